Source: an optimization exercise on an open RTL-to-GDS flow (aim: small area and a short achievable clock period). Production flows keep margins and buffers that such runs may drop. In this exercise RTL edits were held to simulation tests only and were not proved equivalent to the original. The runs stand in the order in which they began. Some may have run side by side, so a run need not build on the results above it, and the first need not be the original design. Some runs may be left out. An edit can pass the tests and still lose a function that they never use. No activity file was given, so power comes from the tool's default toggle rates.

$ cat flow/design.v
package sspq_pkg;
    localparam int TAG_BITS = 16;
    typedef enum logic [1:0] {
        ACT_PUSH = 2'd0,
        ACT_POP  = 2'd1,
        ACT_PEEK = 2'd2
    } t_action;
    typedef enum logic [1:0] {
        ST_OK    = 2'd0,
        ST_FULL  = 2'd1,
        ST_EMPTY = 2'd2
    } t_status;
    typedef struct packed {
        logic push;
        logic pop;
    } t_cell_cmd;
    typedef struct packed {
        logic occ;   
        logic gt;    
    } t_cell_flags;
endpackage
module sspq_cell #(
    parameter int KEY_BITS = 16
) (
    input  logic                         i_clk,
    input  logic                         i_rst_n,
    input  sspq_pkg::t_cell_cmd          i_cmd,
    input  logic [KEY_BITS-1:0]          i_new_key,
    input  logic [sspq_pkg::TAG_BITS-1:0] i_new_tag,
    input  sspq_pkg::t_cell_flags        i_prev_flags,
    input  logic [KEY_BITS-1:0]          i_prev_key,
    input  logic [sspq_pkg::TAG_BITS-1:0] i_prev_tag,
    input  logic                         i_next_occ,
    input  logic [KEY_BITS-1:0]          i_next_key,
    input  logic [sspq_pkg::TAG_BITS-1:0] i_next_tag,
    output sspq_pkg::t_cell_flags        o_flags,
    output logic [KEY_BITS-1:0]          o_key,
    output logic [sspq_pkg::TAG_BITS-1:0] o_tag
);
    logic                r_occ, n_occ;
    logic [KEY_BITS-1:0] r_key, n_key;
    logic [sspq_pkg::TAG_BITS-1:0] r_tag, n_tag;
    logic                gt;
    assign gt = r_occ && (r_key > i_new_key);
    always_comb begin
        n_occ = r_occ;
        n_key = r_key;
        n_tag = r_tag;
        if (i_cmd.pop) begin
            n_occ = i_next_occ;
            n_key = i_next_key;
            n_tag = i_next_tag;
        end else if (i_cmd.push) begin
            if (i_prev_flags.gt) begin
                n_occ = 1'b1;
                n_key = i_prev_key;
                n_tag = i_prev_tag;
            end else if (i_prev_flags.occ && (!r_occ || gt)) begin
                n_occ = 1'b1;
                n_key = i_new_key;
                n_tag = i_new_tag;
            end
        end
    end
    always_ff @(posedge i_clk) begin
        if (!i_rst_n) begin
            r_occ <= 1'b0;
        end else begin
            r_occ <= n_occ;
        end
        r_key <= n_key;
        r_tag <= n_tag;
    end
    assign o_flags.occ = r_occ;
    assign o_flags.gt  = gt;
    assign o_key       = r_key;
    assign o_tag       = r_tag;
endmodule
module stable_sorted_priority_queue #(
    parameter int QUEUE_DEPTH = 32,
    parameter int KEY_BITS    = 16,
    localparam int CW         = $clog2(QUEUE_DEPTH + 1)
) (
    input  logic                          i_clk,
    input  logic                          i_rst_n,
    input  logic                          i_in_valid,
    output logic                          o_in_stall,
    input  logic [1:0]                    i_action,
    input  logic [sspq_pkg::TAG_BITS-1:0] i_entry_tag,
    input  logic [KEY_BITS-1:0]           i_base_key,
    input  logic [KEY_BITS-1:0]           i_key_increment,
    output logic                          o_out_valid,
    input  logic                          i_out_stall,
    output logic [sspq_pkg::TAG_BITS-1:0] o_out_tag,
    output logic [KEY_BITS-1:0]           o_out_key,
    output logic [1:0]                    o_status,
    output logic [CW-1:0]                 o_occupancy
);
    logic [QUEUE_DEPTH-1:0]                               occs;
    logic [QUEUE_DEPTH-1:0]                               gts;
    logic [QUEUE_DEPTH-1:0][KEY_BITS-1:0]                 keys;
    logic [QUEUE_DEPTH-1:0][sspq_pkg::TAG_BITS-1:0]       tags;
    sspq_pkg::t_cell_cmd           cmd;
    logic                accept;
    logic                is_push, is_pop, is_peek;
    logic                full, empty;
    logic [KEY_BITS:0]   key_sum;
    logic [KEY_BITS-1:0] new_key;
    logic [CW-1:0]       r_count, n_count;
    logic                r_out_valid;
    logic [sspq_pkg::TAG_BITS-1:0] r_out_tag, n_out_tag;
    logic [KEY_BITS-1:0] r_out_key, n_out_key;
    sspq_pkg::t_status             r_status, n_status;
    assign o_in_stall = r_out_valid && i_out_stall;
    assign accept     = i_in_valid && !o_in_stall;
    assign is_push = (i_action == sspq_pkg::ACT_PUSH);
    assign is_pop  = (i_action == sspq_pkg::ACT_POP);
    assign is_peek = (i_action == sspq_pkg::ACT_PEEK);
    assign full    = (r_count == CW'(QUEUE_DEPTH));
    assign empty   = (r_count == '0);
    assign key_sum = {1'b0, i_base_key} + {1'b0, i_key_increment};
    assign new_key = key_sum[KEY_BITS] ? {KEY_BITS{1'b1}} : key_sum[KEY_BITS-1:0];
    assign cmd.push = accept && is_push && !full;
    assign cmd.pop  = accept && is_pop && !empty;
    genvar gi;
    generate
        for (gi = 0; gi < QUEUE_DEPTH; gi++) begin : g_cell
            sspq_pkg::t_cell_flags         prev_flags;
            logic [KEY_BITS-1:0] prev_key;
            logic [sspq_pkg::TAG_BITS-1:0] prev_tag;
            logic                next_occ;
            logic [KEY_BITS-1:0] next_key;
            logic [sspq_pkg::TAG_BITS-1:0] next_tag;
            sspq_pkg::t_cell_flags         cell_flags;
            if (gi == 0) begin : g_head
                assign prev_flags.occ = 1'b1;
                assign prev_flags.gt  = 1'b0;
                assign prev_key       = '0;
                assign prev_tag       = '0;
            end else begin : g_body
                assign prev_flags.occ = occs[gi-1];
                assign prev_flags.gt  = gts[gi-1];
                assign prev_key   = keys[gi-1];
                assign prev_tag   = tags[gi-1];
            end
            if (gi == QUEUE_DEPTH - 1) begin : g_tail
                assign next_occ = 1'b0;
                assign next_key = '0;
                assign next_tag = '0;
            end else begin : g_mid
                assign next_occ = occs[gi+1];
                assign next_key = keys[gi+1];
                assign next_tag = tags[gi+1];
            end
            sspq_cell #(
                .KEY_BITS(KEY_BITS)
            ) u_cell (
                .i_clk        (i_clk),
                .i_rst_n      (i_rst_n),
                .i_cmd        (cmd),
                .i_new_key    (new_key),
                .i_new_tag    (i_entry_tag),
                .i_prev_flags (prev_flags),
                .i_prev_key   (prev_key),
                .i_prev_tag   (prev_tag),
                .i_next_occ   (next_occ),
                .i_next_key   (next_key),
                .i_next_tag   (next_tag),
                .o_flags      (cell_flags),
                .o_key        (keys[gi]),
                .o_tag        (tags[gi])
            );
            assign occs[gi] = cell_flags.occ;
            assign gts[gi]  = cell_flags.gt;
        end
    endgenerate
    always_comb begin
        n_count   = r_count;
        n_out_tag = '0;
        n_out_key = '0;
        n_status  = sspq_pkg::ST_OK;
        if (is_push) begin
            if (full) begin
                n_status = sspq_pkg::ST_FULL;
            end else begin
                n_count = r_count + CW'(1);
            end
        end else if (is_pop || is_peek) begin
            if (empty) begin
                n_status = sspq_pkg::ST_EMPTY;
            end else begin
                n_out_tag = tags[0];
                n_out_key = keys[0];
                if (is_pop) begin
                    n_count = r_count - CW'(1);
                end
            end
        end
    end
    always_ff @(posedge i_clk) begin
        if (!i_rst_n) begin
            r_count     <= '0;
            r_out_valid <= 1'b0;
        end else begin
            if (accept) begin
                r_count     <= n_count;
                r_out_valid <= 1'b1;
            end else if (!i_out_stall) begin
                r_out_valid <= 1'b0;
            end
        end
        if (accept) begin
            r_out_tag <= n_out_tag;
            r_out_key <= n_out_key;
            r_status  <= n_status;
        end
    end
    assign o_out_valid = r_out_valid;
    assign o_out_tag   = r_out_tag;
    assign o_out_key   = r_out_key;
    assign o_status    = r_status;
    assign o_occupancy = r_count;
endmodule
$ cat flow/run.sh
#!/bin/bash
# synth_recipe.tcl (not shown) runs the flow's synth.tcl, then flattens the netlist and writes it again
# the make line also repeats each setting of config.mk as NAME=value (left out here)
make -C /OpenROAD-flow-scripts/flow DESIGN_CONFIG=/design/flow/config.mk WORK_HOME=/design/flow/orfs CLKGATE_MAP_FILE= SYNTH_SCRIPT=/design/flow/synth_recipe.tcl finish
$ cat flow/config.mk
export PLATFORM = sky130hd
export DESIGN_NAME = stable_sorted_priority_queue
export DESIGN_NICKNAME = stable_sorted_priority_queue
export VERILOG_FILES = /design/flow/design.v
export SDC_FILE = /design/flow/constraint.sdc
export NUM_CORES = 4
export LEC_CHECK = 0
export CAP_MARGIN = 20
export CORE_MARGIN = 2
export CORE_UTILIZATION = 50
export PLACE_DENSITY = 0.6
export SETUP_SLACK_MARGIN = 0.2
export SLEW_MARGIN = 20
$ cat flow/constraint.sdc
create_clock -name core_clock -period 5.5 [get_ports {i_clk}]
set_input_delay 1.1000 -clock core_clock [delete_from_list [all_inputs] [get_ports {i_clk}]]
set_output_delay 1.1000 -clock core_clock [all_outputs]
set_load 0.01 [all_outputs]
==> notes.md, run 1 <==
status=no timing/DRC/antenna violations; area grow syn2layout=21.4%; Post-DP HPWL=169,000 um; violation count after the first detailed-route iteration=7,547; RSZ-0062 raised after global routing=no; die area=138,000 sq um; Max Fanout on Critical Path=8; GR Layer Usage met2=49.1%; largest family of logic cells by synthesized area=compound AO/OA/AOI/OAI gates; Clock Pin Slew Worst Setup and Hold Paths=60 ps; Clock Sinks=1,097; Slew @ Worst Pin=986 ps; Die H=372 um; GP Congestion=0.969; I/O Buffers=95; commonest non-fill, non-tap cell in the layout=edfxtp_1; met3 Track Usage GR=6.49%; worst hold path type=register to register; area of the core=135,000 sq um; Final min period=5210 ps; FF-to-FF setup slack=1650 ps; Cells after Synth=6,553; detailed-route via count=57.2k; Yosys cell types=93; max-cap violations=0; Via density=6.45; sequential fraction of the synthesis area=47.6%; clk buf depth=3; Finished Layout Cells=8,873; Arr. time, crit path=5710 ps; worst path required time=6000 ps; most frequent cell on the critical path=buf_12; # H-tree levels=4; post-synthesis net count=7,079; Slowest cell on crit path=clkdlybuf4s50_1; initial cell density of the core=50.2%; Top delay family on crit path=buffers and inverters; antenna-violating nets left=0; Total GRT Usage=34.4%; VDD IR max=0.266 mV; worst setup margin=289 ps; vias in the first global route=52.8k; Leak=32.8 nW; FP Rows=135; layout cell share with drive strength beyond 1=18.0%; Critical Path Max Stage Delay=460 ps; pre-CTS setup slack=-939 ps; post-synthesis compound-gate area fraction=16.4%; final WL=255,000 um; Tcrit/Tclk final=94.7%; post-synth top area share=45.5%; launch point of the critical path=i_key_increment[8]; critical path type=primary input to register; Nets=7,518; Syn Area/Cell=10.3 sq um; CTS tree=built; root buffer cell=clkbuf_16; simple-gate portion of the synthesized area=13.3%; post-route total power=0.0253 W; die width=372 um; xor/xnor share of the synthesized area=0.815%; reg2reg path depth=7; reg2reg start=r_count[1]; flip-flop and latch count after synthesis=1,097; Area contributors post-synth=edfxtp_1 (45%), ha_1 (8.7%), mux2i_1 (8.6%); adder-cell share of the synthesized area=8.92%; Clock Skew=25.9 ps; DR DRC count=0; number of synthesized flops with an enable pin=1,026; routing usage on met1=50.0%; WHS=483 ps; hold_buf cts=0; WP buf/inv=9; Synthesis Warnings=2; io pins=96; initial antenna violation count=2; TritonRoute pass-1 iters=6; Post-Syn Area=67,700 sq um; CTS buffer count=130; global-route wire length before repair=355,000 um; final hold vios=0; Slew Limit Fails=0; startpoint types=primary input; Post-synth ARST share=0%; post-synthesis mux area share=8.63%; Synth area leader=edfxtp_1; dpl cells=8,500; largest net degree at the start of global routing=180; Most Used Layer, Global Route=met1; Synth Flop Type=edfxtp_1; final setup vio count=0; drt wl/cell=28.8 um; worst setup path endpoint=g_cell[13].u_cell.r_tag[4]; grt ovf=0; most frequent cells in the layout=edfxtp_1 (1,026), nand2_1 (651), mux2i_1 (577); Slew HR=34.3%; max frequency=192 MHz; CP Depth=25; CP Capture Type=register; worst reg2reg endpoint=g_cell[13].u_cell.r_key[3]; power density over cell area=308 nW/um^2; clock latency (worst-skew pair)=780 ps
## sequential cells by signal, summed over array words and instances, names as in the netlist
name,cells
g_cell.u_cell.r_key,512
g_cell.u_cell.r_tag,512
g_cell.u_cell.r_occ,32
r_out_key,16
r_out_tag,16
r_count,6
r_status,2
r_out_valid,1
## metrics by stage
| stage | cell area (sq um) | util [%] | setup TNS, ps |
|---|---|---|---|
| after floorplan | 68600 | - | -390670 |
| after global placement | 75100 | 55.6 | -1362380 |
| after detailed placement | 75100 | 55.6 | -1498350 |
| after CTS | 80000 | 59.3 | 0 |
| after global routing | 82200 | 60.9 | 0 |
| final | 82200 | 60.9 | 0 |
## Yosys cell counts, types with 8 or more instances
library cell	n
a211oi_1	287
a211oi_2	19
a21o_1	125
a21oi_1	361
a221o_1	13
a221oi_1	40
a221oi_2	11
a31o_2	22
a31oi_1	40
and2_1	8
and3_1	55
and4_1	22
buf_1	27
buf_2	85
buf_4	49
buf_6	37
clkbuf_1	316
dfxtp_1	71
edfxtp_1	1026
ha_1	470
inv_1	108
maj3_1	12
mux2i_1	584
nand2_1	666
nand2b_1	43
nand3_1	137
nand4_1	65
nor2_1	565
nor2b_1	30
nor3_1	322
nor4_1	8
o2111ai_1	12
o211ai_1	67
o21a_1	14
o21ai_0	407
o21ai_1	159
o221a_2	32
o31ai_1	34
or3_1	9
xnor2_1	56
## power by group
| group | switching [W] | total (W) | internal [W] |
|---|---|---|---|
| Clock | 0.00365 | 0.00847 | 0.00482 |
| Sequential | 0.000385 | 0.0102 | 0.00981 |
| Combinational | 0.00389 | 0.00662 | 0.00273 |
| Total | 0.00793 | 0.0253 | 0.0174 |
## layer usage
| metal | routed length (um) | up-vias |
|---|---|---|
| met2 | 107000 | 3192 |
| met3 | 24700 | 657 |
| met5 | 25 | - |
| li1 | - | 25700 |
| met1 | 107000 | 27600 |
| met4 | 16200 | 4 |
## worst min path at each step
stage                           startpoint                          end  slack [ps]  cells after the start
2_1_floorplan   g_cell[31].u_cell.r_key[0]   g_cell[31].u_cell.r_key[0]         450                      2
3_3_place_gp    g_cell[31].u_cell.r_key[0]   g_cell[31].u_cell.r_key[0]         460                      2
3_5_place_dp    g_cell[31].u_cell.r_key[0]   g_cell[31].u_cell.r_key[0]         470                      2
4_1_cts         g_cell[31].u_cell.r_key[0]   g_cell[31].u_cell.r_key[0]         480                      2
5_1_grt        g_cell[31].u_cell.r_key[14]  g_cell[31].u_cell.r_key[14]         510                      2
6_report        g_cell[31].u_cell.r_key[0]   g_cell[31].u_cell.r_key[0]         480                      2
## area by class of cell
type	count	area, sq um
fill	11100	52800
multi-input combinational	4856	34900
sequential	1097	32200
timing repair buffer	799	8380
clock buffer	174	3540
tap	1781	2230
clock inverter	57	492
inverter	108	438
antenna	1	2.50
## timing repair
item,in CTS,in global routing
gates cloned,22,34
setup buffers,27,58
setup endpoints to repair,1805,1949
pin swaps,26,82
gates resized for setup,72,201
## worst min-delay path: stages (launching register included)
cell and delay [ps]:
dfxtp_1 320, nand2b_1 70, a21oi_1 50
## cells by family (layout without fill, tap and decap cells)
family,Yosys count,count (layout)
XOR/XNOR,63,63
multiplexers,584,584
flip-flops,1097,1097
AND/OR/NAND/NOR,1986,1986
AO/OA/AOI/OAI,1711,1739
adder cells (fa/ha/maj),484,484
buffers and inverters,628,1138
other,0,1
==> inputs of run 2 (changes only) <==
==> flow/design.v (replaced) <==
package sspq_pkg;
    localparam int TAG_BITS = 16;
    typedef enum logic [1:0] {
        ACT_PUSH = 2'd0,
        ACT_POP  = 2'd1,
        ACT_PEEK = 2'd2
    } t_action;
    typedef enum logic [1:0] {
        ST_OK    = 2'd0,
        ST_FULL  = 2'd1,
        ST_EMPTY = 2'd2
    } t_status;
    typedef struct packed {
        logic push;
        logic pop;
    } t_cell_cmd;
    typedef struct packed {
        logic occ;   
        logic gt;    
    } t_cell_flags;
endpackage
module sspq_cell #(
    parameter int W = 32
) (
    input  logic         i_clk,
    input  logic         i_sel_next,
    input  logic         i_sel_prev,
    input  logic         i_sel_new,
    input  logic [W-1:0] i_next,
    input  logic [W-1:0] i_prev,
    input  logic [W-1:0] i_new,
    output logic [W-1:0] o_q
);
    logic [W-1:0] r_q;
    logic         sel_hold;
    assign sel_hold = !(i_sel_next || i_sel_prev || i_sel_new);
    always_ff @(posedge i_clk) begin
        r_q <= ({W{i_sel_next}} & i_next) | ({W{i_sel_prev}} & i_prev)
             | ({W{i_sel_new}} & i_new) | ({W{sel_hold}} & r_q);
    end
    assign o_q = r_q;
endmodule
module stable_sorted_priority_queue #(
    parameter int QUEUE_DEPTH = 32,
    parameter int KEY_BITS    = 16,
    localparam int CW         = $clog2(QUEUE_DEPTH + 1)
) (
    input  logic                          i_clk,
    input  logic                          i_rst_n,
    input  logic                          i_in_valid,
    output logic                          o_in_stall,
    input  logic [1:0]                    i_action,
    input  logic [sspq_pkg::TAG_BITS-1:0] i_entry_tag,
    input  logic [KEY_BITS-1:0]           i_base_key,
    input  logic [KEY_BITS-1:0]           i_key_increment,
    output logic                          o_out_valid,
    input  logic                          i_out_stall,
    output logic [sspq_pkg::TAG_BITS-1:0] o_out_tag,
    output logic [KEY_BITS-1:0]           o_out_key,
    output logic [1:0]                    o_status,
    output logic [CW-1:0]                 o_occupancy
);
    localparam int TB = sspq_pkg::TAG_BITS;
    localparam int EW = KEY_BITS + TB;    
    logic [QUEUE_DEPTH-1:0]         occ;
    logic [QUEUE_DEPTH-1:0]         gt;     
    logic [QUEUE_DEPTH-1:0][EW-1:0] ent;
    logic                r_p_push, r_p_pop;
    logic [KEY_BITS-1:0] r_p_key;
    logic [TB-1:0]       r_p_tag;
    logic                accept, is_push, is_pop, is_peek, full, empty;
    logic [KEY_BITS:0]   key_sum;
    logic [KEY_BITS-1:0] new_key;
    logic [CW-1:0]       r_count, n_count;
    logic                r_out_valid;
    logic [TB-1:0]       r_out_tag, n_out_tag;
    logic [KEY_BITS-1:0] r_out_key, n_out_key;
    logic [1:0]          r_status, n_status;
    logic [EW-1:0]       front;
    function automatic logic key_gt(input logic [KEY_BITS-1:0] a, input logic [KEY_BITS-1:0] b);
        logic [KEY_BITS-1:0] g, l;
        g = a & ~b;
        l = ~a & b;
        for (int w = 1; w < KEY_BITS; w = w * 2) begin
            for (int i = 0; i + w < KEY_BITS; i = i + 2 * w) begin
                g[i] = g[i + w] || (!l[i + w] && g[i]);
                l[i] = l[i + w] || (!g[i + w] && l[i]);
            end
        end
        key_gt = g[0];
    endfunction
    assign o_in_stall = r_out_valid && i_out_stall;
    assign accept     = i_in_valid && !o_in_stall;
    assign is_push = (i_action == 2'd0);
    assign is_pop  = (i_action == 2'd1);
    assign is_peek = (i_action == 2'd2);
    assign full    = (r_count == CW'(QUEUE_DEPTH));
    assign empty   = (r_count == '0);
    assign key_sum = {1'b0, i_base_key} + {1'b0, i_key_increment};
    assign new_key = key_sum[KEY_BITS] ? {KEY_BITS{1'b1}} : key_sum[KEY_BITS-1:0];
    always_ff @(posedge i_clk) begin
        if (!i_rst_n) begin
            r_p_push <= 1'b0;
            r_p_pop  <= 1'b0;
        end else begin
            r_p_push <= accept && is_push && !full;
            r_p_pop  <= accept && is_pop && !empty;
        end
        r_p_key <= new_key;
        r_p_tag <= i_entry_tag;
    end
    genvar gi;
    generate
        for (gi = 0; gi < QUEUE_DEPTH; gi++) begin : g_slot
            logic          gt_prev, occ_prev, occ_next;
            logic [EW-1:0] ent_prev, ent_next;
            assign gt[gi] = !occ[gi] || key_gt(ent[gi][EW-1:TB], r_p_key);
            if (gi == 0) begin : g_head
                assign gt_prev  = 1'b0;
                assign occ_prev = 1'b1;
                assign ent_prev = '0;
            end else begin : g_body
                assign gt_prev  = gt[gi-1];
                assign occ_prev = occ[gi-1];
                assign ent_prev = ent[gi-1];
            end
            if (gi == QUEUE_DEPTH - 1) begin : g_tail
                assign occ_next = 1'b0;
                assign ent_next = '0;
            end else begin : g_mid
                assign occ_next = occ[gi+1];
                assign ent_next = ent[gi+1];
            end
            always_ff @(posedge i_clk) begin
                if (!i_rst_n) begin
                    occ[gi] <= 1'b0;
                end else if (r_p_pop) begin
                    occ[gi] <= occ_next;
                end else if (r_p_push) begin
                    occ[gi] <= occ_prev;
                end
            end
            sspq_cell #(.W(EW)) u_cell (
                .i_clk      (i_clk),
                .i_sel_next (r_p_pop),
                .i_sel_prev (r_p_push && gt_prev),
                .i_sel_new  (r_p_push && gt[gi] && !gt_prev),
                .i_next     (ent_next),
                .i_prev     (ent_prev),
                .i_new      ({r_p_key, r_p_tag}),
                .o_q        (ent[gi])
            );
        end
    endgenerate
    always_comb begin
        if (r_p_pop)                front = ent[1];
        else if (r_p_push && gt[0]) front = {r_p_key, r_p_tag};
        else                        front = ent[0];
    end
    always_comb begin
        n_count   = r_count;
        n_out_tag = '0;
        n_out_key = '0;
        n_status  = 2'd0;
        if (is_push) begin
            if (full) n_status = 2'd1;
            else      n_count  = r_count + CW'(1);
        end else if (is_pop || is_peek) begin
            if (empty) begin
                n_status = 2'd2;
            end else begin
                {n_out_key, n_out_tag} = front;
                if (is_pop) n_count = r_count - CW'(1);
            end
        end
    end
    always_ff @(posedge i_clk) begin
        if (!i_rst_n) begin
            r_count     <= '0;
            r_out_valid <= 1'b0;
        end else begin
            if (accept) begin
                r_count     <= n_count;
                r_out_valid <= 1'b1;
            end else if (!i_out_stall) begin
                r_out_valid <= 1'b0;
            end
        end
        if (accept) begin
            r_out_tag <= n_out_tag;
            r_out_key <= n_out_key;
            r_status  <= n_status;
        end
    end
    assign o_out_valid = r_out_valid;
    assign o_out_tag   = r_out_tag;
    assign o_out_key   = r_out_key;
    assign o_status    = r_status;
    assign o_occupancy = r_count;
endmodule
==> run 2 against run 1 <==
- worst setup slack improved by 810 ps
- sequential share of layout area decreased by 3.5 points
- highest routed layer is now met4
- total power decreased by 6.5%
- clock-buffer cell count increased by 17
==> notes.md, run 2 <==
DR DRC count=0; Synth area leader=dfxtp_1; adder-cell share of the synthesized area=5.21%; largest net degree at the start of global routing=203; root buffer cell=clkbuf_16; initial antenna violation count=0; RSZ-0062 raised after global routing=no; P_int=0.0162 W; Slew @ Worst Pin=1260 ps; Diodes inserted=0; Clock Sinks=1,131; Arr. time, crit path=5060 ps; sequential fraction of the synthesis area=39.4%; post-synth top area share=37.7%; Regs by FF count=g_slot.u_cell.r_q (1024), occ (32); reg2reg start=r_p_key[1]; Synth Flop Type=dfxtp_1; Total GRT Usage=34.8%; Yosys cell types=99; Clock Pin Slew Worst Setup and Hold Paths=60 ps; simple-gate portion of the synthesized area=11.5%; final hold vios=0; Seq pwr share=45.9%; clk buf depth=3; io pins=96; Post-Syn Area=58,300 sq um; Die H=345 um; Slew Limit Fails=0; detailed-route via count=54.4k; sw frac=31.6%; Critical Path Max Stage Delay=720 ps; initial cell density of the core=50.3%; GP Congestion=0.900; FP Rows=125; worst hold path type=register to register; startpoint types=register; vias in the first global route=52.5k; reg2reg path depth=11; I/O Buffers=95; critical path type=register to register; Top reg by flops=g_slot.u_cell.r_q; Via density=7.07; Area contributors post-synth=dfxtp_1 (38%), a221o_1 (12%), a22o_1 (7.4%); Nets=6,151; commonest non-fill, non-tap cell in the layout=dfxtp_1; number of synthesized flops with an enable pin=34; most frequent cells in the layout=dfxtp_1 (1,080), a221o_1 (675), nand2_1 (607); layout cell share with drive strength beyond 1=8.50%; CTS buffer count=121; Slew HR=16.0%; TNS Setup=0 ps; post-synthesis mux area share=1.79%; Syn Area/Cell=9.22 sq um; largest family of logic cells by synthesized area=compound AO/OA/AOI/OAI gates; worst reg2reg endpoint=g_slot[23].u_cell.r_q[5]; max frequency=227 MHz; max-cap violations=0; post-synthesis compound-gate area fraction=35.0%; Max Fanout on Critical Path=32; Post-DP Area=60,200 sq um; flip-flop count of the largest register after layout=1,024; VDD IR max=0.257 mV; global-route wire length before repair=330,000 um; area grow syn2layout=10.5%; most frequent cell on the critical path=buf_4; CTS tree=built; antenna-violating nets left=0; die area=119,000 sq um; cts repair resizes=0; final setup vio count=0; Logic pwr share=17.6%; flip-flop and latch count after synthesis=1,131; power density over cell area=367 nW/um^2; Synthesis Warnings=2; top-count cell post-synth=dfxtp_1; Post-CTS Setup Bufs=0; drt wl/cell=28.2 um; worst path required time=6160 ps; Final min period=4400 ps; hold_buf cts=0; commonest cells in the netlist=dfxtp_1 (1,097), a221o_1 (675), nand2_1 (609); # H-tree levels=3; status=no timing/DRC/antenna violations; Cells after Synth=6,318; Post-synth ARST share=0%; Tcrit/Tclk final=80.0%; Clock power frac=36.5%; worst-path cell chain=inv_2 > maj3_1 > a21oi_1 > o221ai_1 > a221oi_1 > o221a_2 > nor2_2 > buf_4 > nor3_4 > buf_4 > a221o_1; clock latency (worst-skew pair)=730 ps; post-route total power=0.0237 W; CP Capture Type=register; post-synthesis net count=6,396; WHS Endpoint=g_slot[8].u_cell.r_q[8]; Post-DP HPWL=147,000 um; final WL=217,000 um; FF-to-FF setup slack=1100 ps; final instance area=64,400 sq um; Leak=23.6 nW; grt ovf=0; die width=345 um; Clock Skew=20.4 ps; hold path startpoint=g_slot[8].u_cell.r_q[8]; Slowest cell on crit path=dfxtp_1; NetSw=0.00748 W; area of the core=116,000 sq um; hold depth=2; TritonRoute pass-1 iters=12; violation count after the first detailed-route iteration=7,048; xor/xnor share of the synthesized area=0.270%
## run 2: area by class of cell
| class | instances | area, sq um |
|---|---|---|
| Clock buffer | 191 | 3690 |
| Clock inverter | 32 | 459 |
| Fill cell | 10400 | 51500 |
| Inverter | 303 | 1140 |
| Multi-Input combinational cell | 4219 | 31600 |
| Sequential cell | 1131 | 23000 |
| Tap cell | 1524 | 1910 |
| Timing Repair Buffer | 297 | 2590 |
## run 2: critical path, delay by kind of cell, from the launching register on
kind	cells	cell delay [ps]
compound gates	5	1850
fa+ha+maj	1	420
buf+inv	3	1010
flops	1	720
simple gates	2	260
## run 2: stage by stage
step,std cells,hold WS [ps],setup WS [ps],utilization [%]
3_5_place_dp,7473,449,1260,52.0
4_1_cts,7696,457,1310,55.6
2_1_floorplan,6318,430,1580,-
6_report,7697,457,1100,55.6
3_3_place_gp,7472,447,1320,52.0
5_1_grt,7697,479,1020,55.6
## run 2: cells by family after synthesis
family / count (synthesis)
AOI/OAI and AO/OA: 2431
and+or+nand+nor: 1377
DFF: 1131
buffers and inverters: 968
adders and majority gates: 293
muxes: 100
xor gates and xnor gates: 18
## run 2: power groups by stage
stage                     Sequential (W)  Clock, W  Combinational, W
after floorplan                   0.0104         0           0.00300
after global placement            0.0110         0           0.00401
after detailed placement          0.0110         0           0.00408
after CTS                         0.0108   0.00871           0.00410
after global routing              0.0110   0.00905           0.00452
final                             0.0108   0.00863           0.00417
## run 2: per-layer routing
layer  track usage, %  vias up  wire, um
met1             46.6    27000     90500
li1                 -    24300         -
met5                0        -         0
met4             14.4        0      8830
met3             5.08      411     18500
met2             56.2     2672     99500
## run 2: worst max-delay path by stage
stage | from | to | slack [ps]
2_1_floorplan | i_out_stall | r_count[5] | 1580
6_report | r_p_key[1] | g_slot[23].u_cell.r_q[5] | 1100
3_5_place_dp | i_base_key[0] | r_p_key[0] | 1260
4_1_cts | r_p_key[1] | g_slot[15].u_cell.r_q[6] | 1310
5_1_grt | r_p_key[1] | g_slot[23].u_cell.r_q[26] | 1020
3_3_place_gp | r_p_key[1] | g_slot[15].u_cell.r_q[6] | 1320
==> inputs of run 3 (changes only) <==
==> flow/design.v (replaced) <==
package sspq_pkg;
    localparam int TAG_BITS = 16;
    typedef enum logic [1:0] {
        ACT_PUSH = 2'd0,
        ACT_POP  = 2'd1,
        ACT_PEEK = 2'd2
    } t_action;
    typedef enum logic [1:0] {
        ST_OK    = 2'd0,
        ST_FULL  = 2'd1,
        ST_EMPTY = 2'd2
    } t_status;
    typedef struct packed {
        logic push;
        logic pop;
    } t_cell_cmd;
    typedef struct packed {
        logic occ;   
        logic gt;    
    } t_cell_flags;
endpackage
module sspq_cell #(
    parameter int W = 32
) (
    input  logic         i_clk,
    input  logic         i_sel_next,
    input  logic         i_sel_prev,
    input  logic         i_sel_new,
    input  logic [W-1:0] i_next,
    input  logic [W-1:0] i_prev,
    input  logic [W-1:0] i_new,
    output logic [W-1:0] o_q,
    output logic [W-1:0] o_d      
);
    logic [W-1:0] r_q;
    logic         sel_hold;
    assign sel_hold = !(i_sel_next || i_sel_prev || i_sel_new);
    assign o_d = ({W{i_sel_next}} & i_next) | ({W{i_sel_prev}} & i_prev)
               | ({W{i_sel_new}} & i_new) | ({W{sel_hold}} & r_q);
    always_ff @(posedge i_clk) begin
        r_q <= o_d;
    end
    assign o_q = r_q;
endmodule
module stable_sorted_priority_queue #(
    parameter int QUEUE_DEPTH = 32,
    parameter int KEY_BITS    = 16,
    localparam int CW         = $clog2(QUEUE_DEPTH + 1)
) (
    input  logic                          i_clk,
    input  logic                          i_rst_n,
    input  logic                          i_in_valid,
    output logic                          o_in_stall,
    input  logic [1:0]                    i_action,
    input  logic [sspq_pkg::TAG_BITS-1:0] i_entry_tag,
    input  logic [KEY_BITS-1:0]           i_base_key,
    input  logic [KEY_BITS-1:0]           i_key_increment,
    output logic                          o_out_valid,
    input  logic                          i_out_stall,
    output logic [sspq_pkg::TAG_BITS-1:0] o_out_tag,
    output logic [KEY_BITS-1:0]           o_out_key,
    output logic [1:0]                    o_status,
    output logic [CW-1:0]                 o_occupancy
);
    localparam int TB = sspq_pkg::TAG_BITS;
    localparam int EW = KEY_BITS + TB;    
    localparam int N  = QUEUE_DEPTH;
    logic [N-1:0]         occ;
    logic [N-1:0][EW-1:0] ent;
    logic [N-1:0][EW-1:0] ent_d;
    logic                r1_push, r1_pop;
    logic [KEY_BITS-1:0] r1_key;
    logic [TB-1:0]       r1_tag;
    logic                r2_push, r2_pop;
    logic [KEY_BITS-1:0] r2_key;
    logic [TB-1:0]       r2_tag;
    logic [N:0]          r2_g;      
    logic                r2_x;      
    logic                r3_push, r3_pop;
    logic [N-1:0]        r3_gt;
    logic                apply, accept, is_push, is_pop, is_peek, full, empty, show;
    logic [KEY_BITS-1:0] new_key;
    logic [N:0]          g1;        
    logic                x21;       
    logic [N-1:0]        gt2;       
    logic                front_x1;  
    logic [CW-1:0]       r_count;
    logic                r_out_valid;
    logic [1:0]          r_status;
    logic [EW-1:0]       r_out;
    function automatic logic key_gt(input logic [KEY_BITS-1:0] a, input logic [KEY_BITS-1:0] b);
        logic [KEY_BITS-1:0] g, l;
        g = a & ~b;
        l = ~a & b;
        for (int w = 1; w < KEY_BITS; w = w * 2) begin
            for (int i = 0; i + w < KEY_BITS; i = i + 2 * w) begin
                g[i] = g[i + w] | (~l[i + w] & g[i]);
                l[i] = l[i + w] | (~g[i + w] & l[i]);
            end
        end
        key_gt = g[0];
    endfunction
    function automatic logic [KEY_BITS-1:0] sat_add(input logic [KEY_BITS-1:0] a, input logic [KEY_BITS-1:0] b);
        logic [KEY_BITS-1:0] p, g, gg, pp, gn, pn, s;
        p  = a ^ b;
        g  = a & b;
        gg = g;
        pp = p;
        for (int w = 1; w < KEY_BITS; w = w * 2) begin
            gn = gg;
            pn = pp;
            for (int i = w; i < KEY_BITS; i++) begin
                gn[i] = gg[i] | (pp[i] & gg[i - w]);
                pn[i] = pp[i] & pp[i - w];
            end
            gg = gn;
            pp = pn;
        end
        s = p ^ {gg[KEY_BITS-2:0], 1'b0};
        sat_add = gg[KEY_BITS-1] ? {KEY_BITS{1'b1}} : s;
    endfunction
    assign o_in_stall = r_out_valid && i_out_stall;
    assign apply      = !o_in_stall;
    assign accept     = i_in_valid && apply;
    assign is_push = (i_action == 2'd0);
    assign is_pop  = (i_action == 2'd1);
    assign is_peek = (i_action == 2'd2);
    assign full    = (r_count == CW'(N));
    assign empty   = (r_count == '0);
    assign show    = accept && (is_pop || is_peek) && !empty;
    assign new_key = sat_add(i_base_key, i_key_increment);
    genvar gi;
    generate
        for (gi = 0; gi < N; gi++) begin : g_fix
            if (gi == 0) begin : g_head
                assign gt2[gi] = r3_pop ? r2_g[gi+1] : (r3_push && r3_gt[gi]) ? r2_x : r2_g[gi];
            end else begin : g_body
                assign gt2[gi] = r3_pop ? r2_g[gi+1]
                               : !r3_push ? r2_g[gi]
                               : r3_gt[gi-1] ? r2_g[gi-1]
                               : r3_gt[gi] ? r2_x : r2_g[gi];
            end
        end
    endgenerate
    assign g1[N] = 1'b1;
    assign x21   = key_gt(r2_key, r1_key);
    generate
        for (gi = 0; gi < N; gi++) begin : g_cmp
            assign g1[gi] = !occ[gi] || key_gt(ent[gi][EW-1:TB], r1_key);
        end
    endgenerate
    assign front_x1 = r2_pop ? g1[1] : (r2_push && gt2[0]) ? x21 : g1[0];
    always_ff @(posedge i_clk) begin
        if (!i_rst_n) begin
            r1_push <= 1'b0;
            r1_pop  <= 1'b0;
            r2_push <= 1'b0;
            r2_pop  <= 1'b0;
            r3_push <= 1'b0;
            r3_pop  <= 1'b0;
        end else if (apply) begin
            r1_push <= accept && is_push && !full;
            r1_pop  <= accept && is_pop && !empty;
            r2_push <= r1_push;
            r2_pop  <= r1_pop;
            r3_push <= r2_push;
            r3_pop  <= r2_pop;
        end
        if (apply) begin
            r1_key <= new_key;
            r1_tag <= i_entry_tag;
            r2_key <= r1_key;
            r2_tag <= r1_tag;
            r2_g   <= g1;
            r2_x   <= x21;
            r3_gt  <= gt2;
        end
    end
    generate
        for (gi = 0; gi < N; gi++) begin : g_slot
            logic          gt_prev, occ_prev, occ_next;
            logic [EW-1:0] ent_prev, ent_next;
            if (gi == 0) begin : g_head
                assign gt_prev  = 1'b0;
                assign occ_prev = 1'b1;
                assign ent_prev = '0;
            end else begin : g_body
                assign gt_prev  = gt2[gi-1];
                assign occ_prev = occ[gi-1];
                assign ent_prev = ent[gi-1];
            end
            if (gi == N - 1) begin : g_tail
                assign occ_next = 1'b0;
                assign ent_next = '0;
            end else begin : g_mid
                assign occ_next = occ[gi+1];
                assign ent_next = ent[gi+1];
            end
            always_ff @(posedge i_clk) begin
                if (!i_rst_n) begin
                    occ[gi] <= 1'b0;
                end else if (apply && r2_pop) begin
                    occ[gi] <= occ_next;
                end else if (apply && r2_push) begin
                    occ[gi] <= occ_prev;
                end
            end
            sspq_cell #(.W(EW)) u_cell (
                .i_clk      (i_clk),
                .i_sel_next (apply && r2_pop),
                .i_sel_prev (apply && r2_push && gt_prev),
                .i_sel_new  (apply && r2_push && gt2[gi] && !gt_prev),
                .i_next     (ent_next),
                .i_prev     (ent_prev),
                .i_new      ({r2_key, r2_tag}),
                .o_q        (ent[gi]),
                .o_d        (ent_d[gi])
            );
        end
    endgenerate
    always_ff @(posedge i_clk) begin
        if (!i_rst_n) begin
            r_count     <= '0;
            r_out_valid <= 1'b0;
        end else begin
            if (accept) begin
                r_out_valid <= 1'b1;
                if (is_push && !full)      r_count <= r_count + CW'(1);
                else if (is_pop && !empty) r_count <= r_count - CW'(1);
            end else if (!i_out_stall) begin
                r_out_valid <= 1'b0;
            end
        end
        if (accept) begin
            r_status <= (is_push && full) ? 2'd1 : ((is_pop || is_peek) && empty) ? 2'd2 : 2'd0;
        end
        if (apply) begin
            r_out <= !show ? '0 : (r1_push && front_x1) ? {r1_key, r1_tag}
                   : r1_pop ? ent_d[1] : ent_d[0];
        end
    end
    assign o_out_valid = r_out_valid;
    assign {o_out_key, o_out_tag} = r_out;
    assign o_status    = r_status;
    assign o_occupancy = r_count;
endmodule
--- a/flow/config.mk
+++ b/flow/config.mk
@@ -10,4 +10,4 @@
 export CORE_UTILIZATION = 50
 export PLACE_DENSITY = 0.6
-export SETUP_SLACK_MARGIN = 0.2
+export SETUP_SLACK_MARGIN = 2.5
 export SLEW_MARGIN = 20
==> run 3 against run 2 <==
- still clean on timing, DRC and antenna
- first-iteration DRC count increased by 49%
- sequential share of layout area increased by 2.8 points
- utilization increased by 2.2 points
- maximum frequency increased by 37%
==> notes.md, run 3 <==
status=no timing/DRC/antenna violations; Synth Flop Type=dfxtp_1; commonest cells in the netlist=nand2_1 (2,296), dfxtp_1 (1,069), a222oi_1 (983); Slew @ Worst Pin=1040 ps; Arr. time, crit path=3830 ps; largest net degree at the start of global routing=110; launch point of the critical path=r1_key[6]; Clock Sinks=1,232; grt ovf=0; reg2reg start=r1_key[6]; WHS Endpoint=r2_tag[14]; footprint of the multi-input gates=30,900 sq um; Syn Area/Cell=8.35 sq um; sw frac=29.5%; Seq. cell area=26,300 sq um; critical path type=register to register; FP Rows=126; initial cell density of the core=50.4%; layout cell share with drive strength beyond 1=11.2%; # H-tree levels=4; TritonRoute pass-1 iters=13; root buffer cell=clkbuf_16; I/O Buffers=95; Synthesis Warnings=2; hold path startpoint=r1_tag[14]; antenna-violating nets left=0; global-route wire length before repair=304,000 um; Post-synth ARST share=0%; Yosys cell types=79; GR Layer Usage met2=47.1%; VDD IR max=0.330 mV; clock latency (worst-skew pair)=800 ps; drt wl/cell=22.5 um; Max Fanout on Critical Path=7; Top reg by flops=g_slot.u_cell.r_q; Via density=6.65; max frequency=312 MHz; worst reg2reg endpoint=r_out[1]; Slew HR=30.9%; Diodes inserted=0; power density over cell area=340 nW/um^2; io pins=96; Seq pwr share=44.9%; area grow syn2layout=14.7%; TNS Setup=0 ps; P_int=0.0163 W; final WL=193,000 um; CTS buffer count=141; flip-flop count of the largest register after layout=1,024; initial antenna violation count=1; DR DRC count=0; hold depth=0; CTS tree=built; RSZ-0062 raised after global routing=yes; Final min period=3200 ps; top-count cell post-synth=nand2_1; detailed-route via count=57.1k; WHS=450 ps; post-synthesis net count=7,204; Cells after Synth=7,126; worst setup margin=2300 ps; pre-CTS setup slack=729 ps; Synth area leader=dfxtp_1; post-synth top area share=36.0%; Leak=27.7 nW; Most Used Layer, Global Route=met2; startpoint types=register; sequential fraction of the synthesis area=44.2%; Logic pwr share=14.3%; met3 Track Usage GR=4.44%; clk buf depth=3; hold_buf cts=0; area of the core=118,000 sq um; Nets=7,015; Area contributors post-synth=dfxtp_1 (36%), a222oi_1 (17%), nand2_1 (14%); fin util=57.8%; worst hold path type=register to register; Tcrit/Tclk final=58.2%; GP Congestion=0.879; worst path required time=6120 ps; max-cap violations=0; Die H=349 um; routing usage on met1=43.5%; fillers=10.6k; Clock Skew=24.6 ps; Post-DP HPWL=131,000 um; Clock power frac=40.8%; die area=122,000 sq um; die width=349 um; violation count after the first detailed-route iteration=10.5k; number of synthesized flops with an enable pin=163; vias in the first global route=53.9k; final setup vio count=0; FF-to-FF setup slack=2300 ps; flip-flop and latch count after synthesis=1,232; final hold vios=0; commonest non-fill, non-tap cell in the layout=nand2_1; Clock Pin Slew Worst Setup and Hold Paths=60 ps; reg2reg path depth=11; most frequent cells in the layout=nand2_1 (2,291), dfxtp_1 (1,066), a222oi_1 (983); Total GRT Usage=30.3%; CP Capture Type=register; Slew Limit Fails=0; Post-Syn Area=59,500 sq um; NetSw=0.00685 W
run 3: what timing repair did:
item	CTS	global route
gates resized for setup	119	185
pin swaps	49	115
setup buffers	25	23
endpoints found under the setup margin	766	778
gates cloned	6	7
run 3: power groups by stage:
stage / clock network, W / registers [W] / logic (W)
after CTS: 0.00962 / 0.0104 / 0.00311
final: 0.00946 / 0.0104 / 0.00331
after global routing: 0.00996 / 0.0105 / 0.00361
after detailed placement: 0 / 0.0106 / 0.00293
after floorplan: 0 / 0.0103 / 0.00207
after global placement: 0 / 0.0106 / 0.00283
run 3: cells by family (layout without fill, tap and decap cells):
kind of cell	Yosys count	count (layout)	share of synthesized area [%]
and+or+nand+nor	2726	2731	18.1
adders and majority gates	137	137	2.51
AOI/OAI and AO/OA	2019	2020	28.1
buffers and inverters	960	878	6.22
xor gates and xnor gates	15	15	0.221
DFF	1232	1232	44.2
muxes	37	37	0.622
run 3: area by class of cell:
cell class	count	share of cell area (%)
multi-input cells	4940	45.2
flip-flops and latches	1232	38.5
clock buffers	214	6.08
repair buffers	378	5.25
well taps	1536	2.81
inverters	244	1.40
clock inverters	42	0.704
run 3: worst max-delay path, stage by stage, from the launching register on:
cell and delay (ps):
edfxtp_1 460, nor2b_1 170, maj3_1 420, a31oi_4 240, o211ai_1 250, o2111a_1 340, nor2_4 160, a21oi_2 60
o32ai_4 310, buf_12 210, buf_16 160, mux2i_1 230
run 3: how the worst max path moves through the flow:
stage                       endpoint  slack, ps  depth (start not counted)
after floorplan            r_out[29]       1950                         11
after global routing        r2_g[11]       2220                         11
after CTS                 o_in_stall       2190                          5
final                       r_out[1]       2300                         11
after global placement     r1_key[4]        730                         13
after detailed placement   r1_key[2]        730                         13
run 3: routing by layer:
metal	routed length, um	vias up
met4	4650	0
met2	86200	2407
met5	0	-
met1	86100	27800
met3	16300	278
li1	-	26600
run 3: through the flow:
stage	area [sq um]	cells	power (W)
after floorplan	59700	7126	0.0124
after global placement	61700	8260	0.0134
after detailed placement	61800	8266	0.0135
after CTS	67200	8553	0.0231
after global routing	68300	8586	0.0241
final	68300	8586	0.0232
==> inputs of run 4 (changes only) <==
==> flow/flow/run.sh (new file) <==
#!/bin/bash
# The standard layout, with two changes to how cells are sized:
# - the port buffers are plain buf_4 cells rather than the delay buffer
#   buffer_ports picks by default
# - timing repair may swap a cell for one of another footprint
# Everything else (synthesis, floorplan, power grid, CTS, routing) is the
# standard flow. make's full output is kept in flow_make.log.
set -euo pipefail
sed "s|CLKGATE_MAP_FILE= |CLKGATE_MAP_FILE= MATCH_CELL_FOOTPRINT=0 'BUFFER_PORTS_ARGS=-buffer_cell sky130_fd_sc_hd__buf_4' |" standard.sh > standard_sized.sh
grep -q "MATCH_CELL_FOOTPRINT=0" standard_sized.sh
bash standard_sized.sh > flow_make.log 2>&1
==> flow/standard.sh (new file) <==
#!/bin/bash
# synth_recipe.tcl (not shown) runs the flow's synth.tcl, then flattens the netlist and writes it again
# the make line also repeats each setting of config.mk as NAME=value (left out here)
make -C /OpenROAD-flow-scripts/flow DESIGN_CONFIG=/design/flow/config.mk WORK_HOME=/design/flow/orfs CLKGATE_MAP_FILE= SYNTH_SCRIPT=/design/flow/synth_recipe.tcl "${@:-finish}"
removed: flow/run.sh
==> run 4 against run 3 <==
- combinational power grew 1%
- total power grew 0.72%
- wire length grew 0.36%
- clock skew is essentially flat
- hold slack is essentially flat
- die area is the same
- utilization shrank 0.33 points
- clock-buffer cell count shrank 6
- still clean on timing, DRC and antenna
- maximum frequency shrank 0.94%
- clock power grew 2%
- via count grew 0.19%
==> notes.md, run 4 <==
initial antenna violation count=1; Syn Area/Cell=8.35 sq um; drt wl/cell=22.6 um; GP Congestion=0.888; highest metal used=met4; Slowest cell on crit path=edfxtp_1; power density over cell area=344 nW/um^2; fin util=57.5%; hold depth=0; flip-flop count of the largest register after layout=1,024; DR DRC count=0; worst-path cell chain=nor2_4 > buf_12 > a21oi_1 > nor2_1 > maj3_1 > maj3_2 > maj3_1 > maj3_2 > a221oi_4 > o211ai_1; Clock Sinks=1,232; die area=122,000 sq um; flip-flop and latch count after synthesis=1,232; TNS Setup=0 ps; Top reg by flops=g_slot.u_cell.r_q; Via density=6.66; Cells after Synth=7,126; max frequency=309 MHz; max-cap violations=0; die width=349 um; WP buf/inv=1; sequential fraction of the synthesis area=44.2%; most frequent cells in the layout=nand2_1 (2,289), dfxtp_1 (1,066), a222oi_1 (983); # H-tree levels=4; final setup vio count=0; largest net degree at the start of global routing=179; Slew Limit Fails=0; Die H=349 um; clock latency (worst-skew pair)=750 ps; post-synth top area share=36.0%; dpl cells=8,248; violation count after the first detailed-route iteration=10.5k; Nets=7,009; Slew @ Worst Pin=1000 ps; worst path required time=5950 ps; worst hold path type=register to register; layout cell share with drive strength beyond 1=11.8%; Post-Syn Area=59,500 sq um; WL met3=16,200 um; Slew HR=33.2%; post-synthesis net count=7,204; CP Depth=10; CP Capture Type=register; grt ovf=0; critical path type=register to register; final WL=194,000 um; Synth area leader=dfxtp_1; root buffer cell=clkbuf_16; area of the core=118,000 sq um; final hold vios=0; clk buf depth=3; Top delay family on crit path=adder cells; area grow syn2layout=14.1%; startpoint types=register; CTS buffer count=141; Final min period=3230 ps; RSZ-0062 raised after global routing=yes; Finished Layout Cells=8,578; top-count cell post-synth=nand2_1; Post-synth ARST share=0%; Clock Skew=24.5 ps; status=no timing/DRC/antenna violations; antenna-violating nets left=0; global-route wire length before repair=307,000 um; Post-DP HPWL=130,000 um; commonest non-fill, non-tap cell in the layout=nand2_1; Critical Path Max Stage Delay=480 ps; FP Rows=126; reg2reg path depth=10; Leak=27.8 nW; number of synthesized flops with an enable pin=163; initial cell density of the core=50.4%; Synth Flop Type=dfxtp_1; Clock Pin Slew Worst Setup and Hold Paths=60 ps; CTS tree=built; Tcrit/Tclk final=58.8%; Synthesis Warnings=2; Total GRT Usage=30.6%; vias in the first global route=53.4k; I/O Buffers=95; Diodes inserted=0; Arr. time, crit path=3690 ps; Area contributors post-synth=dfxtp_1 (36%), a222oi_1 (17%), nand2_1 (14%); M1 WL=85,100 um; Yosys cell types=79; TritonRoute pass-1 iters=14; io pins=96; detailed-route via count=57.2k; commonest cells in the netlist=nand2_1 (2,296), dfxtp_1 (1,069), a222oi_1 (983); Max Fanout on Critical Path=12; VDD IR max=0.400 mV; met2 wire len=87,000 um
run 4: cells by family after synthesis:
kind of cell / after synthesis / share of synthesized area [%]
adder cells (fa/ha/maj): 137 / 2.51
buffers and inverters: 960 / 6.22
XOR/XNOR: 15 / 0.221
AO/OA/AOI/OAI: 2019 / 28.1
flip-flops: 1232 / 44.2
AND/OR/NAND/NOR: 2726 / 18.1
multiplexers: 37 / 0.622
run 4: metrics by stage:
| step | hold WS (ps) | power (W) | worst slack [ps] | area (sq um) |
|---|---|---|---|---|
| 6_report | 450 | 0.0234 | 2270 | 67900 |
| 5_1_grt | 460 | 0.0242 | 2230 | 67900 |
| 4_1_cts | 447 | 0.0233 | 2310 | 67300 |
| 3_5_place_dp | 431 | 0.0135 | 1150 | 61400 |
| 3_3_place_gp | 430 | 0.0134 | 1180 | 61300 |
| 2_1_floorplan | 421 | 0.0124 | 2030 | 59700 |
run 4: worst paths after layout:
| path | from | endpoint | slack [ps] |
|---|---|---|---|
| worst max register to register | r1_key[1] | r2_g[26] | 2270 |
| worst min-delay path | r1_tag[13] | r2_tag[13] | 450 |
| worst max-delay path | r1_key[1] | r2_g[26] | 2270 |
| worst min register to register | r1_tag[13] | r2_tag[13] | 450 |
run 4: cell type report:
cell class / instances / area [sq um]
inverter: 244 / 962
sequential: 1232 / 26300
clock buffer: 208 / 4180
fill: 10500 / 50200
clock inverter: 46 / 538
timing repair inverter: 1 / 7.51
timing repair buffer: 372 / 3430
tap: 1536 / 1920
multi-input combinational: 4939 / 30600
run 4: timing repair:
| action | CTS | global route |
|---|---|---|
| resized for setup | 140 | 107 |
| pin swaps | 45 | 22 |
| endpoints found under the setup margin | 792 | 849 |
| cloned | 11 | 2 |
| hold buffers | 0 | 0 |
| setup buffers | 42 | 17 |
run 4: power by group:
group          internal (W)  switching (W)  leakage, nW  total [W]
combinational       0.00110        0.00225         15.3    0.00335
clock               0.00577        0.00384         2.33    0.00961
sequential          0.00973       0.000670         10.2     0.0104
total                0.0166        0.00676         27.8     0.0234
run 4: worst register-to-register path: stages, from the launching register on:
cell      delay (ps)
edfxtp_1         480
nor2_4           110
buf_12           170
a21oi_1          170
nor2_1            70
maj3_1           360
maj3_2           320
maj3_1           380
maj3_2           350
a221oi_4         360
o211ai_1         180
run 4: layer usage:
metal	track usage, %	vias up
met4	9.70	0
li1	-	26600
met1	43.8	27700
met5	0	-
met3	3.97	309
met2	47.7	2558
==> inputs of run 5 (changes only) <==
--- a/flow/design.v
+++ b/flow/design.v
@@ -20,26 +20,19 @@
     } t_cell_flags;
 endpackage
-module sspq_cell #(
-    parameter int W = 32
+module sspq_cmp #(
+    parameter int W = 16
 ) (
-    input  logic         i_clk,
-    input  logic         i_sel_next,
-    input  logic         i_sel_prev,
-    input  logic         i_sel_new,
-    input  logic [W-1:0] i_next,
-    input  logic [W-1:0] i_prev,
-    input  logic [W-1:0] i_new,
-    output logic [W-1:0] o_q,
-    output logic [W-1:0] o_d      
+    input  logic [W-1:0] i_a,
+    input  logic [W-1:0] i_b,
+    output logic         o_gt
 );
-    logic [W-1:0] r_q;
-    logic         sel_hold;
-    assign sel_hold = !(i_sel_next || i_sel_prev || i_sel_new);
-    assign o_d = ({W{i_sel_next}} & i_next) | ({W{i_sel_prev}} & i_prev)
-               | ({W{i_sel_new}} & i_new) | ({W{sel_hold}} & r_q);
-    always_ff @(posedge i_clk) begin
-        r_q <= o_d;
+    always_comb begin
+        logic c;
+        c = 1'b0;
+        for (int i = 0; i < W; i++) begin
+            c = (i_a[i] & ~i_b[i]) | (i_a[i] & c) | (~i_b[i] & c);
+        end
+        o_gt = c;
     end
-    assign o_q = r_q;
 endmodule
 module stable_sorted_priority_queue #(
@@ -75,30 +68,15 @@
     logic [KEY_BITS-1:0] r2_key;
     logic [TB-1:0]       r2_tag;
-    logic [N:0]          r2_g;      
-    logic                r2_x;      
-    logic                r3_push, r3_pop;
-    logic [N-1:0]        r3_gt;
+    logic [N-1:0]        r2_gt;
     logic                apply, accept, is_push, is_pop, is_peek, full, empty, show;
     logic [KEY_BITS-1:0] new_key;
     logic [N:0]          g1;        
     logic                x21;       
-    logic [N-1:0]        gt2;       
-    logic                front_x1;  
+    logic [N-1:0]        gt_new;    
     logic [CW-1:0]       r_count;
     logic                r_out_valid;
+    logic                r_out_valid_b;   
     logic [1:0]          r_status;
     logic [EW-1:0]       r_out;
-    function automatic logic key_gt(input logic [KEY_BITS-1:0] a, input logic [KEY_BITS-1:0] b);
-        logic [KEY_BITS-1:0] g, l;
-        g = a & ~b;
-        l = ~a & b;
-        for (int w = 1; w < KEY_BITS; w = w * 2) begin
-            for (int i = 0; i + w < KEY_BITS; i = i + 2 * w) begin
-                g[i] = g[i + w] | (~l[i + w] & g[i]);
-                l[i] = l[i + w] | (~g[i + w] & l[i]);
-            end
-        end
-        key_gt = g[0];
-    endfunction
     function automatic logic [KEY_BITS-1:0] sat_add(input logic [KEY_BITS-1:0] a, input logic [KEY_BITS-1:0] b);
         logic [KEY_BITS-1:0] p, g, gg, pp, gn, pn, s;
@@ -120,6 +98,6 @@
         sat_add = gg[KEY_BITS-1] ? {KEY_BITS{1'b1}} : s;
     endfunction
-    assign o_in_stall = r_out_valid && i_out_stall;
-    assign apply      = !o_in_stall;
+    assign o_in_stall = r_out_valid_b && i_out_stall;
+    assign apply      = !(r_out_valid && i_out_stall);
     assign accept     = i_in_valid && apply;
     assign is_push = (i_action == 2'd0);
@@ -131,24 +109,21 @@
     assign new_key = sat_add(i_base_key, i_key_increment);
     genvar gi;
-    generate
-        for (gi = 0; gi < N; gi++) begin : g_fix
-            if (gi == 0) begin : g_head
-                assign gt2[gi] = r3_pop ? r2_g[gi+1] : (r3_push && r3_gt[gi]) ? r2_x : r2_g[gi];
-            end else begin : g_body
-                assign gt2[gi] = r3_pop ? r2_g[gi+1]
-                               : !r3_push ? r2_g[gi]
-                               : r3_gt[gi-1] ? r2_g[gi-1]
-                               : r3_gt[gi] ? r2_x : r2_g[gi];
-            end
-        end
-    endgenerate
     assign g1[N] = 1'b1;
-    assign x21   = key_gt(r2_key, r1_key);
+    sspq_cmp #(.W(KEY_BITS)) u_cmp_x21 (.i_a(r2_key), .i_b(r1_key), .o_gt(x21));
     generate
         for (gi = 0; gi < N; gi++) begin : g_cmp
-            assign g1[gi] = !occ[gi] || key_gt(ent[gi][EW-1:TB], r1_key);
+            logic slot_gt;
+            sspq_cmp #(.W(KEY_BITS)) u_cmp (.i_a(ent[gi][EW-1:TB]), .i_b(r1_key), .o_gt(slot_gt));
+            assign g1[gi] = !occ[gi] || slot_gt;
+            if (gi == 0) begin : g_head
+                assign gt_new[gi] = r2_pop ? g1[gi+1] : (r2_push && r2_gt[gi]) ? x21 : g1[gi];
+            end else begin : g_body
+                assign gt_new[gi] = r2_pop ? g1[gi+1]
+                                  : !r2_push ? g1[gi]
+                                  : r2_gt[gi-1] ? g1[gi-1]
+                                  : r2_gt[gi] ? x21 : g1[gi];
+            end
         end
     endgenerate
-    assign front_x1 = r2_pop ? g1[1] : (r2_push && gt2[0]) ? x21 : g1[0];
     always_ff @(posedge i_clk) begin
         if (!i_rst_n) begin
@@ -157,6 +132,4 @@
             r2_push <= 1'b0;
             r2_pop  <= 1'b0;
-            r3_push <= 1'b0;
-            r3_pop  <= 1'b0;
         end else if (apply) begin
             r1_push <= accept && is_push && !full;
@@ -164,6 +137,4 @@
             r2_push <= r1_push;
             r2_pop  <= r1_pop;
-            r3_push <= r2_push;
-            r3_pop  <= r2_pop;
         end
         if (apply) begin
@@ -172,7 +143,5 @@
             r2_key <= r1_key;
             r2_tag <= r1_tag;
-            r2_g   <= g1;
-            r2_x   <= x21;
-            r3_gt  <= gt2;
+            r2_gt  <= gt_new;
         end
     end
@@ -186,5 +155,5 @@
                 assign ent_prev = '0;
             end else begin : g_body
-                assign gt_prev  = gt2[gi-1];
+                assign gt_prev  = r2_gt[gi-1];
                 assign occ_prev = occ[gi-1];
                 assign ent_prev = ent[gi-1];
@@ -206,15 +175,16 @@
                 end
             end
-            sspq_cell #(.W(EW)) u_cell (
-                .i_clk      (i_clk),
-                .i_sel_next (apply && r2_pop),
-                .i_sel_prev (apply && r2_push && gt_prev),
-                .i_sel_new  (apply && r2_push && gt2[gi] && !gt_prev),
-                .i_next     (ent_next),
-                .i_prev     (ent_prev),
-                .i_new      ({r2_key, r2_tag}),
-                .o_q        (ent[gi]),
-                .o_d        (ent_d[gi])
-            );
+            logic sel_next, sel_prev, sel_new, sel_hold;
+            logic [EW-1:0] r_q;
+            assign sel_next = apply && r2_pop;
+            assign sel_prev = apply && r2_push && gt_prev;
+            assign sel_new  = apply && r2_push && r2_gt[gi] && !gt_prev;
+            assign sel_hold = !(sel_next || sel_prev || sel_new);
+            assign ent_d[gi] = ({EW{sel_next}} & ent_next) | ({EW{sel_prev}} & ent_prev)
+                             | ({EW{sel_new}} & {r2_key, r2_tag}) | ({EW{sel_hold}} & r_q);
+            always_ff @(posedge i_clk) begin
+                r_q <= ent_d[gi];
+            end
+            assign ent[gi] = r_q;
         end
     endgenerate
@@ -232,9 +202,10 @@
             end
         end
+        r_out_valid_b <= i_rst_n && (i_in_valid || (r_out_valid_b && i_out_stall));
         if (accept) begin
             r_status <= (is_push && full) ? 2'd1 : ((is_pop || is_peek) && empty) ? 2'd2 : 2'd0;
         end
         if (apply) begin
-            r_out <= !show ? '0 : (r1_push && front_x1) ? {r1_key, r1_tag}
+            r_out <= !show ? '0 : (r1_push && gt_new[0]) ? {r1_key, r1_tag}
                    : r1_pop ? ent_d[1] : ent_d[0];
         end
--- a/flow/config.mk
+++ b/flow/config.mk
@@ -9,5 +9,10 @@
 export CORE_MARGIN = 2
 export CORE_UTILIZATION = 50
+export CTS_CLUSTER_DIAMETER = 100
+export CTS_CLUSTER_SIZE = 20
 export PLACE_DENSITY = 0.6
 export SETUP_SLACK_MARGIN = 2.5
 export SLEW_MARGIN = 20
+export SYNTH_HIERARCHICAL = 1
+export SYNTH_MINIMUM_KEEP_SIZE = 0
+export TNS_END_PERCENT = 5
==> run 5 against run 4 <==
- first-iteration DRC count decreased by 6.1%
- largest cell class unchanged
- critical path type unchanged
- maximum frequency increased by 3.8%
- critical endpoint is now r2_gt[19]
- worst setup slack better by 120 ps
- final area is 4.2% lower
- sequential share of layout area is 0.16 points higher
- still clean
- global-route usage rose by 1.1 points
- clock skew up 2.1 ps
- wire length up 3.8%
- sequential cell count fell by 34
- die area rose by 0.69%
- largest power group unchanged
==> notes.md, run 5 <==
TritonRoute pass-1 iters=12; initial antenna violation count=2; area of the core=119,000 sq um; hold_buf cts=0; Synthesis Warnings=8; Clock Skew=26.5 ps; Seq. cell area=25,300 sq um; largest net degree at the start of global routing=108; final WL=201,000 um; final setup vio count=0; power density over cell area=299 nW/um^2; startpoint types=register; Final min period=3110 ps; die width=350 um; Yosys cell types=61; footprint of the multi-input gates=31,200 sq um; WHS Endpoint=r2_tag[10]; vias in the first global route=52.6k; flip-flop count of the largest register after layout=1,024; clk buf depth=3; CTS tree=built; number of synthesized flops with an enable pin=130; Area contributors post-synth=dfxtp_1 (36%), a222oi_1 (17%), nand2_1 (14%); max frequency=321 MHz; reg2reg start=r1_key[2]; Nets=6,929; Post-Syn Area=59,900 sq um; global-route wire length before repair=316,000 um; detailed-route via count=56.0k; area grow syn2layout=8.48%; Via density=6.59; hold path startpoint=r1_tag[10]; final hold vios=0; post-synthesis net count=7,113; Die H=350 um; # H-tree levels=3; worst reg2reg endpoint=r2_gt[19]; grt ovf=0; Arr. time, crit path=3640 ps; flip-flop and latch count after synthesis=1,198; CP Capture Type=register; Top reg by flops=g_slot.r_q; drt wl/cell=23.7 um; RSZ-0062 raised after global routing=yes; violation count after the first detailed-route iteration=9,875; post-route total power=0.0195 W; worst hold path type=register to register; Syn Area/Cell=8.52 sq um; worst path required time=6030 ps; Leak=27.8 nW; Post-DP HPWL=133,000 um; Post-synth ARST share=0%; reg2reg path depth=12; sequential fraction of the synthesis area=42.2%; fillers=10.9k; DR DRC count=0; Clock Sinks=1,198; Slew Limit Fails=0; TNS Setup=0 ps; clock latency (worst-skew pair)=690 ps; Clock Pin Slew Worst Setup and Hold Paths=90 ps; GP Congestion=0.856; initial cell density of the core=50.2%; CTS buffer count=70; Synth area leader=dfxtp_1; Cells after Synth=7,034; FP Rows=127; Max Fanout on Critical Path=60; Synth Flop Type=dfxtp_1; Slew @ Worst Pin=1020 ps; Total GRT Usage=31.7%; hold depth=0; layout cell share with drive strength beyond 1=9.68%; Tcrit/Tclk final=56.6%; post-synth top area share=35.7%; most frequent cells in the layout=nand2_1 (2,198), dfxtp_1 (1,065), a222oi_1 (992); top-count cell post-synth=nand2_1; critical path type=register to register; commonest cells in the netlist=nand2_1 (2,200), dfxtp_1 (1,068), a222oi_1 (992); I/O Buffers=95; status=no timing/DRC/antenna violations; io pins=96; antenna-violating nets left=0; root buffer cell=clkbuf_16; FF-to-FF setup slack=2390 ps; max-cap violations=0; VDD IR max=0.239 mV; commonest non-fill, non-tap cell in the layout=nand2_1; die area=123,000 sq um; Slew HR=31.5%
run 5: cell count changes after synthesis, moves of 34 or more:
cell,delta
o21ai_0,-34
nor2_1,-183
nand2b_1,+179
a221o_1,-42
nand2_1,-96
a22o_1,+65
maj3_1,+56
inv_1,+210
a21oi_1,-152
clkbuf_1,-144
run 5: logic make-up (layout without fill, tap and decap cells):
logic type / after synthesis / count (layout) / share of synthesized area (%)
AO/OA/AOI/OAI: 1815 / 1816 / 27.2
multiplexers: 37 / 37 / 0.618
other: 0 / 2 / 0
flip-flops: 1198 / 1198 / 42.2
buffers and inverters: 1055 / 898 / 6.84
adder cells (fa/ha/maj): 190 / 190 / 3.37
XOR/XNOR: 10 / 10 / 0.146
AND/OR/NAND/NOR: 2729 / 2729 / 19.6
run 5: worst max-delay path by stage:
stage / endpoint / start / depth (start not counted) / slack [ps]
2_1_floorplan: r_out[0] / r1_key[9] / 11 / 1980
3_3_place_gp: g_slot[23].r_q[31] / i_out_stall / 8 / 1470
3_5_place_dp: g_slot[23].r_q[31] / i_out_stall / 8 / 1400
4_1_cts: r2_gt[6] / r1_key[2] / 11 / 2350
5_1_grt: r_out[24] / r1_key[2] / 14 / 2300
6_report: r2_gt[19] / r1_key[2] / 12 / 2390
run 5: worst max-delay path, cell delays in order (launching register included):
cell	delay, ps
edfxtp_1	440
buf_4	180
buf_8	170
nor2b_1	220
maj3_1	350
a221oi_1	360
o31ai_1	230
a21oi_2	270
nand2b_1	190
nand2_1	60
o21ai_0	90
a22oi_1	110
o21ai_0	170
run 5: area by class of cell:
cell class                      instances  area share (%)
Inverter                              478            2.83
Tap cell                             1612            3.10
Clock buffer                           92            2.89
Antenna cell                            2         0.00770
Timing Repair Buffer                  320            4.22
Clock inverter                          8           0.114
Sequential cell                      1198            38.9
Multi-Input combinational cell       4782            47.9
run 5: stage by stage:
stage / utilization (%) / hold WS [ps] / cell area, sq um / std cells / setup WS [ps]
after floorplan: - / 427 / 60000 / 7034 / 1980
after global placement: 52.1 / 437 / 62200 / 8354 / 1470
after detailed placement: 52.2 / 435 / 62200 / 8354 / 1400
after CTS: 54.0 / 456 / 64500 / 8473 / 2350
after global routing: 54.5 / 470 / 65000 / 8490 / 2300
final: 54.5 / 458 / 65000 / 8492 / 2390
run 5: layer usage:
metal	up-vias	wire length [um]	global-route usage, %
met4	4	5510	9.35
li1	25900	-	-
met1	27100	88500	44.9
met3	333	16900	4.14
met5	-	30	0
met2	2654	90400	50.3
run 5: power breakdown:
group	switching [W]	leakage (nW)	total [W]	internal (W)
registers	0.000860	9.92	0.0104	0.00957
logic	0.00225	16.9	0.00347	0.00122
clock network	0.00313	0.954	0.00556	0.00242
run 5: what timing repair did:
action	CTS	global route
cloned	1	2
setup endpoints to repair	153	149
setup buffers	18	12
gates resized for setup	40	67
pin swaps	6	12
==> inputs of run 6 (changes only) <==
--- a/flow/config.mk
+++ b/flow/config.mk
@@ -12,5 +12,5 @@
 export CTS_CLUSTER_SIZE = 20
 export PLACE_DENSITY = 0.6
-export SETUP_SLACK_MARGIN = 2.5
+export SETUP_SLACK_MARGIN = 2.8
 export SLEW_MARGIN = 20
 export SYNTH_HIERARCHICAL = 1
==> run 6 against run 5 <==
- worst setup slack improved by 32 ps
- still clean
- die area did not move
- synthesized cell count did not move
- synthesized area did not move
- clock-buffer cell count fell by 1
- via count rose by 1.2%
==> notes.md, run 6 <==
status=no timing/DRC/antenna violations; Final min period=3080 ps; Clock Skew=32.5 ps; clock latency (worst-skew pair)=700 ps; Post-DP HPWL=135,000 um; vias in the first global route=52.9k; TritonRoute pass-1 iters=15; top-count cell post-synth=nand2_1; Leak=28.5 nW; TNS Setup=0 ps; Arr. time, crit path=3630 ps; VDD IR max=0.242 mV; global-route wire length before repair=322,000 um; Area contributors post-synth=dfxtp_1 (36%), a222oi_1 (17%), nand2_1 (14%); RSZ-0062 raised after global routing=yes; startpoint types=register; post-synthesis compound-gate area fraction=27.2%; area of the core=119,000 sq um; Tcrit/Tclk final=56.0%; WHS=462 ps; Slew HR=31.2%; Critical Path Max Stage Delay=540 ps; final WL=207,000 um; flip-flop count of the largest register after layout=1,024; Post-Syn Area=59,900 sq um; largest net degree at the start of global routing=100; xor/xnor share of the synthesized area=0.146%; worst-path cell chain=buf_12 > a22o_1 > a2111oi_4 > o31ai_2 > a21oi_2 > mux2i_2 > o21ai_4 > nand2_2 > nor2_4 > buf_12 > clkbuf_16 > o2bb2ai_2; max frequency=324 MHz; Synth Flop Type=dfxtp_1; Top reg by flops=g_slot.r_q; adder-cell share of the synthesized area=3.37%; CP Capture Type=register; power density over cell area=296 nW/um^2; clk buf depth=3; largest family of logic cells by synthesized area=compound AO/OA/AOI/OAI gates; worst hold path type=register to register; Die H=350 um; Slew @ Worst Pin=1030 ps; max-cap violations=0; GP Congestion=0.867; root buffer cell=clkbuf_16; most frequent cells in the layout=nand2_1 (2,194), dfxtp_1 (1,065), a222oi_1 (992); Yosys cell types=61; Post-synth ARST share=0%; I/O Buffers=95; Via density=6.62; critical path type=register to register; final hold vios=0; antenna-violating nets left=0; Total GRT Usage=32.5%; DR DRC count=0; grt ovf=0; hold_buf cts=0; initial cell density of the core=50.2%; dpl cells=8,372; area grow syn2layout=11.9%; Clock Pin Slew Worst Setup and Hold Paths=90 ps; Finished Layout Cells=8,565; fillers=10.8k; CTS buffer count=70; commonest non-fill, non-tap cell in the layout=nand2_1; Cells after Synth=7,034; number of synthesized flops with an enable pin=130; simple-gate portion of the synthesized area=19.6%; Max Fanout on Critical Path=20; post-synthesis net count=7,113; Clock Sinks=1,198; sequential fraction of the synthesis area=42.2%; Synthesis Warnings=8; layout cell share with drive strength beyond 1=12.4%; Nets=7,000; die area=123,000 sq um; commonest cells in the netlist=nand2_1 (2,200), dfxtp_1 (1,068), a222oi_1 (992); Syn Area/Cell=8.52 sq um; Slowest cell on crit path=edfxtp_1; worst path required time=6050 ps; Synth area leader=dfxtp_1; Seq. cell area=25,300 sq um; violation count after the first detailed-route iteration=9,829; final setup vio count=0; CTS tree=built; # H-tree levels=3; flip-flop and latch count after synthesis=1,198; most frequent cell on the critical path=buf_12; detailed-route via count=56.7k; initial antenna violation count=4; FP Rows=127; drt wl/cell=24.2 um; die width=350 um; Slew Limit Fails=0; footprint of the multi-input gates=32,200 sq um; fin util=56.2%; post-synthesis mux area share=0.618%; io pins=96; post-synth top area share=35.7%
## run 6: cell counts after synthesis
No cell type changed its count.
## run 6: what timing repair did
item | 4_1_cts | 5_1_grt
gates cloned | 12 | 5
setup buffers | 57 | 10
resized for setup | 224 | 100
pin swaps | 71 | 47
endpoints found under the hold margin | 0 | 0
endpoints found under the setup margin | 1138 | 1043
## run 6: report_power, final
part	internal (W)	total [W]	switching, W
combinational	0.00140	0.00388	0.00248
clock	0.00241	0.00558	0.00317
sequential	0.00957	0.0104	0.000856
## run 6: cell families (layout without fill, tap and decap cells)
group,after synthesis,after routing
AOI/OAI and AO/OA,1815,1816
adders and majority gates,190,190
and+or+nand+nor,2729,2729
other,0,5
xor gates and xnor gates,10,10
buffers and inverters,1055,968
muxes,37,37
DFF,1198,1198
## run 6: layer usage
| metal | up-vias | part of all wire (%) | global-route usage (%) |
|---|---|---|---|
| met5 | - | 0 | 0 |
| met4 | 0 | 3.1 | 9.82 |
| met3 | 385 | 8.8 | 4.51 |
| met2 | 2771 | 45 | 51.7 |
| met1 | 27500 | 43 | 45.7 |
| li1 | 26000 | - | - |
## run 6: final timing paths
path	from	end	slack, ps	cells past startpoint
worst min register to register	g_slot[22].r_q[0]	g_slot[22].r_q[0]	460	2
worst min-delay path	g_slot[22].r_q[0]	g_slot[22].r_q[0]	460	2
worst max-delay path	r1_key[9]	r_out[20]	2420	12
worst max register to register	r1_key[9]	r_out[20]	2420	12
## run 6: area by class of cell
| type | count | share of cell area [%] |
|---|---|---|
| multi-input cells | 4782 | 48.0 |
| flip-flops and latches | 1198 | 37.7 |
| repair buffers | 391 | 5.59 |
| well taps | 1612 | 3.01 |
| clock buffers | 91 | 2.76 |
| inverters | 478 | 2.74 |
| clock inverters | 8 | 0.170 |
| diodes | 5 | 0.0187 |
## run 6: critical path: cells and delay by family, from the launching register on
kind,cells,cell delay (ps)
AOI/OAI and AO/OA,6,1400
buffers and inverters,3,570
DFF,1,540
muxes,1,150
and+or+nand+nor,2,250
## run 6: through the flow
step	setup slack [ps]	power [W]	instance area [sq um]
2_1_floorplan	1980	0.0126	60000
3_3_place_gp	1600	0.0138	62400
3_5_place_dp	1560	0.0139	62400
4_1_cts	2610	0.0197	66300
5_1_grt	2400	0.0207	67100
6_report	2420	0.0199	67100

[re-timing with driven ports]
The results above use ideal ports. As a check the final layouts listed here were re-extracted and re-timed, cells and wires unchanged.
Step 1 sets driving cells, clkbuf_16 on the clock port and buf_2 on the other inputs (assumed; they add their load-dependent delay and slew).
Step 2, shift: input delay + t, output delay - t, t = (earliest + latest rising clock arrival at the registers) / 2. This alone moves slack from input paths to output paths.
Slacks: no drivers / after step 1 / after step 2; pairs: no drivers / after step 1.
run | t (ns) | setup slack, ns | worst setup path after step 2 | latest minus earliest clock arrival (ns) | worst data-port slew with drivers (ns)
run 1 | 0.839 | 0.289 / 0.340 / -0.498 | input to register | 0.030 / 0.029 | 0.13
run 2 | 0.798 | 1.100 / 1.100 / 1.100 | register to register | 0.022 / 0.021 | 0.05
run 3 | 0.857 | 2.298 / 2.298 / 1.805 | input to register | 0.028 / 0.029 | 0.04
run 4 | 0.818 | 2.267 / 2.267 / 1.726 | input to register | 0.025 / 0.024 | 0.04
run 5 | 0.747 | 2.386 / 2.386 / 1.807 | input to register | 0.028 / 0.028 | 0.04
run 6 | 0.762 | 2.418 / 2.418 / 1.925 | input to register | 0.034 / 0.034 | 0.05
Met with ideal ports but missed after step 2: setup timing in run 1. The setup slack of run 1, which loses most, moves by +0.051 ns with the drivers and by -0.787 ns with both steps.
